Context: an optimization exercise on an open-source flow, tuned for small area. The choices shown serve that exercise and are no tape-out recipe.
In this exercise RTL edits were held to simulation tests only and were not proved equivalent to the original.
Runs are listed by start time; runs that overlapped did not see each other's results, and the first one shown may already differ from the original design.
Not every run is shown, and edits may drop behaviour that the tests do not exercise.
The clock port is modelled as an ideal driver; clocking choices that lean on that would not hold on a real chip.
Power is estimated from default activity; no workload was simulated.

<file path="design/flow/design.v">
module reg_file #(
  parameter int DATA_WIDTH = 32,
  parameter int ADDR_WIDTH = 5
) (
  input  logic                  clock,
  input  logic                  reset,
  input  logic                  regwrite,
  input  logic [ADDR_WIDTH-1:0] rr1,
  input  logic [ADDR_WIDTH-1:0] rr2,
  input  logic [ADDR_WIDTH-1:0] wr,
  input  logic [DATA_WIDTH-1:0] write_data,
  output logic [DATA_WIDTH-1:0] rdata1,
  output logic [DATA_WIDTH-1:0] rdata2
);
  localparam int NUM_REGS = 2 ** ADDR_WIDTH;
  logic [NUM_REGS-1:1][DATA_WIDTH-1:0] r_regs;
  logic [NUM_REGS-1:1]                 w_we;
  logic [NUM_REGS-1:1]                 w_sel1;
  logic [NUM_REGS-1:1]                 w_sel2;
  logic [DATA_WIDTH-1:0]               w_wdata;
  assign w_wdata = reset ? '0 : write_data;
  always_comb begin
    for (int i = 1; i < NUM_REGS; i++) begin
      w_we[i]   = reset || (regwrite && (wr == ADDR_WIDTH'(i)));
      w_sel1[i] = (rr1 == ADDR_WIDTH'(i));
      w_sel2[i] = (rr2 == ADDR_WIDTH'(i));
    end
  end
  always_ff @(posedge clock) begin
    for (int i = 1; i < NUM_REGS; i++) begin
      if (w_we[i]) r_regs[i] <= w_wdata;
    end
  end
  for (genvar b = 0; b < DATA_WIDTH; b++) begin : g_bit
    logic [NUM_REGS-1:1] w_col;
    for (genvar i = 1; i < NUM_REGS; i++) begin : g_col
      assign w_col[i] = r_regs[i][b];
    end
    reg_file_rd_bit u_rd1 (.sel(w_sel1), .d(w_col), .y(rdata1[b]));
    reg_file_rd_bit u_rd2 (.sel(w_sel2), .d(w_col), .y(rdata2[b]));
  end
endmodule
module reg_file_rd_bit (
  input  logic [31:1] sel,
  input  logic [31:1] d,
  output logic        y
);
  logic [10:0] w_g;   
  for (genvar k = 0; k < 10; k++) begin : g_grp
    reg_file_aoi222 u_aoi (
      .s0(sel[3*k+1]), .d0(d[3*k+1]),
      .s1(sel[3*k+2]), .d1(d[3*k+2]),
      .s2(sel[3*k+3]), .d2(d[3*k+3]),
      .y(w_g[k])
    );
  end
  assign w_g[10] = ~(sel[31] & d[31]);
  assign y = ~(&w_g);
endmodule
module reg_file_aoi222 (
  input  logic s0, d0, s1, d1, s2, d2,
  output logic y
);
  assign y = ~((s0 & d0) | (s1 & d1) | (s2 & d2));
endmodule
</file>
<file path="design/flow/config.mk">
export PLATFORM = sky130hd
export DESIGN_NAME = reg_file
export DESIGN_NICKNAME = reg_file
export VERILOG_FILES = /design/flow/design.v
export SDC_FILE = /design/flow/constraint.sdc
export NUM_CORES = 4
export LEC_CHECK = 0
export CAP_MARGIN = 20
export CORE_MARGIN = 2
export CORE_UTILIZATION = 30
export SLEW_MARGIN = 20
export SYNTH_HIERARCHICAL = 1
</file>
<file path="design/flow/run.sh">
#!/bin/bash
# synth_recipe.tcl (not shown) runs the flow's synth.tcl, then flattens the netlist and writes it again
# the make line also repeats each setting of config.mk as NAME=value (left out here)
make -C /OpenROAD-flow-scripts/flow DESIGN_CONFIG=/design/flow/config.mk WORK_HOME=/design/flow/orfs CLKGATE_MAP_FILE= SYNTH_SCRIPT=/design/flow/synth_recipe.tcl finish
</file>
<file path="design/flow/constraint.sdc">
create_clock -name core_clock -period 8.0 [get_ports {clock}]
set_input_delay 1.6000 -clock core_clock [delete_from_list [all_inputs] [get_ports {clock}]]
set_output_delay 1.6000 -clock core_clock [all_outputs]
set_load 0.01 [all_outputs]
</file>
==> reports/summary.md, run 1 <==
The flow ran to the end and the layout has no timing, DRC or antenna violations. The share of power burned in the clock network is 0.390. The logs give 214400 µm for the global-route wire length before repair and 2069 for the post-synthesis cell count.

For the filler-free cell count of the finished design, the log shows 4222. In this run the worst hold path is classified as input port to flop. For the total nets after synthesis, the log shows 2119. Routing usage on met3: 0.07996. In the synthesized netlist, the cells that appear most often are sky130_fd_sc_hd__edfxtp_1 (992), sky130_fd_sc_hd__a222oi_1 (640), sky130_fd_sc_hd__nand4_1 (129). The total area inside the core boundary comes to 129300 µm².

The run gives 0.3017 as the effective utilization at floorplan. The via total after detailed routing was 29.10k. In this run the remaining antenna-violating nets after routing total 0.

The number of failing setup endpoints in the final timing report was 0; the final max-slew violation count was 0. The number of hold buffers added after CTS was 0. The most crowded layer after global routing was met2. The die covers 132900 µm². IR analysis of the VDD net gives a maximum drop of 0.1576 mV.

The number of antenna violations at the first check in global routing is 9, and the number of warnings printed during yosys synthesis is 7. The maximum buffer depth of the clock tree came out at 3. Setup repair after global routing left no endpoint under its margin. The fraction of final layout cells sized beyond drive strength 1 was 0.1606. For this run, design rule violations remaining after detail routing come to 0. The run gives 47550 µm² as the total non-filler cell area in the finished layout. The final clock period utilization by the worst path came out at 0.8710. Summed over all layers, the global routing overflow is 0. The number of setup buffers added after CTS is 0.

Counting flops per register, the top entry is r_regs. After detailed placement, the design holds a cell count of 4027. Startpoint class of the critical path: an input port. The synthesized area per cell is 18.86 µm², and the DRC violation total after the first TritonRoute iteration is 7868. After clock tree synthesis, the clock-pin slew on the worst setup and hold paths is 60 ps.

Transition time at the pin with the least slew margin: 1168 ps. The critical path class was input port to primary output. The setup TNS after final layout was 0 ps. The detailed placement HPWL is 92940 µm.

The total clock sinks came out at 992. Yosys attributes the largest share of cell area to sky130_fd_sc_hd__edfxtp_1 (76%), sky130_fd_sc_hd__a222oi_1 (16%), sky130_fd_sc_hd__nand4_1 (2.1%). For this run, the detailed router's first-pass iteration total came to 14. The clock period could shrink to 6968 ps. The tools report the last weighted congestion value of the routability-driven placer as 0.8760. Data arrives at the worst endpoint at 5370 ps.

The register with the most flip-flops in the layout has 992 of them. The tools report the remaining max-slew budget at the tightest pin as 0.2196. The netlist area before placement came out at 39010 µm². Clock tree synthesis selected as its root buffer the cell sky130_fd_sc_hd__clkbuf_16. The power per cell area was 256.6 nW/µm². Counting flops with a built-in enable in the synthesized netlist gives 992. Timing would allow up to 143.5 MHz. The floorplan has 132 rows. After clock tree synthesis, the repair step resized 0 gates. The fraction of post-synthesis cell area in the top cell type by area works out to 0.7635. TritonCTS built the clock tree. The met2 demand-to-capacity share in global routing is 0.3388, and the combinational power share is 0.081.

For the global-route usage over all layers, the log shows 0.2268. Most repeated cell in the gate-level netlist after synthesis: sky130_fd_sc_hd__edfxtp_1. During I/O placement, the number of pins put on the boundary was 114. The synthesized netlist contains 24 unique library cells. The number of global-route vias before repair came out at 28.47k. The cell type with the largest total area after synthesis is sky130_fd_sc_hd__edfxtp_1. The most used flip-flop cell after synthesis is sky130_fd_sc_hd__edfxtp_1.

For the cell area after placement, the log shows 44060 µm². The tools report the number of max-cap violations as 0. Entering global routing, the biggest net connects 64 pins. The required time of the worst setup path is 6400 ps. STA classifies the critical path endpoint as a primary output.

In this run the number of H-tree levels came out at 3. In this run, CTS created clock tree buffers numbering 100. For the share of synthesized area occupied by flip-flops and latches, the log shows 0.7635. In this run, synthesis produced a sequential element count of 992. Share of synthesized flip-flops with an asynchronous set or reset: 0. Wires add up to 156600 µm. From bottom edge to top edge, the die measures 364.6 µm.

The net switching power came out at 0.002879 W. The internal power contribution is 0.009322 W, and the ratio of routed vias to standard cells is 6.893. The tools report the sequential share of power as 0.529. The largest registers in the layout are r_regs (992).

After detailed routing, the average wire length per cell comes to 37.09 µm. Of all nets on the critical path, the largest fanout is 17. The met1 global-route usage is 0.2874. The count of buffers from port buffering was 113. Measured along the x axis, the die boundary spans 364.6 µm.

The area growth from synthesis to layout is 21.88%. Summed over all cells, the static leakage comes to 15.27 nW. The number of hold-slack violations in the final timing report was 0.

In the final design database the tool counted 2438 nets. Switching part of the total power: 0.2360.
-- metrics by stage --
stage	util	hold WS [ps]	setup WS (ps)	total power, W
after floorplan	-	2087	2228	0.006892
after global placement	0.3407	2542	1235	0.007451
after detailed placement	0.3407	2551	1171	0.007512
after CTS	0.3665	1817	1167	0.01221
after global routing	0.3677	1745	942.3	0.01250
final	0.3677	1749	1032	0.01220
-- power by group through the flow --
| stage | Clock [W] | Combinational, W | Sequential, W |
|---|---|---|---|
| after detailed placement | 0 | 0.000961 | 0.00655 |
| final | 0.00476 | 0.000983 | 0.00646 |
| after floorplan | 0 | 0.000409 | 0.00648 |
| after CTS | 0.00480 | 0.000965 | 0.00644 |
| after global placement | 0 | 0.000946 | 0.00651 |
| after global routing | 0.00499 | 0.00101 | 0.00649 |
-- final timing paths --
kind                  slack [ps]     endpoint  depth (start not counted)      startpoint
worst min-delay path        1750  r_regs[728]                          2  write_data[24]
worst max-delay path        1030   rdata2[21]                          8          rr2[0]
-- per-module statistics from Yosys, one instance, submodules excluded --
module	flops+latches	cells	times used
reg_file_rd_bit	0	4	64
reg_file_aoi222	0	1	640
reg_file	992	1173	1
-- layout by cell type (no fill, tap or decap), drive strengths merged, types with 4 or more instances in the layout --
cell	netlist	final
clkinvlp	0	4
a31o	4	4
buf	5	120
a2111o	64	64
clkinv	0	46
o21bai	16	16
nor3	20	20
nand3b	4	4
a21o	11	11
clkdlybuf4s50	0	112
edfxtp	992	992
or3	4	4
bufinv	0	12
or3b	4	4
clkbuf	10	122
nand4	129	129
diode	0	8
nand2b	10	10
a222oi	640	640
nor2b	34	34
nand2	69	69
nor2	43	43
-- cell families after synthesis --
logic type | after synthesis | synth area share
flip-flops | 992 | 0.7635
AO/OA/AOI/OAI | 735 | 0.1888
AND/OR/NAND/NOR | 327 | 0.04609
buffers and inverters | 15 | 0.001604
-- cell type report --
type	count	area (µm²)
fill	11750	81770
tap	1742	2180
sequential	992	29790
antenna	8	20.02
clock buffer	122	2670
timing repair buffer	232	2258
multi-input combinational	1062	9980
clock inverter	64	654.4
-- critical path, stage by stage --
cell and delay, ps:
sky130_fd_sc_hd__clkdlybuf4s50_1 910, sky130_fd_sc_hd__or3b_1 560, sky130_fd_sc_hd__nor2_4 920, sky130_fd_sc_hd__buf_4 380, sky130_fd_sc_hd__a222oi_1 100, sky130_fd_sc_hd__nand2_1 130, sky130_fd_sc_hd__a2111o_1 190, sky130_fd_sc_hd__clkdlybuf4s50_1 560
-- metal layers --
| metal | wire length, µm | vias to the layer above |
|---|---|---|
| met4 | 8811 | 6 |
| met3 | 25010 | 512 |
| met5 | 286 | - |
| li1 | - | 11080 |
| met1 | 54820 | 14630 |
| met2 | 67680 | 2878 |
==> run 2, diff against run 1 <==
==> design/flow/flow/run.sh (new file) <==
#!/bin/bash
# Standard ORFS layout with a leaner clock tree and minimum-size port buffers.
set -euo pipefail
export CTS_ARGS="-sink_clustering_enable -repair_clock_nets -dont_use_dummy_load -sink_buffer_max_cap_derate 1.0 -buf_list sky130_fd_sc_hd__clkbuf_16 -sink_clustering_size 30 -sink_clustering_max_diameter 60"
export BUFFER_PORTS_ARGS="-buffer_cell sky130_fd_sc_hd__buf_1"
mkdir -p saved
cp standard.sh config.mk saved/ 2>/dev/null || true
bash standard.sh > standard.log 2>&1
==> design/flow/standard.sh (new file) <==
#!/bin/bash
# synth_recipe.tcl (not shown) runs the flow's synth.tcl, then flattens the netlist and writes it again
# the make line also repeats each setting of config.mk as NAME=value (left out here)
make -C /OpenROAD-flow-scripts/flow DESIGN_CONFIG=/design/flow/config.mk WORK_HOME=/design/flow/orfs CLKGATE_MAP_FILE= SYNTH_SCRIPT=/design/flow/synth_recipe.tcl "${@:-finish}"
removed: design/flow/run.sh
==> run 2 against run 1 <==
Final cell count decreased by 3.2%. Final area decreased by 5.3%. Utilization decreased by 1.9 points. Count of clock-buffer cells in the layout decreased by 56. Power decreased by 15%. Hold slack got worse by 310 ps. Still clean on timing, DRC and antenna. Worst setup slack improved by 490 ps. Synthesized area unchanged.
==> reports/summary.md, run 2 <==
The run finished with no timing, DRC or antenna violations. Total global routing overflow: 0 (unchanged). Cell type with the largest total area after synthesis: sky130_fd_sc_hd__edfxtp_1 (unchanged). Top cells by count, synth: sky130_fd_sc_hd__edfxtp_1 (992), sky130_fd_sc_hd__a222oi_1 (640), sky130_fd_sc_hd__nand4_1 (129) (unchanged). The cell depth of the worst min-delay path works out to 2 (unchanged). The post-detailed-routing wire length is 155500 µm (was 156600 µm). The netlist area before placement was 39010 µm² (unchanged); the highest ir drop seen on vdd was 0.1527 mV (was 0.1576 mV). The leakage power was 14.12 nW (was 15.27 nW); the total nets after synthesis was 2119 (unchanged).

The final max-slew violation count is 0 (unchanged), and the switching part of the total power is 0.2411 (was 0.2360). Peak clock frequency supported by timing: 154.4 MHz (was 143.5 MHz). The detailed placement HPWL is 90540 µm (was 92940 µm), and the arrival time of data at the critical path endpoint is 4880 ps (was 5370 ps). The tools report the category of the worst setup path capture point as a primary output (unchanged). Minimum clock period after layout: 6477 ps (was 6968 ps). Number of hold-repair buffers added at the cts stage: 0 (unchanged). The run gives 41 (was 64) as the largest net degree at the start of global routing.

Most repeated cell in the gate-level netlist after synthesis: sky130_fd_sc_hd__edfxtp_1 (unchanged). The required time of the worst setup path was 6400 ps (about the same). The antenna cell count is 0 (was 8). Launch point of the worst hold path: write_data[15] (was write_data[24]). For the last weighted congestion value of the routability-driven placer, the log shows 0.8657 (was 0.8760). The die outline height is 364.6 µm (unchanged).

The number of antenna violations at the first check in global routing was 11 (was 9); the clock-pin transition on the worst setup and hold timing paths was 70 ps (was 60 ps). The synthesized area per cell was 18.86 µm² (unchanged); the global-route usage over all layers was 0.2257 (was 0.2268). The sequential share of power is 0.617 (was 0.529), and the count of state elements after synthesis is 992 (unchanged).

The tools report the global-route wire length before repair as 210700 µm (was 214400 µm). The run gives 0.1842 (was 0.2196) as the remaining max-slew budget at the tightest pin. Register containing the most flip-flops in the final layout: r_regs (unchanged).

The capture endpoint of the worst hold path is r_regs[431] (was r_regs[728]). The ratio of routed vias to standard cells is 6.951 (was 6.893). The count of instances resized after the clock tree is built is 0 (unchanged), and the share of synthesized flip-flops with an asynchronous set or reset is 0 (unchanged). The transition time at the pin with the least slew margin is 1224 ps (was 1168 ps). Post-synthesis cell count: 2069 (unchanged). The number of failing setup endpoints in the final timing report came out at 0 (unchanged). Number of warnings printed during yosys synthesis: 7 (unchanged).

The critical path class was input port to primary output (unchanged). Clock buffer count from CTS: 66 (was 100). The tools report the startpoint class of the critical path as an input port (unchanged). The logs give 24 (unchanged) for the post-synthesis cell type count and 4014 (was 4027) for the cell total after placement.

Effective utilization at floorplan: 0.3017 (unchanged). The count of buffers from port buffering works out to 113 (unchanged). For the number of max-cap violations, the log shows 0 (unchanged).

Leading cell type in the layout, fill and taps excluded: sky130_fd_sc_hd__edfxtp_1 (unchanged). The DRC violation total after the first TritonRoute iteration is 7422 (was 7868). The average wire per standard cell came out at 38.07 µm (was 37.09 µm). Leading cell types in the layout, fill and taps excluded: sky130_fd_sc_hd__edfxtp_1 (992), sky130_fd_sc_hd__a222oi_1 (640), sky130_fd_sc_hd__nand4_1 (129) (unchanged). Synth area leaders: sky130_fd_sc_hd__edfxtp_1 (76%), sky130_fd_sc_hd__a222oi_1 (16%), sky130_fd_sc_hd__nand4_1 (2.1%) (unchanged). For the area of the die, the log shows 132900 µm² (unchanged). TritonCTS built the clock tree. The class of the tightest hold or removal check is input port to flop (unchanged). The power per cell area is 231.6 nW/µm² (was 256.6 nW/µm²). The setup TNS after final layout is 0 ps (unchanged). The logs give 0 (unchanged) for the number of buffers inserted by post-CTS setup repair and 0.7635 (unchanged) for the share of synthesized area occupied by flip-flops and latches. The synthesis-to-layout area growth is 15.47% (was 21.88%), and the filler-free cell count of the finished design is 4085 (was 4222).

The clock root buffer was sky130_fd_sc_hd__clkbuf_16 (unchanged). The fraction of final layout cells sized beyond drive strength 1 works out to 0.1293 (was 0.1606). For the final-stage net count, the log shows 2395 (was 2438). The tools report the combinational power share as 0.085 (was 0.081).

The logs give 0 (unchanged) for the remaining design rule violation count and 3 (unchanged) for the maximum buffer depth of the clock tree. Leading register cell type out of synthesis: sky130_fd_sc_hd__edfxtp_1 (unchanged). Largest registers in the final layout: r_regs (992) (unchanged). Total clock sinks: 992 (unchanged).

The beginning of the critical path is rr2[0] (unchanged). Die span in x: 364.6 µm (unchanged). The number of flip-flops in the largest register works out to 992 (unchanged). The maximum fanout along the worst path is 18 (was 17), and the number of global-route vias before repair is 26.95k (was 28.47k). The share of power burned in the clock network is 0.298 (was 0.390).

The number of flops mapped to enable cells by yosys is 992 (unchanged), and the internal power contribution is 0.007916 W (was 0.009322 W). Setup repair after global routing left no endpoint under its margin. The tools report the number of detailed-routing iterations run before antenna repair as 17 (was 14).

The logs give 0.002515 W (was 0.002879 W) for the net switching power and 3 (unchanged) for the maximum level of the CTS H-tree. The fraction of post-synthesis cell area in the top cell type by area was 0.7635 (unchanged); the area of the core was 129300 µm² (unchanged). The I/O pin total was 114 (unchanged); the number of hold-slack violations in the final timing report was 0 (unchanged). The number of placement rows was 132 (unchanged); the via total after detailed routing was 28.39k (was 29.10k). The number of nets with antenna violations after detailed routing was 0 (unchanged); the final clock period utilization by the worst path was 0.8097 (was 0.8710).
run 2: cell counts after synthesis:
Identical to the previous run, type by type.
run 2: worst max path at each step:
stage,end,slack (ps),cells past startpoint
6_report,rdata2[29],1520,8
5_1_grt,rdata1[27],1500,8
4_1_cts,rdata2[29],1700,8
3_5_place_dp,rdata2[29],1710,8
3_3_place_gp,rdata2[2],1740,8
2_1_floorplan,rdata1[0],2230,6
run 2: final cells by class:
cell class	count	area, µm²
multi-input cells	1062	10000
well taps	1742	2180
fillers	12090	84270
repair buffers	223	1426
clock buffers	66	1652
flip-flops and latches	992	29790
run 2: power groups by stage:
stage / Sequential [W] / Combinational [W] / Clock (W)
detailed placement: 0.00654 / 0.000871 / 0
finish: 0.00644 / 0.000890 / 0.00310
global route: 0.00648 / 0.000923 / 0.00330
floorplan: 0.00648 / 0.000409 / 0
CTS: 0.00643 / 0.000873 / 0.00312
global placement: 0.00651 / 0.000861 / 0
run 2: cell families (layout without fill, tap and decap cells):
family | count (synthesis) | after routing | share of synthesized area
buf+inv | 15 | 289 | 0.001604
simple gates | 327 | 327 | 0.04609
compound gates | 735 | 735 | 0.1888
flops | 992 | 992 | 0.7635
run 2: through the flow:
step	total power [W]	worst slack (ps)	hold slack (ps)	util	instance area, µm²
2_1_floorplan	0.006892	2228	2087	-	39010
4_1_cts	0.01042	1701	1456	0.3463	44790
5_1_grt	0.01070	1503	1445	0.3484	45050
3_5_place_dp	0.007412	1711	2143	0.3335	43130
3_3_place_gp	0.007376	1736	2211	0.3326	43020
6_report	0.01043	1523	1439	0.3484	45050
run 2: critical path: stages:
cell	delay (ps)
sky130_fd_sc_hd__buf_1	700
sky130_fd_sc_hd__nand3b_1	450
sky130_fd_sc_hd__nor2_4	910
sky130_fd_sc_hd__buf_4	450
sky130_fd_sc_hd__a222oi_1	140
sky130_fd_sc_hd__nand4_1	180
sky130_fd_sc_hd__a2111o_1	190
sky130_fd_sc_hd__buf_1	230
run 2: modules after synthesis, one instance, submodules excluded:
module           cells inside  copies in the design
reg_file                 1173                     1
reg_file_rd_bit             4                    64
reg_file_aoi222             1                   640
run 2: per-layer routing:
metal | vias to the layer above | GRT usage | part of all wire
li1 | 10880 | - | -
met1 | 14360 | 0.2947 | 0.35
met2 | 2649 | 0.3418 | 0.44
met3 | 481 | 0.06852 | 0.16
met4 | 20 | 0.1082 | 0.056
met5 | - | 0 | 0.00068
==> run 3, diff against run 2 <==
==> design/flow/flow/run.sh (replaced) <==
#!/bin/bash
# Standard ORFS layout with a leaner clock tree, minimum-size port buffers and a
# greedy downsizing pass after global routing (flow/post_grt.tcl).
set -euo pipefail
export CTS_ARGS="-sink_clustering_enable -repair_clock_nets -dont_use_dummy_load -sink_buffer_max_cap_derate 1.0 -buf_list sky130_fd_sc_hd__clkbuf_16 -sink_clustering_size 30 -sink_clustering_max_diameter 60"
export BUFFER_PORTS_ARGS="-buffer_cell sky130_fd_sc_hd__buf_1"
export POST_GLOBAL_ROUTE_TCL="$PWD/flow/post_grt.tcl"
bash standard.sh > standard.log 2>&1
==> design/flow/flow/downsize.tcl (new file) <==
# Greedy area recovery: give each logic cell the smallest drive strength of its own
# family that keeps every pin's slew and load within 80% of the library limits and
# leaves setup and hold slack above a margin. Flip-flops and clock buffers are left alone.
proc ds_ok {} {
  if {[sta::max_slew_check_slack_limit] < 0.2} { return 0 }
  if {[sta::max_capacitance_check_slack_limit] < 0.2} { return 0 }
  if {[sta::worst_slack_cmd max] < 0.5e-9} { return 0 }
  if {[sta::worst_slack_cmd min] < 0.2e-9} { return 0 }
  return 1
}
proc ds_run {} {
  set lib_cells {}
  foreach lc [get_lib_cells */*] { dict set lib_cells [get_name $lc] [get_property $lc area] }
  set saved 0.0
  set n 0
  if {![ds_ok]} { puts "downsize: design does not meet the margins to start with; skipped"; return }
  foreach inst [get_cells *] {
    set ref [get_property $inst ref_name]
    if {![regexp {^(sky130_fd_sc_hd__(buf|inv|nor|nand|and|or|a|o|x|mux|clkinv)\w*)_(\d+)$} $ref -> fam]} { continue }
    if {[regexp {dfxtp|edfxtp|tap|fill|decap|clkbuf|clkdly|conb|diode} $ref]} { continue }
    set cur [dict get $lib_cells $ref]
    set cands {}
    dict for {name area} $lib_cells {
      if {[regexp "^${fam}_(\\d+)\$" $name] && $area < $cur} { lappend cands [list $name $area] }
    }
    set cands [lsort -real -index 1 $cands]
    set iname [get_full_name $inst]
    foreach c $cands {
      replace_cell $iname [lindex $c 0]
      if {[ds_ok]} {
        set saved [expr {$saved + $cur - [lindex $c 1]}]
        incr n
        break
      }
      replace_cell $iname $ref
    }
  }
  puts [format "downsize: %d cells resized, %.1f um2 saved" $n $saved]
}

# Clock buffers: smallest clkbuf whose sinks all keep a slew below ds_clk_slew_limit (ns),
# with the timing margins above still met.
set ds_clk_slew_limit 0.105
proc ds_clk_sinks_ok {iname} {
  global ds_clk_slew_limit
  set net [get_nets -of_objects [get_pins $iname/X]]
  foreach p [get_pins -of_objects $net] {
    if {[get_property $p direction] != "input"} { continue }
    if {[get_property $p slew_max] > $ds_clk_slew_limit} { return 0 }
  }
  return 1
}
proc ds_clk_run {} {
  set lib_cells {}
  foreach lc [get_lib_cells */sky130_fd_sc_hd__clkbuf_*] { dict set lib_cells [get_name $lc] [get_property $lc area] }
  set saved 0.0
  set n 0
  foreach inst [get_cells *] {
    set ref [get_property $inst ref_name]
    if {![regexp {^sky130_fd_sc_hd__clkbuf_\d+$} $ref]} { continue }
    set iname [get_full_name $inst]
    if {![ds_clk_sinks_ok $iname]} { continue }
    set cur [dict get $lib_cells $ref]
    set cands {}
    dict for {name area} $lib_cells { if {$area < $cur} { lappend cands [list $name $area] } }
    set cands [lsort -real -index 1 $cands]
    foreach c $cands {
      replace_cell $iname [lindex $c 0]
      if {[ds_clk_sinks_ok $iname] && [ds_ok]} {
        set saved [expr {$saved + $cur - [lindex $c 1]}]
        incr n
        break
      }
      replace_cell $iname $ref
    }
  }
  puts [format "downsize: %d clock buffers resized, %.1f um2 saved" $n $saved]
}
==> design/flow/flow/post_grt.tcl (new file) <==
# Sourced by ORFS at the end of global routing (POST_GLOBAL_ROUTE_TCL): area recovery,
# then the changed nets are routed again and the route guides rewritten.
source [file join [file dirname [info script]] downsize.tcl]
global_route -start_incremental
ds_run
ds_clk_run
global_route -end_incremental
estimate_parasitics -global_routing
puts "after area recovery: slew slack [sta::max_slew_check_slack_limit] cap slack [sta::max_capacitance_check_slack_limit] setup [sta::worst_slack_cmd max] hold [sta::worst_slack_cmd min]"
report_design_area
write_guides $::env(RESULTS_DIR)/route.guide
==> run 3 against run 2 <==
The run now fails in global routing (5_1_grt). Synthesized area unchanged. Synthesized cell count did not move.
==> reports/summary.md, run 3 <==
Leading register cell type out of synthesis: sky130_fd_sc_hd__edfxtp_1 (unchanged). The flow did not finish. The number of buffers inserted by post-CTS setup repair is 0 (unchanged). The arithmetic-cell share of the synthesized area counting full adders, half adders and majority gates was 0 (unchanged). The number of warnings printed during yosys synthesis was 7 (unchanged).

Synthesized area per cell: 18.86 µm² (unchanged). Die outline height: 364.6 µm (unchanged). For the maximum level of the CTS H-tree, the log shows 3 (unchanged). The tools report the total nets after synthesis as 2119 (unchanged). The effective utilization at floorplan came out at 0.3017 (unchanged). Synth area leaders: sky130_fd_sc_hd__edfxtp_1 (76%), sky130_fd_sc_hd__a222oi_1 (16%), sky130_fd_sc_hd__nand4_1 (2.1%) (unchanged).

The number of antenna violations at the first check in global routing was 11; the number of hold-repair buffers added at the cts stage was 0 (unchanged). The share of synthesized flip-flops with an asynchronous set or reset is 0 (unchanged), and the count of instances resized after the clock tree is built is 0 (unchanged). The count of buffers from port buffering is 113 (unchanged). The post-synthesis cell count was 2069 (unchanged).

The count of state elements after synthesis came out at 992 (unchanged). The cell area after placement was 43130 µm² (unchanged). The xor/xnor share of the synthesized area is 0 (unchanged). The number of flops mapped to enable cells by yosys was 992 (unchanged). The post-synthesis compound-gate area fraction works out to 0.1888 (unchanged).

The maximum buffer depth of the clock tree is 3 (unchanged), and the fraction of post-synthesis cell area in the top cell type by area is 0.7635 (unchanged). The tools report the last weighted congestion value of the routability-driven placer as 0.8657 (unchanged). The share of synthesized area occupied by flip-flops and latches is 0.7635 (unchanged).

For the number of placement rows, the log shows 132 (unchanged). The fraction of the mapped netlist area in simple logic gates is 0.04609 (unchanged). Cell type with the largest total area after synthesis: sky130_fd_sc_hd__edfxtp_1 (unchanged). The tools report the detailed placement HPWL as 90540 µm (unchanged).

The most repeated cell in the gate-level netlist after synthesis is sky130_fd_sc_hd__edfxtp_1 (unchanged). The total clock sinks was 992 (unchanged). The netlist area before placement is 39010 µm² (unchanged).

Entering global routing, the biggest net connects 41 pins. Last stage reached: global routing (5_1_grt). The share of synthesized area spent on multiplexers is 0 (unchanged), and the die span in x is 364.6 µm (unchanged). For the post-synthesis cell type count, the log shows 24 (unchanged).

Top cells by count, synth: sky130_fd_sc_hd__edfxtp_1 (992), sky130_fd_sc_hd__a222oi_1 (640), sky130_fd_sc_hd__nand4_1 (129) (unchanged). Clock root buffer: sky130_fd_sc_hd__clkbuf_16 (unchanged). The clock buffer count from CTS came out at 66 (unchanged).

The tool reported: "Error: global_route.tcl, 121 can't read ”ds_clk_slew_limit”: no such variable". The largest family of logic cells by synthesized area was compound AO/OA/AOI/OAI gates (unchanged). The I/O pin total is 114 (unchanged).
## run 3: cell counts after synthesis
No cell type changed its count.
## run 3: how the worst max path moves through the flow
stage	cells after the start	slack [ps]	end	from
2_1_floorplan	6	2230	rdata1[0]	rr1[3]
3_3_place_gp	8	1740	rdata2[2]	rr2[0]
3_5_place_dp	8	1710	rdata2[29]	rr2[0]
4_1_cts	8	1700	rdata2[29]	rr2[0]
## run 3: Yosys stat by module, one instance, submodules excluded
| module | cell area (µm²) | flops+latches | cells | copies in the design |
|---|---|---|---|---|
| reg_file | 30850 | 992 | 1173 | 1 |
| reg_file_aoi222 | 10.01 | 0 | 1 | 640 |
| reg_file_rd_bit | 27.53 | 0 | 4 | 64 |
## run 3: logic make-up after synthesis
family	Yosys count
compound gates	735
buf+inv	15
flops	992
simple gates	327
## run 3: metrics by stage
step / util / instances / worst slack (ps)
3_5_place_dp: 0.3335 / 4014 / 1711
3_3_place_gp: 0.3326 / 4010 / 1736
2_1_floorplan: - / 2069 / 2228
4_1_cts: 0.3463 / 4080 / 1701
## run 3: power groups by stage
stage,Combinational [W],Clock [W],Sequential (W)
floorplan,0.000409,0,0.00648
global placement,0.000861,0,0.00651
detailed placement,0.000871,0,0.00654
CTS,0.000873,0.00312,0.00643
==> run 4, diff against run 3 <==
--- a/design/flow/flow/downsize.tcl
+++ b/design/flow/flow/downsize.tcl
@@ -40,13 +40,13 @@
 
 # Clock buffers: smallest clkbuf whose sinks all keep a slew below ds_clk_slew_limit (ns),
 # with the timing margins above still met.
-set ds_clk_slew_limit 0.105
+set ::ds_clk_slew_limit 0.105
 proc ds_clk_sinks_ok {iname} {
-  global ds_clk_slew_limit
+
   set net [get_nets -of_objects [get_pins $iname/X]]
   foreach p [get_pins -of_objects $net] {
     if {[get_property $p direction] != "input"} { continue }
-    if {[get_property $p slew_max] > $ds_clk_slew_limit} { return 0 }
+    if {[get_property $p slew_max] > $::ds_clk_slew_limit} { return 0 }
   }
   return 1
 }
--- a/design/flow/flow/post_grt.tcl
+++ b/design/flow/flow/post_grt.tcl
@@ -5,6 +5,10 @@
 ds_run
 ds_clk_run
 global_route -end_incremental
+if {[info exists ::env(MAX_REPAIR_ANTENNAS_ITER_GRT)] && $::env(MAX_REPAIR_ANTENNAS_ITER_GRT) ne ""} {
+  repair_antennas -iterations $::env(MAX_REPAIR_ANTENNAS_ITER_GRT)
+  check_antennas
+}
 estimate_parasitics -global_routing
 puts "after area recovery: slew slack [sta::max_slew_check_slack_limit] cap slack [sta::max_capacitance_check_slack_limit] setup [sta::worst_slack_cmd max] hold [sta::worst_slack_cmd min]"
 report_design_area
==> run 4 against run 3 <==
Now clean on timing, DRC and antenna. Synthesized cell count did not move. Synthesized area did not move.
==> reports/summary.md, run 4 <==
The run finished with no timing, DRC or antenna violations. The tools report the number of antenna violations at the first check in global routing as 11. For this run, the top clock speed supported by timing is 145.0 MHz. The detail route stage leaves a number of antenna-violating nets equal to 0.

After the first detailed-routing iteration, the DRC count stood at 7516. For the maximum buffer depth of the clock tree, the log shows 3 (unchanged). The area of the die came out at 132900 µm².

The tools report the leakage power as 13.78 nW. After detailed routing, the number of vias per cell comes to 6.937. Via total after detailed routing: 28.36k.

The required time of the worst setup path came out at 6400 ps. The clock root buffer was sky130_fd_sc_hd__clkbuf_16 (unchanged). The largest net degree at the start of global routing came out at 41. The number of flops mapped to enable cells by yosys came out at 992 (unchanged). The logs give 66 (unchanged) for the clock buffer count from CTS and 0.3017 (unchanged) for the effective utilization at floorplan.

The tools report the count of instances resized after the clock tree is built as 0 (unchanged). TritonCTS built the clock tree. The run gives 90540 µm (unchanged) as the detailed placement HPWL. Clock-pin transition on the worst setup and hold timing paths: 90 ps.

The dominant cell type by count on the critical path was sky130_fd_sc_hd__buf_1. For the final design utilization, the log shows 0.3403. Dividing the detail-routed wire length by the instance count gives 38.02 µm. The largest registers in the layout are r_regs (992). The number of max-cap violations came out at 0. The run gives 39010 µm² (unchanged) as the netlist area before placement. Dividing total power by cell area gives a power density of 229.7 nW/µm².

In the layout the commonest cells are sky130_fd_sc_hd__edfxtp_1 (992), sky130_fd_sc_hd__a222oi_1 (640), sky130_fd_sc_hd__buf_1 (137). The final max-slew violation count is 0. The share of synthesized flip-flops with an asynchronous set or reset was 0 (unchanged); the total global routing overflow was 0.

The fraction of final layout cells sized beyond drive strength 1 was 0.09859. The post-synthesis cell count came out at 2069 (unchanged). The global-route usage over all layers is 0.2257. The remaining max-slew budget at the tightest pin was 0.03934.

In this run the worst setup path begins at rr2[0]. For the worst setup path, the data arrival time is 5300 ps. The synthesis-to-layout area growth works out to 12.81%. The minimum clock period after layout was 6895 ps; the post-synthesis cell type count was 24 (unchanged). Count of buffers from port buffering: 113 (unchanged).

The die span in x was 364.6 µm (unchanged). The most repeated cell in the gate-level netlist after synthesis was sky130_fd_sc_hd__edfxtp_1 (unchanged). The logs give 210700 µm for the global-route wire length before repair and 0 for the number of hold-slack violations in the final timing report. For the maximum level of the CTS H-tree, the log shows 3 (unchanged). The critical path ends at rdata2[29]. The signal on the critical path passes through buf_1 -> or3b_1 -> nor2_2 -> buf_2 -> a222oi_1 -> nand4_1 -> a2111o_1 -> buf_1.

The number of flip-flops in the largest register works out to 992. The tools report the total clock sinks as 992 (unchanged). Leading register cell type out of synthesis: sky130_fd_sc_hd__edfxtp_1 (unchanged). The number of warnings printed during yosys synthesis was 7 (unchanged); the number of detailed-routing iterations run before antenna repair was 13. For this run, design rule violations remaining after detail routing come to 0.

The setup path with the least slack is of type input port to primary output. The run gives 2119 (unchanged) as the total nets after synthesis. Cell type with the largest total area after synthesis: sky130_fd_sc_hd__edfxtp_1 (unchanged). The final-layout worst hold slack is 1417 ps.

The startpoint class of the critical path was an input port. For the final-stage net count, the log shows 2395. Leaving out fill and tap cells, the most frequent cell in the layout is sky130_fd_sc_hd__edfxtp_1. Die outline height: 364.6 µm (unchanged). Fraction of post-synthesis cell area in the top cell type by area: 0.7635 (unchanged). IR analysis of the VDD net gives a maximum drop of 0.1379 mV. The tools report the number of global-route vias before repair as 26.95k.

STA classifies the critical path endpoint as a primary output. The delay contributed by the slowest stage of the critical path works out to 870 ps. Slowest library cell on the worst path: sky130_fd_sc_hd__nor2_2. The number of hold-repair buffers added at the cts stage is 0 (unchanged), and the filler-free cell count of the finished design is 4089.

The transition time at the pin with the least slew margin is 1441 ps. The I/O pin total was 114 (unchanged). For the number of failing setup endpoints in the final timing report, the log shows 0.

The synthesized area per cell is 18.86 µm² (unchanged). The final-layout fill cell count is 12.27k. Ranked by flip-flop count, first place goes to r_regs. The core region is 129300 µm².

Top cells by count, synth: sky130_fd_sc_hd__edfxtp_1 (992), sky130_fd_sc_hd__a222oi_1 (640), sky130_fd_sc_hd__nand4_1 (129) (unchanged). The share of synthesized area occupied by flip-flops and latches came out at 0.7635 (unchanged). Synth area leaders: sky130_fd_sc_hd__edfxtp_1 (76%), sky130_fd_sc_hd__a222oi_1 (16%), sky130_fd_sc_hd__nand4_1 (2.1%) (unchanged). The post-detailed-routing wire length came out at 155400 µm. Final clock period utilization by the worst path: 0.8619. In this run the worst hold path is classified as input port to flop. Count of state elements after synthesis: 992 (unchanged). The last weighted congestion value of the routability-driven placer was 0.8657 (unchanged). The maximum fanout along the worst path is 20, and the number of placement rows is 132 (unchanged).

The setup TNS after final layout was 0 ps. The cell total after placement is 4014 (unchanged), and the number of buffers inserted by post-CTS setup repair is 0 (unchanged).
## run 4: cell counts after synthesis
Identical to the previous run, type by type.
## run 4: layout make-up
cell class,instances,area (µm²),area share
diodes,4,10.01,0.0002274
clock buffers,66,1373,0.03119
multi-input cells,1062,9674,0.2198
flip-flops and latches,992,29790,0.6768
well taps,1742,2180,0.04952
repair buffers,223,987.2,0.02243
## run 4: per-layer routing
metal,up-vias,GRT usage,share of wire
met2,2628,0.3418,0.44
met3,435,0.06852,0.16
li1,10890,-,-
met5,-,0,0.00080
met1,14400,0.2947,0.35
met4,20,0.1082,0.054
## run 4: worst min path at each step
stage,startpoint,to,slack (ps),cells past startpoint
after floorplan,r_regs[960],rdata1[0],2090,1
after global placement,write_data[15],r_regs[111],2210,2
after detailed placement,write_data[3],r_regs[227],2140,2
after CTS,write_data[3],r_regs[963],1460,2
final,write_data[28],r_regs[156],1420,2
## run 4: cells by family (layout without fill, tap and decap cells)
| logic type | Yosys count | count (layout) | share of synthesized area |
|---|---|---|---|
| flip-flops | 992 | 992 | 0.7635 |
| AO/OA/AOI/OAI | 735 | 735 | 0.1888 |
| AND/OR/NAND/NOR | 327 | 327 | 0.04609 |
| buffers and inverters | 15 | 289 | 0.001604 |
| other | 0 | 4 | 0 |
## run 4: Yosys stat by module, one instance, submodules excluded
module           cells  copies in the design  flops+latches
reg_file          1173                     1            992
reg_file_rd_bit      4                    64              0
reg_file_aoi222      1                   640              0
## run 4: critical path: cells and delay by family
| kind | cells | cell delay [ps] |
|---|---|---|
| and+or+nand+nor | 3 | 1620 |
| buffers and inverters | 3 | 1600 |
| AOI/OAI and AO/OA | 2 | 450 |
## run 4: power by group
group	leakage [nW]	internal (W)	switching [W]
logic	3.50	0.000216	0.000650
clock network	0.687	0.00120	0.00161
registers	9.59	0.00622	0.000218
## run 4: through the flow
step / instance area (µm²) / total power (W) / setup slack (ps)
2_1_floorplan: 39010 / 0.006892 / 2228
3_3_place_gp: 43020 / 0.007376 / 1736
3_5_place_dp: 43130 / 0.007412 / 1711
4_1_cts: 44790 / 0.01042 / 1701
6_report: 44010 / 0.01011 / 1105
==> run 5, diff against run 4 <==
==> design/flow/design.v (replaced) <==
module reg_file #(
  parameter int DATA_WIDTH = 32,
  parameter int ADDR_WIDTH = 5
) (
  input  logic                  clock,
  input  logic                  reset,
  input  logic                  regwrite,
  input  logic [ADDR_WIDTH-1:0] rr1,
  input  logic [ADDR_WIDTH-1:0] rr2,
  input  logic [ADDR_WIDTH-1:0] wr,
  input  logic [DATA_WIDTH-1:0] write_data,
  output logic [DATA_WIDTH-1:0] rdata1,
  output logic [DATA_WIDTH-1:0] rdata2
);
  localparam int NUM_REGS = 2 ** ADDR_WIDTH;
  logic [NUM_REGS-1:1][DATA_WIDTH-1:0] r_regs_n;
  logic [NUM_REGS-1:1]                 w_we;
  logic [NUM_REGS-1:1]                 w_sel1;
  logic [NUM_REGS-1:1]                 w_sel2;
  logic                                w_nz1;
  logic                                w_nz2;
  logic [DATA_WIDTH-1:0]               w_wdata_n;
  logic                                w_reset_n;
  reg_file_inv u_reset_n (.a(reset), .y(w_reset_n));
  for (genvar b = 0; b < DATA_WIDTH; b++) begin : g_wdata
    reg_file_nand2 u_wd (.a(write_data[b]), .b(w_reset_n), .y(w_wdata_n[b]));
  end
  reg_file_wdec u_wdec (.reset(reset), .regwrite(regwrite), .a(wr), .we(w_we));
  reg_file_rdec u_rdec1 (.a(rr1), .sel(w_sel1), .nz(w_nz1));
  reg_file_rdec u_rdec2 (.a(rr2), .sel(w_sel2), .nz(w_nz2));
  always_ff @(posedge clock) begin
    for (int i = 1; i < NUM_REGS; i++) begin
      if (w_we[i]) r_regs_n[i] <= w_wdata_n;
    end
  end
  for (genvar b = 0; b < DATA_WIDTH; b++) begin : g_bit
    logic [NUM_REGS-1:1] w_col_n;
    for (genvar i = 1; i < NUM_REGS; i++) begin : g_col
      assign w_col_n[i] = r_regs_n[i][b];
    end
    reg_file_rd_bit u_rd1 (.sel(w_sel1), .nz(w_nz1), .q_n(w_col_n), .y(rdata1[b]));
    reg_file_rd_bit u_rd2 (.sel(w_sel2), .nz(w_nz2), .q_n(w_col_n), .y(rdata2[b]));
  end
endmodule
module reg_file_wdec (
  input  logic        reset,
  input  logic        regwrite,
  input  logic [4:0]  a,
  output logic [31:1] we
);
  logic [3:0] w_lo_n;   
  logic [7:0] w_hi_n;   
  logic       w_reset_n;
  always_comb begin
    for (int j = 0; j < 4; j++) w_lo_n[j] = ~(regwrite & (a[1:0] == 2'(j)));
    for (int k = 0; k < 8; k++) w_hi_n[k] = ~(a[4:2] == 3'(k));
  end
  assign w_reset_n = ~reset;
  for (genvar i = 1; i < 32; i++) begin : g_we
    reg_file_oai21 u_we (.a1(w_lo_n[i % 4]), .a2(w_hi_n[i / 4]), .b1(w_reset_n), .y(we[i]));
  end
endmodule
module reg_file_rdec (
  input  logic [4:0]  a,
  output logic [31:1] sel,
  output logic        nz
);
  logic [3:0] w_lo_n;   
  logic [7:0] w_hi_n;   
  always_comb begin
    for (int j = 0; j < 4; j++) w_lo_n[j] = ~(a[1:0] == 2'(j));
    for (int k = 0; k < 8; k++) w_hi_n[k] = ~(a[4:2] == 3'(k));
  end
  assign nz = |a;
  for (genvar i = 1; i < 32; i++) begin : g_sel
    reg_file_nor2 u_sel (.a(w_lo_n[i % 4]), .b(w_hi_n[i / 4]), .y(sel[i]));
  end
endmodule
module reg_file_rd_bit (
  input  logic [31:1] sel,
  input  logic        nz,
  input  logic [31:1] q_n,
  output logic        y
);
  logic [10:0] w_g;   
  for (genvar k = 0; k < 10; k++) begin : g_grp
    reg_file_aoi222 u_aoi (
      .s0(sel[3*k+1]), .d0(q_n[3*k+1]),
      .s1(sel[3*k+2]), .d1(q_n[3*k+2]),
      .s2(sel[3*k+3]), .d2(q_n[3*k+3]),
      .y(w_g[k])
    );
  end
  reg_file_nand2 u_g10 (.a(sel[31]), .b(q_n[31]), .y(w_g[10]));
  logic [2:0] w_t;   
  reg_file_nand4 u_t0 (.a(w_g[0]), .b(w_g[1]), .c(w_g[2]), .d(w_g[3]), .y(w_t[0]));
  reg_file_nand4 u_t1 (.a(w_g[4]), .b(w_g[5]), .c(w_g[6]), .d(w_g[7]), .y(w_t[1]));
  reg_file_nand4 u_t2 (.a(w_g[8]), .b(w_g[9]), .c(w_g[10]), .d(nz), .y(w_t[2]));
  reg_file_nor3 u_y (.a(w_t[0]), .b(w_t[1]), .c(w_t[2]), .y(y));
endmodule
module reg_file_aoi222 (
  input  logic s0, d0, s1, d1, s2, d2,
  output logic y
);
  assign y = ~((s0 & d0) | (s1 & d1) | (s2 & d2));
endmodule
module reg_file_oai21 (
  input  logic a1, a2, b1,
  output logic y
);
  assign y = ~((a1 | a2) & b1);
endmodule
module reg_file_nor2 (
  input  logic a, b,
  output logic y
);
  assign y = ~(a | b);
endmodule
module reg_file_nand2 (
  input  logic a, b,
  output logic y
);
  assign y = ~(a & b);
endmodule
module reg_file_nand4 (
  input  logic a, b, c, d,
  output logic y
);
  assign y = ~(a & b & c & d);
endmodule
module reg_file_nor3 (
  input  logic a, b, c,
  output logic y
);
  assign y = ~(a | b | c);
endmodule
module reg_file_inv (
  input  logic a,
  output logic y
);
  assign y = ~a;
endmodule
==> design/flow/flow/run.sh (replaced) <==
#!/bin/bash
# Standard ORFS layout with a leaner clock tree, minimum-size port buffers and a
# greedy downsizing pass after clock tree synthesis (flow/post_cts.tcl).
set -euo pipefail
export CTS_ARGS="-sink_clustering_enable -repair_clock_nets -dont_use_dummy_load -sink_buffer_max_cap_derate 1.0 -buf_list sky130_fd_sc_hd__clkbuf_16 -sink_clustering_size 30 -sink_clustering_max_diameter 60"
export BUFFER_PORTS_ARGS="-buffer_cell sky130_fd_sc_hd__buf_1"
export POST_CTS_TCL="$PWD/flow/post_cts.tcl"
bash standard.sh > standard.log 2>&1
--- a/design/flow/flow/downsize.tcl
+++ b/design/flow/flow/downsize.tcl
@@ -1,9 +1,20 @@
 # Greedy area recovery: give each logic cell the smallest drive strength of its own
 # family that keeps every pin's slew and load within 80% of the library limits and
 # leaves setup and hold slack above a margin. Flip-flops and clock buffers are left alone.
+# Margins: 20% below the slew and load limits, or the design's own worst margin if
+# that is already smaller (set by ds_init).
+set ::ds_slew_thr 0.2
+set ::ds_cap_thr 0.2
+proc ds_init {} {
+  estimate_parasitics -placement
+  set ::ds_slew_thr [expr {min(0.2, [sta::max_slew_check_slack_limit])}]
+  set ::ds_cap_thr [expr {min(0.2, [sta::max_capacitance_check_slack_limit])}]
+  puts "downsize: slew margin $::ds_slew_thr, load margin $::ds_cap_thr"
+}
 proc ds_ok {} {
-  if {[sta::max_slew_check_slack_limit] < 0.2} { return 0 }
-  if {[sta::max_capacitance_check_slack_limit] < 0.2} { return 0 }
+  estimate_parasitics -placement
+  if {[sta::max_slew_check_slack_limit] < $::ds_slew_thr} { return 0 }
+  if {[sta::max_capacitance_check_slack_limit] < $::ds_cap_thr} { return 0 }
   if {[sta::worst_slack_cmd max] < 0.5e-9} { return 0 }
   if {[sta::worst_slack_cmd min] < 0.2e-9} { return 0 }
   return 1
@@ -13,7 +24,8 @@
   foreach lc [get_lib_cells */*] { dict set lib_cells [get_name $lc] [get_property $lc area] }
   set saved 0.0
   set n 0
-  if {![ds_ok]} { puts "downsize: design does not meet the margins to start with; skipped"; return }
+  ds_init
+  if {![ds_ok]} { puts "downsize: design does not meet the timing margins to start with; skipped"; return }
   foreach inst [get_cells *] {
     set ref [get_property $inst ref_name]
     if {![regexp {^(sky130_fd_sc_hd__(buf|inv|nor|nand|and|or|a|o|x|mux|clkinv)\w*)_(\d+)$} $ref -> fam]} { continue }
==> design/flow/flow/post_cts.tcl (new file) <==
# Sourced by ORFS at the end of clock tree synthesis (POST_CTS_TCL): area recovery on
# placement parasitics. Global routing then repairs slew and load on its own parasitics.
source [file join [file dirname [info script]] downsize.tcl]
ds_run
ds_clk_run
estimate_parasitics -placement
puts "after area recovery: slew slack [sta::max_slew_check_slack_limit] load slack [sta::max_capacitance_check_slack_limit] setup [sta::worst_slack_cmd max] hold [sta::worst_slack_cmd min]"
report_design_area
removed: design/flow/flow/post_grt.tcl
==> run 5 against run 4 <==
Still clean on timing, DRC and antenna. Final area shrank 0.76%. Hold slack gained 150 ps. Synthesized cell count grew 2.4%. Worst setup slack lost 840 ps. Highest routed layer unchanged.
==> reports/summary.md, run 5 <==
The tools report the total clock sinks as 992 (unchanged). The arrival time of data at the critical path endpoint is 6130 ps (was 5300 ps), and the count of buffers from port buffering is 113 (unchanged). Leading cell types in the layout, fill and taps excluded: sky130_fd_sc_hd__edfxtp_1 (992), sky130_fd_sc_hd__a222oi_1 (640), sky130_fd_sc_hd__nand4_1 (192) (was sky130_fd_sc_hd__edfxtp_1 (992), sky130_fd_sc_hd__a222oi_1 (640), sky130_fd_sc_hd__buf_1 (137)). The remaining max-slew budget at the tightest pin is 0.1086 (was 0.03934), and the net switching power is 0.002514 W (was 0.002475 W).

For the final-layout fill cell count, the log shows 12.30k (was 12.27k). The cell total after placement was 4073 (was 4014); the required time of the worst setup path was 6400 ps (about the same). The cell family contributing the most delay on the critical path was buffers and inverters (was simple AND/OR/NAND/NOR gates).

The clock-pin transition on the worst setup and hold timing paths was 90 ps (about the same); the synthesis-to-layout area growth was 11.81% (was 12.81%). The largest net degree at the start of global routing is 33 (was 41). Leading register cell type out of synthesis: sky130_fd_sc_hd__edfxtp_1 (unchanged). Fraction of final layout cells sized beyond drive strength 1: 0.09189 (was 0.09859). The logs give 0 (unchanged) for the number of nets with antenna violations after detailed routing and 43500 µm² (was 43130 µm²) for the cell area after placement. The via total after detailed routing is 29.20k (was 28.36k). The tools report the filler-free cell count of the finished design as 4149 (was 4089). The tools report the sequential share of power as 0.640 (was 0.637).

The total global routing overflow was 0 (unchanged); the number of flops mapped to enable cells by yosys was 992 (unchanged). The internal power contribution is 0.007556 W (was 0.007635 W). The share of synthesized area occupied by flip-flops and latches is 0.7625 (was 0.7635), and the delay contributed by the slowest stage of the critical path is 940 ps (was 870 ps).

The share of power burned in the clock network came out at 0.272 (was 0.278). The most repeated cell in the gate-level netlist after synthesis is sky130_fd_sc_hd__edfxtp_1 (unchanged). The number of warnings printed during yosys synthesis was 9 (was 7). The flow ran to the end and the layout has no timing, DRC or antenna violations. Cell chain of the critical path: buf_1 -> nand2b_1 -> nor2_1 -> buf_1 -> buf_1 -> a222oi_1 -> nand4_1 -> nor3_1 -> buf_1 (was buf_1 -> or3b_1 -> nor2_2 -> buf_2 -> a222oi_1 -> nand4_1 -> a2111o_1 -> buf_1). The ratio of routed vias to standard cells came out at 7.039 (was 6.937).

For the post-detailed-routing wire length, the log shows 161900 µm (was 155400 µm). The total nets after synthesis came out at 2169 (was 2119). The global-route usage over all layers is 0.2343 (was 0.2257).

Category of the worst setup path capture point: a primary output (unchanged). The number of hold-slack violations in the final timing report came out at 0 (unchanged). The most crowded layer after global routing is met2 (unchanged).

The combined buffer and inverter count along the critical path works out to 4 (was 3). For the number of detailed-routing iterations run before antenna repair, the log shows 17 (was 13). Largest registers in the final layout: r_regs_n (992) (was r_regs (992)). The highest ir drop seen on vdd was 0.1477 mV (was 0.1379 mV). The routing usage on met3 was 0.09409 (was 0.06852). Top cells by count, synth: sky130_fd_sc_hd__edfxtp_1 (992), sky130_fd_sc_hd__a222oi_1 (640), sky130_fd_sc_hd__nand4_1 (192) (was sky130_fd_sc_hd__edfxtp_1 (992), sky130_fd_sc_hd__a222oi_1 (640), sky130_fd_sc_hd__nand4_1 (129)).

The logs give 43680 µm² (was 44010 µm²) for the total non-filler cell area in the finished layout and 11 (unchanged) for the number of antenna violations at the first check in global routing. The logs give 132 (unchanged) for the number of placement rows and 129.3 MHz (was 145.0 MHz) for the peak clock frequency supported by timing. The cell type with the largest total area after synthesis is sky130_fd_sc_hd__edfxtp_1 (unchanged). The detailed placement HPWL is 96160 µm (was 90540 µm), and the fraction of post-synthesis cell area in the top cell type by area is 0.7625 (was 0.7635).

The run gives 0 (unchanged) as the remaining design rule violation count. The leading cell type in the layout, fill and taps excluded is sky130_fd_sc_hd__edfxtp_1 (unchanged). The run gives 8643 (was 7516) as the DRC violation total after the first TritonRoute iteration. TritonCTS built the clock tree. The die span in x works out to 364.9 µm (was 364.6 µm). The final-layout worst hold slack was 1570 ps (was 1417 ps). The dominant cell type by count on the critical path is sky130_fd_sc_hd__buf_1 (unchanged). The tools report the startpoint class of the critical path as an input port (unchanged).

The share of synthesized flip-flops with an asynchronous set or reset was 0 (unchanged); the average wire per standard cell was 39.03 µm (was 38.02 µm). The final max-slew violation count was 0 (unchanged). The slowest library cell on the worst path was sky130_fd_sc_hd__buf_1 (was sky130_fd_sc_hd__nor2_2). Post-synthesis cell type count: 17 (was 24). Area of the die: 133100 µm² (was 132900 µm²). The run gives 0.3395 (was 0.3418) as the met2 demand-to-capacity share in global routing. The setup TNS after final layout came out at 0 ps (unchanged).

The effective utilization at floorplan is 0.3021 (was 0.3017), and the maximum fanout along the worst path is 14 (was 20). The leakage power was 13.33 nW (was 13.78 nW). The run gives 39070 µm² (was 39010 µm²) as the netlist area before placement. The area of the core came out at 129300 µm² (unchanged). Synth area leaders: sky130_fd_sc_hd__edfxtp_1 (76%), sky130_fd_sc_hd__a222oi_1 (16%), sky130_fd_sc_hd__nand4_1 (3.1%) (was sky130_fd_sc_hd__edfxtp_1 (76%), sky130_fd_sc_hd__a222oi_1 (16%), sky130_fd_sc_hd__nand4_1 (2.1%)). The critical path class was input port to primary output (unchanged). The post-synthesis cell count is 2119 (was 2069), and the die outline height is 364.9 µm (was 364.6 µm).

The power per cell area is 230.6 nW/µm² (was 229.7 nW/µm²), and the number of flip-flops in the largest register is 992 (unchanged). The final clock period utilization by the worst path works out to 0.9666 (was 0.8619). The number of global-route vias before repair was 27.37k (was 26.95k). Number of max-cap violations: 0 (unchanged). The tools report the number of failing setup endpoints in the final timing report as 0 (unchanged). Setup repair after global routing left no endpoint under its margin. The minimum clock period after layout is 7733 ps (was 6895 ps). The run gives 2457 (was 2395) as the final-stage net count.

Class of the tightest hold or removal check: input port to flop (unchanged). For the I/O pin total, the log shows 114 (unchanged). The met1 global-route usage was 0.3127 (was 0.2947). The register containing the most flip-flops in the final layout was r_regs_n (was r_regs). The count of state elements after synthesis works out to 992 (unchanged).

The run gives 0.8639 (was 0.8657) as the last weighted congestion value of the routability-driven placer. The transition time at the pin with the least slew margin is 1337 ps (was 1441 ps), and the switching part of the total power is 0.2497 (was 0.2448). The run gives 0.088 (was 0.086) as the combinational power share. Global-route wire length before repair: 217700 µm (was 210700 µm).

The synthesized area per cell works out to 18.44 µm² (was 18.86 µm²).
[run 5: routing by layer]
layer | share of wire | wire (µm)
met3 | 0.18 | 28940
met2 | 0.41 | 66720
met1 | 0.36 | 58070
met5 | 0.0017 | 274
met4 | 0.049 | 7923
[run 5: layout make-up]
cell class | instances | area, µm² | area share
multi-input combinational | 1125 | 9359 | 0.2143
inverter | 2 | 7.507 | 0.0001719
clock buffer | 68 | 1315 | 0.03011
timing repair buffer | 218 | 1025 | 0.02346
antenna | 2 | 5.005 | 0.0001146
sequential | 992 | 29790 | 0.6820
tap | 1742 | 2180 | 0.04990
[run 5: power by group through the flow]
stage / logic [W] / registers, W / clock network (W)
after floorplan: 0.000420 / 0.00649 / 0
after global placement: 0.000900 / 0.00653 / 0
after detailed placement: 0.000914 / 0.00655 / 0
after global routing: 0.000908 / 0.00649 / 0.00292
final: 0.000889 / 0.00645 / 0.00274
[run 5: final timing paths]
path | startpoint | end | slack [ps] | depth (start not counted)
hold / removal | write_data[2] | r_regs_n[418] | 1570 | 2
setup / recovery | rr1[0] | rdata1[26] | 270 | 9
[run 5: stage by stage]
stage / power [W] / util / setup slack, ps
final: 0.01007 / 0.3378 / 266.8
after global routing: 0.01031 / 0.3377 / 477.0
after detailed placement: 0.007463 / 0.3364 / 1647
after global placement: 0.007426 / 0.3335 / 1615
after floorplan: 0.006906 / - / 2793
[run 5: cells by family (layout without fill, tap and decap cells)]
logic type / Yosys count / after routing / synth area share
flops: 992 / 992 / 0.7625
compound gates: 671 / 671 / 0.1680
simple gates: 454 / 454 / 0.06934
buf+inv: 2 / 288 / 0.0001922
other cells: 0 / 2 / 0
[run 5: modules after synthesis (local to each module, per instance), a selection]
module	copies in the design	cells inside	flip-flops and latches
reg_file	1	992	992
reg_file_aoi222	640	1	0
reg_file_inv	1	1	0
reg_file_nand2	96	1	0
reg_file_nand4	192	1	0
reg_file_nor2	62	1	0
reg_file_nor3	64	1	0
reg_file_oai21	31	1	0
reg_file_rdec	2	14	0
reg_file_wdec	1	13	0
==> run 6, diff against run 5 <==
==> design/flow/flow/run.sh (replaced) <==
#!/bin/bash
# Standard ORFS layout with a leaner clock tree, minimum-size port buffers and a
# greedy downsizing pass after clock tree synthesis (flow/post_cts.tcl).
set -euo pipefail
export CTS_ARGS="-sink_clustering_enable -repair_clock_nets -dont_use_dummy_load -sink_buffer_max_cap_derate 1.0 -buf_list sky130_fd_sc_hd__clkbuf_8 -sink_clustering_size 24 -sink_clustering_max_diameter 45"
export BUFFER_PORTS_ARGS="-buffer_cell sky130_fd_sc_hd__buf_1"
export POST_CTS_TCL="$PWD/flow/post_cts.tcl"
bash standard.sh > standard.log 2>&1
--- a/design/flow/flow/downsize.tcl
+++ b/design/flow/flow/downsize.tcl
@@ -1,6 +1,7 @@
 # Greedy area recovery: give each logic cell the smallest drive strength of its own
 # family that keeps every pin's slew and load within 80% of the library limits and
-# leaves setup and hold slack above a margin. Flip-flops and clock buffers are left alone.
+# leaves setup and hold slack above a margin. Flip-flops and clock buffers are left to
+# the clock passes below.
 # Margins: 20% below the slew and load limits, or the design's own worst margin if
 # that is already smaller (set by ds_init).
 set ::ds_slew_thr 0.2
@@ -15,7 +16,7 @@
   estimate_parasitics -placement
   if {[sta::max_slew_check_slack_limit] < $::ds_slew_thr} { return 0 }
   if {[sta::max_capacitance_check_slack_limit] < $::ds_cap_thr} { return 0 }
-  if {[sta::worst_slack_cmd max] < 0.5e-9} { return 0 }
+  if {[sta::worst_slack_cmd max] < 1.0e-9} { return 0 }
   if {[sta::worst_slack_cmd min] < 0.2e-9} { return 0 }
   return 1
 }
@@ -88,3 +89,25 @@
   }
   puts [format "downsize: %d clock buffers resized, %.1f um2 saved" $n $saved]
 }
+
+# Clock buffers whose sinks see a slew above ds_clk_slew_limit get the next larger clkbuf.
+proc ds_clk_fix {} {
+  set sizes {}
+  foreach lc [get_lib_cells */sky130_fd_sc_hd__clkbuf_*] { lappend sizes [list [get_name $lc] [get_property $lc area]] }
+  set sizes [lsort -real -index 1 $sizes]
+  set n 0
+  foreach inst [get_cells *] {
+    set ref [get_property $inst ref_name]
+    if {![regexp {^sky130_fd_sc_hd__clkbuf_\d+$} $ref]} { continue }
+    set iname [get_full_name $inst]
+    set cur [get_property [get_lib_cells */$ref] area]
+    foreach c $sizes {
+      if {[ds_clk_sinks_ok $iname]} { break }
+      if {[lindex $c 1] <= $cur} { continue }
+      replace_cell $iname [lindex $c 0]
+      estimate_parasitics -placement
+      incr n
+    }
+  }
+  puts "downsize: $n clock buffer upsizes for sink slew"
+}
--- a/design/flow/flow/post_cts.tcl
+++ b/design/flow/flow/post_cts.tcl
@@ -2,6 +2,7 @@
 # placement parasitics. Global routing then repairs slew and load on its own parasitics.
 source [file join [file dirname [info script]] downsize.tcl]
 ds_run
+ds_clk_fix
 ds_clk_run
 estimate_parasitics -placement
 puts "after area recovery: slew slack [sta::max_slew_check_slack_limit] load slack [sta::max_capacitance_check_slack_limit] setup [sta::worst_slack_cmd max] hold [sta::worst_slack_cmd min]"
==> run 6 against run 5 <==
Still clean on timing, DRC and antenna. Utilization fell by 0.070 points. Combinational power rose by 0.4%. Final area fell by 0.21%. Die area did not move. First-iteration DRC count barely moved. Largest cell class unchanged.
==> reports/summary.md, run 6 <==
The count of state elements after synthesis was 992 (unchanged); the number of global-route vias before repair was 27.59k (was 27.37k). Total nets after synthesis: 2169 (unchanged). The run finished with no timing, DRC or antenna violations.

The number of flip-flops in the largest register came out at 992 (unchanged). Slowest library cell on the worst path: sky130_fd_sc_hd__buf_1 (unchanged). Class of the tightest hold or removal check: input port to flop (unchanged). The clock-pin transition on the worst setup and hold timing paths was 100 ps (was 90 ps); the share of synthesized area occupied by flip-flops and latches was 0.7625 (unchanged). The synthesis-to-layout area growth was 11.58% (was 11.81%); the number of failing setup endpoints in the final timing report was 0 (unchanged). Register containing the most flip-flops in the final layout: r_regs_n (unchanged). The post-detailed-routing wire length was 162800 µm (was 161900 µm); the largest net degree at the start of global routing was 33 (unchanged).

Minimum clock period after layout: 7241 ps (was 7733 ps). Critical path class: input port to primary output (unchanged). The cell total after placement is 4073 (unchanged), and the final-stage net count is 2495 (was 2457). The die outline height works out to 364.9 µm (unchanged). The fraction of final layout cells sized beyond drive strength 1 was 0.1064 (was 0.09189); the effective utilization at floorplan was 0.3021 (unchanged).

Largest registers in the final layout: r_regs_n (992) (unchanged). The tools report the startpoint class of the critical path as an input port (unchanged). The fraction of post-synthesis cell area in the top cell type by area was 0.7625 (unchanged). Cell family contributing the most delay on the critical path: buffers and inverters (unchanged).

The ratio of routed vias to standard cells works out to 7.046 (was 7.039). The average wire per standard cell is 38.90 µm (was 39.03 µm). For the setup TNS after final layout, the log shows 0 ps (unchanged). Synth area leaders: sky130_fd_sc_hd__edfxtp_1 (76%), sky130_fd_sc_hd__a222oi_1 (16%), sky130_fd_sc_hd__nand4_1 (3.1%) (unchanged). The tools report the area used by sequential logic in the layout as 29790 µm² (unchanged). The run gives 0 (unchanged) as the total global routing overflow. The remaining design rule violation count was 0 (unchanged); the area of combinational cells with multiple inputs was 9356 µm² (was 9359 µm²). TritonCTS built the clock tree. The run gives 138.1 MHz (was 129.3 MHz) as the peak clock frequency supported by timing. The area of the core came out at 129300 µm² (unchanged). The post-synthesis cell count is 2119 (unchanged), and the delay contributed by the slowest stage of the critical path is 900 ps (was 940 ps). The most repeated cell in the gate-level netlist after synthesis is sky130_fd_sc_hd__edfxtp_1 (unchanged). The power per cell area came out at 227.9 nW/µm² (was 230.6 nW/µm²).

Transition time at the pin with the least slew margin: 1354 ps (was 1337 ps). The count of buffers from port buffering was 113 (unchanged). The detailed placement HPWL came out at 96160 µm (unchanged). Cell type with the largest total area after synthesis: sky130_fd_sc_hd__edfxtp_1 (unchanged). Setup repair after global routing left no endpoint under its margin. Top cells by count, synth: sky130_fd_sc_hd__edfxtp_1 (992), sky130_fd_sc_hd__a222oi_1 (640), sky130_fd_sc_hd__nand4_1 (192) (unchanged). The tools report the number of warnings printed during yosys synthesis as 9 (unchanged). The leading register cell type out of synthesis is sky130_fd_sc_hd__edfxtp_1 (unchanged). The share of synthesized flip-flops with an asynchronous set or reset was 0 (unchanged).

Leading cell types in the layout, fill and taps excluded: sky130_fd_sc_hd__edfxtp_1 (992), sky130_fd_sc_hd__a222oi_1 (640), sky130_fd_sc_hd__nand4_1 (192) (unchanged). For the remaining max-slew budget at the tightest pin, the log shows 0.09736 (was 0.1086). The final clock period utilization by the worst path was 0.9052 (was 0.9666); the number of flops mapped to enable cells by yosys was 992 (unchanged). The DRC violation total after the first TritonRoute iteration came out at 8649 (was 8643). The logs give 133100 µm² (unchanged) for the area of the die and 15 (was 17) for the number of detailed-routing iterations run before antenna repair.

Global-route usage over all layers: 0.2354 (was 0.2343). The run gives 0.8639 (unchanged) as the last weighted congestion value of the routability-driven placer. Required time of the worst setup path: 6400 ps (about the same). The synthesized area per cell was 18.44 µm² (unchanged). The leading cell type in the layout, fill and taps excluded is sky130_fd_sc_hd__edfxtp_1 (unchanged).

The via total after detailed routing was 29.49k (was 29.20k); the netlist area before placement was 39070 µm² (unchanged). The highest ir drop seen on vdd is 0.1374 mV (was 0.1477 mV). The die span in x was 364.9 µm (unchanged); the number of placement rows was 132 (unchanged). Cell chain of the critical path: buf_1 -> nand2_1 -> nor2_2 -> buf_1 -> buf_1 -> a222oi_1 -> nand4_1 -> nor3_1 -> buf_1 (was buf_1 -> nand2b_1 -> nor2_1 -> buf_1 -> buf_1 -> a222oi_1 -> nand4_1 -> nor3_1 -> buf_1). The arrival time of data at the critical path endpoint was 5640 ps (was 6130 ps). The category of the worst setup path capture point is a primary output (unchanged). The number of nets with antenna violations after detailed routing came out at 0 (unchanged). The post-synthesis cell type count was 17 (unchanged); the maximum fanout along the worst path was 13 (was 14).

The tools report the antenna cell count as 0 (was 2). The final max-slew violation count was 0 (unchanged). The I/O pin total came out at 114 (unchanged). The leakage power came out at 13.35 nW (was 13.33 nW). The number of antenna violations at the first check in global routing was 8 (was 11); the combined buffer and inverter count along the critical path was 4 (unchanged). The run gives 0 (unchanged) as the number of max-cap violations.

The tools report the global-route wire length before repair as 218100 µm (was 217700 µm). The number of hold-slack violations in the final timing report came out at 0 (unchanged). The final-layout fill cell count was 12.33k (was 12.30k).

The dominant cell type by count on the critical path was sky130_fd_sc_hd__buf_1 (unchanged). The filler-free cell count of the finished design was 4185 (was 4149); the total clock sinks was 992 (unchanged).
==> run 6: cell count changes in the layout (fill, tap and decap cells not counted), moves of 2 or more <==
| cell | delta |
|---|---|
| sky130_fd_sc_hd__clkbuf_16 | -27 |
| sky130_fd_sc_hd__clkbuf_2 | +5 |
| sky130_fd_sc_hd__clkbuf_4 | +46 |
| sky130_fd_sc_hd__clkbuf_8 | +15 |
| sky130_fd_sc_hd__diode_2 | -2 |
==> run 6: per-stage QoR <==
stage / hold WS, ps / util / cell area (µm²) / setup slack, ps / power [W]
after global placement: 2221 / 0.3335 / 43120 / 1615 / 0.007426
final: 1512 / 0.3371 / 43590 / 758.6 / 0.009933
after detailed placement: 2231 / 0.3364 / 43500 / 1647 / 0.007463
after floorplan: 2102 / - / 39070 / 2793 / 0.006906
after global routing: 1497 / 0.3371 / 43590 / 868.3 / 0.01018
==> run 6: final timing paths <==
check                         start            end  depth (start not counted)
worst max-delay path         rr1[0]     rdata1[26]                          9
worst min-delay path  write_data[2]  r_regs_n[450]                          2
==> run 6: per-layer routing <==
layer,wire length (µm),vias to the layer above,GRT usage,share of wire
met1,57920,14730,0.3168,0.36
li1,-,11120,-,-
met2,66550,3123,0.3338,0.41
met3,30120,514,0.09668,0.19
met5,159,-,0.006173,0.00098
met4,8032,8,0.09585,0.049
==> run 6: cell families (layout without fill, tap and decap cells) <==
logic type	Yosys count	in the layout	share of synthesized area
AO/OA/AOI/OAI	671	671	0.1680
AND/OR/NAND/NOR	454	454	0.06934
buffers and inverters	2	326	0.0001922
flip-flops	992	992	0.7625
==> run 6: Yosys stat by module (local to each module, per instance), excerpt <==
module | cells | times used
reg_file_wdec | 13 | 1
reg_file_rdec | 14 | 2
reg_file_aoi222 | 1 | 640
reg_file_nor3 | 1 | 64
reg_file_oai21 | 1 | 31
reg_file_nand2 | 1 | 96
reg_file_inv | 1 | 1
reg_file_nor2 | 1 | 62
==> run 6: power breakdown <==
part,switching [W],leakage [nW],internal (W),total (W)
logic,0.000703,2.83,0.000190,0.000893
clock network,0.00161,0.668,0.000990,0.00260
registers,0.000223,9.85,0.00622,0.00644
==> run 6: layout make-up <==
| class | instances | area share |
|---|---|---|
| tap | 1742 | 0.05000 |
| multi-input combinational | 1125 | 0.2147 |
| clock buffer | 106 | 0.02781 |
| sequential | 992 | 0.6834 |
| timing repair buffer | 218 | 0.02397 |
| inverter | 2 | 0.0001722 |
==> run 7, diff against run 6 <==
--- a/design/flow/design.v
+++ b/design/flow/design.v
@@ -82,7 +82,7 @@
   input  logic [31:1] q_n,
   output logic        y
 );
-  logic [10:0] w_g;   
+  logic [9:0]  w_g;   
   for (genvar k = 0; k < 10; k++) begin : g_grp
     reg_file_aoi222 u_aoi (
       .s0(sel[3*k+1]), .d0(q_n[3*k+1]),
@@ -91,12 +91,11 @@
       .y(w_g[k])
     );
   end
-  reg_file_nand2 u_g10 (.a(sel[31]), .b(q_n[31]), .y(w_g[10]));
   logic [2:0] w_t;   
   reg_file_nand4 u_t0 (.a(w_g[0]), .b(w_g[1]), .c(w_g[2]), .d(w_g[3]), .y(w_t[0]));
   reg_file_nand4 u_t1 (.a(w_g[4]), .b(w_g[5]), .c(w_g[6]), .d(w_g[7]), .y(w_t[1]));
-  reg_file_nand4 u_t2 (.a(w_g[8]), .b(w_g[9]), .c(w_g[10]), .d(nz), .y(w_t[2]));
-  reg_file_nor3 u_y (.a(w_t[0]), .b(w_t[1]), .c(w_t[2]), .y(y));
+  reg_file_nand3 u_t2 (.a(w_g[8]), .b(w_g[9]), .c(nz), .y(w_t[2]));
+  reg_file_aoi2111 u_y (.a1(sel[31]), .a2(q_n[31]), .b1(w_t[0]), .c1(w_t[1]), .d1(w_t[2]), .y(y));
 endmodule
 module reg_file_aoi222 (
   input  logic s0, d0, s1, d1, s2, d2,
@@ -128,11 +127,17 @@
 );
   assign y = ~(a & b & c & d);
 endmodule
-module reg_file_nor3 (
+module reg_file_nand3 (
   input  logic a, b, c,
   output logic y
 );
-  assign y = ~(a | b | c);
+  assign y = ~(a & b & c);
+endmodule
+module reg_file_aoi2111 (
+  input  logic a1, a2, b1, c1, d1,
+  output logic y
+);
+  assign y = ~((a1 & a2) | b1 | c1 | d1);
 endmodule
 module reg_file_inv (
   input  logic a,
==> run 7 against run 6 <==
Count of clock-buffer cells in the layout decreased by 10. Largest power group unchanged. Synthesized cell count shrank 3.0%. Wire length fell by 5.2%. Largest cell class unchanged. Hold slack improved by 110 ps. Via count shrank 2.5%. Worst setup slack gained 220 ps. Non-clock buffer count decreased by 4. First-iteration DRC count fell by 11%. Final cell count is 1.8% lower. Critical path type unchanged. Sequential cell count stayed put. Sequential power about the same. Die area stayed put.
==> reports/summary.md, run 7 <==
The highest ir drop seen on vdd was 0.1305 mV (was 0.1374 mV). The last weighted congestion value of the routability-driven placer was 0.8633 (was 0.8639). TritonCTS built the clock tree. The number of flops mapped to enable cells by yosys was 992 (unchanged).

The category of the worst setup path capture point is a primary output (unchanged). The leading register cell type out of synthesis is sky130_fd_sc_hd__edfxtp_1 (unchanged). The tools report the number of detailed-routing iterations run before antenna repair as 14 (was 15). The clock-pin transition on the worst setup and hold timing paths was 110 ps (was 100 ps); the number of nets with antenna violations after detailed routing was 0 (unchanged). The logs give 0.3353 (was 0.3371) for the final design utilization and 142.4 MHz (was 138.1 MHz) for the peak clock frequency supported by timing.

Top cells by count, synth: sky130_fd_sc_hd__edfxtp_1 (992), sky130_fd_sc_hd__a222oi_1 (640), sky130_fd_sc_hd__nand4_1 (128) (was sky130_fd_sc_hd__edfxtp_1 (992), sky130_fd_sc_hd__a222oi_1 (640), sky130_fd_sc_hd__nand4_1 (192)). The critical path class is input port to primary output (unchanged). The routing usage on met3 came out at 0.06979 (was 0.09668).

I/O pin total: 114 (unchanged). Synth area leaders: sky130_fd_sc_hd__edfxtp_1 (76%), sky130_fd_sc_hd__a222oi_1 (16%), sky130_fd_sc_hd__a2111oi_2 (2.5%) (was sky130_fd_sc_hd__edfxtp_1 (76%), sky130_fd_sc_hd__a222oi_1 (16%), sky130_fd_sc_hd__nand4_1 (3.1%)). The post-detailed-routing wire length is 154400 µm (was 162800 µm). The run gives 0 (unchanged) as the number of hold-slack violations in the final timing report. The number of warnings printed during yosys synthesis was 9 (unchanged); the combined buffer and inverter count along the critical path was 4 (unchanged). Most repeated cell in the gate-level netlist after synthesis: sky130_fd_sc_hd__edfxtp_1 (unchanged).

The ratio of routed vias to standard cells is 6.996 (was 7.046). Fraction of final layout cells sized beyond drive strength 1: 0.1074 (was 0.1064). The netlist area before placement came out at 39070 µm² (unchanged).

The logs give 28.76k (was 29.49k) for the via total after detailed routing and 2417 (was 2495) for the final-stage net count. The minimum clock period after layout is 7022 ps (was 7241 ps). The run gives 0 (unchanged) as the number of max-cap violations.

The tools report the share of synthesized area occupied by flip-flops and latches as 0.7625 (unchanged). The final clock period utilization by the worst path came out at 0.8778 (was 0.9052). Cell chain of the critical path: buf_1 -> nand2b_1 -> nor2_1 -> buf_2 -> buf_2 -> a222oi_1 -> nand4_1 -> a2111oi_0 -> buf_1 (was buf_1 -> nand2_1 -> nor2_2 -> buf_1 -> buf_1 -> a222oi_1 -> nand4_1 -> nor3_1 -> buf_1). The number of failing setup endpoints in the final timing report was 0 (unchanged).

Leading cell types in the layout, fill and taps excluded: sky130_fd_sc_hd__edfxtp_1 (992), sky130_fd_sc_hd__a222oi_1 (640), sky130_fd_sc_hd__nand4_1 (128) (was sky130_fd_sc_hd__edfxtp_1 (992), sky130_fd_sc_hd__a222oi_1 (640), sky130_fd_sc_hd__nand4_1 (192)). The run finished with no timing, DRC or antenna violations. The synthesis-to-layout area growth is 11.00% (was 11.58%), and the remaining design rule violation count is 0 (unchanged).

The fraction of post-synthesis cell area in the top cell type by area is 0.7625 (unchanged), and the DRC violation total after the first TritonRoute iteration is 7727 (was 8649). The tools report the total global routing overflow as 0 (unchanged). Final max-slew violation count: 0 (unchanged).

The register containing the most flip-flops in the final layout was r_regs_n (unchanged). The setup TNS after final layout was 0 ps (unchanged). Global-route usage over all layers: 0.2230 (was 0.2354). The slowest library cell on the worst path is sky130_fd_sc_hd__a2111oi_0 (was sky130_fd_sc_hd__buf_1). The run gives 0.3021 (unchanged) as the effective utilization at floorplan. The die outline height came out at 364.9 µm (unchanged). The leading cell type in the layout, fill and taps excluded is sky130_fd_sc_hd__edfxtp_1 (unchanged). The count of buffers from port buffering works out to 113 (unchanged). Startpoint class of the critical path: an input port (unchanged). The cell type with the largest total area after synthesis is sky130_fd_sc_hd__edfxtp_1 (unchanged). The met1 global-route usage is 0.2890 (was 0.3168).

The detailed placement HPWL is 90890 µm (was 96160 µm), and the area of the core is 129300 µm² (unchanged). The required time of the worst setup path was 6400 ps (about the same). The most crowded layer after global routing was met2 (unchanged). The count of state elements after synthesis works out to 992 (unchanged). The logs give 13.36 nW (was 13.35 nW) for the leakage power and 27.74k (was 27.59k) for the number of global-route vias before repair. The transition time at the pin with the least slew margin came out at 1278 ps (was 1354 ps). Setup repair after global routing left no endpoint under its margin.

The share of synthesized flip-flops with an asynchronous set or reset works out to 0 (unchanged). The cell family contributing the most delay on the critical path is compound AO/OA/AOI/OAI gates (was buffers and inverters). For the number of antenna violations at the first check in global routing, the log shows 9 (was 8). For the remaining max-slew budget at the tightest pin, the log shows 0.1479 (was 0.09736). The number of placement rows was 132 (unchanged); the met2 demand-to-capacity share in global routing was 0.3401 (was 0.3338). The delay contributed by the slowest stage of the critical path was 900 ps (about the same). Largest registers in the final layout: r_regs_n (992) (unchanged).

Arrival time of data at the critical path endpoint: 5420 ps (was 5640 ps). Synthesized area per cell: 19.01 µm² (was 18.44 µm²). Class of the tightest hold or removal check: input port to flop (unchanged). Maximum fanout along the worst path: 14 (was 13). The logs give 133100 µm² (unchanged) for the area of the die and 33 (unchanged) for the largest net degree at the start of global routing. The power per cell area is 228.2 nW/µm² (was 227.9 nW/µm²), and the average wire per standard cell is 37.56 µm (was 38.90 µm). Total clock sinks: 992 (unchanged). Number of flip-flops in the largest register: 992 (unchanged).

For the post-synthesis cell type count, the log shows 17 (unchanged). The run gives 210500 µm (was 218100 µm) as the global-route wire length before repair. The final-layout fill cell count came out at 12.34k (was 12.33k).

The post-synthesis cell count came out at 2055 (was 2119). The tools report the total nets after synthesis as 2105 (was 2169). Die span in x: 364.9 µm (unchanged).
[run 7: cell count changes after synthesis]
cell / previous run / this run
sky130_fd_sc_hd__nor3_2: 64 / 0
sky130_fd_sc_hd__a2111oi_2: 0 / 64
sky130_fd_sc_hd__nand2_1: 100 / 36
sky130_fd_sc_hd__nand3_1: 4 / 68
sky130_fd_sc_hd__nand4_1: 192 / 128
[run 7: kinds of logic (layout without fill, tap and decap cells)]
| group | Yosys count | count (layout) | synth area share |
|---|---|---|---|
| buffers and inverters | 2 | 312 | 0.0001922 |
| and+or+nand+nor | 326 | 326 | 0.04474 |
| DFF | 992 | 992 | 0.7625 |
| other | 0 | 3 | 0 |
| AOI/OAI and AO/OA | 735 | 735 | 0.1926 |
[run 7: area by class of cell]
class	instances	area, µm²	area share
sequential	992	29790	0.6870
timing repair buffer	214	1003	0.02314
clock buffer	96	1221	0.02816
multi-input combinational	1061	9154	0.2111
inverter	2	7.507	0.0001731
antenna	3	7.507	0.0001731
tap	1742	2180	0.05027
[run 7: metrics by stage]
step / cells / cell area, µm² / setup WS, ps / power, W / hold WS, ps
after floorplan: 2055 / 39070 / 2482 / 0.006928 / 2050
after global placement: 4001 / 43170 / 1478 / 0.007451 / 2167
after detailed placement: 4008 / 43360 / 1464 / 0.007478 / 2173
after global routing: 4108 / 43360 / 954.3 / 0.01018 / 1592
final: 4110 / 43360 / 977.7 / 0.009897 / 1624
[run 7: report_power, final]
| part | internal [W] | leakage, nW | switching [W] |
|---|---|---|---|
| logic | 0.000186 | 2.85 | 0.000659 |
| clock network | 0.00100 | 0.656 | 0.00160 |
| registers | 0.00622 | 9.85 | 0.000229 |
[run 7: per-layer routing]
layer	routed length (µm)	vias to the layer above
li1	-	10950
met1	54720	14480
met2	68270	2832
met3	24270	485
met4	7064	8
met5	52	-
[run 7: Yosys stat by module (local to each module, per instance), a selection]
module,cell area [µm²],times used,flops+latches
reg_file,29790,1,992
reg_file_inv,3.754,1,0
reg_file_aoi222,10.01,640,0
reg_file_nand2,3.754,32,0
reg_file_nor2,3.754,62,0
reg_file_wdec,92.59,1,0
reg_file_oai21,5.005,31,0
reg_file_aoi2111,15.01,64,0
reg_file_nand4,6.256,128,0
reg_file_rdec,92.59,2,0
reg_file_nand3,5.005,64,0
[run 7: path summary, 6_finish.rpt]
path | from | to | slack, ps | cells after the start
worst max-delay path | rr1[1] | rdata1[4] | 980 | 9
worst min-delay path | write_data[25] | r_regs_n[921] | 1620 | 2

re-timing with driven ports:
The flow's constraints put no driver on any port. The routed layouts listed below were extracted and timed again, unchanged, in two steps. Step 1 (the two cells are an assumption about what drives the block):
set clk [get_ports {clock}]
set_driving_cell -lib_cell sky130_fd_sc_hd__clkbuf_16 $clk
set_driving_cell -lib_cell sky130_fd_sc_hd__buf_2 [delete_from_list [all_inputs] $clk]
Step 2 adds t to the input delays and takes it off the output delays; t is the mean of the earliest and latest rising clock arrival at the registers after step 1. Input paths then give back, and output paths get back, about the clock's delay inside the block. Slacks: no drivers / after step 1 / after step 2; pairs: no drivers / after step 1.
| run | t (ns) | slack for setup (ns) | clock arrival spread, ns | worst register clock-pin slew, ns | worst slew at a driven data input, ns |
|---|---|---|---|---|---|
| run 1 | 0.748 | 1.032 / 0.901 / 0.901 | 0.037 / 0.037 | 0.06 / 0.06 | 0.15 |
| run 2 | 0.700 | 1.523 / 1.422 / 1.422 | 0.075 / 0.074 | 0.11 / 0.11 | 0.13 |
| run 4 | 0.720 | 1.105 / 1.009 / 1.009 | 0.080 / 0.080 | 0.11 / 0.11 | 0.11 |
| run 5 | 0.640 | 0.267 / 0.242 / 0.242 | 0.137 / 0.136 | 0.10 / 0.10 | 0.13 |
| run 6 | 0.684 | 0.759 / 0.734 / 0.734 | 0.105 / 0.105 | 0.11 / 0.11 | 0.12 |
| run 7 | 0.704 | 0.978 / 0.957 / 0.957 | 0.128 / 0.129 | 0.11 / 0.11 | 0.19 |
After both steps setup and hold are still met in every run listed. The setup slack of run 1, which loses most, moves by -0.131 ns with the drivers and by -0.131 ns with both steps.
